This design comes from an exercise in tuning for small area, a short achievable clock period and few clock cycles on the open sky130 flow, not from production work. The RTL was checked by simulation tests, not by an equivalence proof against the original design. Runs are listed by start time; runs that overlapped did not see each other's results, and the first one shown may already differ from the original design. Not every run is shown, and edits may drop behaviour that the tests do not exercise. Power is estimated from default activity; no workload was simulated.

File: design.v
`default_nettype none
package rv_pkg;
  localparam int XLEN = 32;
  typedef logic [XLEN-1:0] word_t;
  typedef logic [4:0]      reg_addr_t;
  localparam logic [6:0] OPC_OP     = 7'b0110011;
  localparam logic [6:0] OPC_OP_IMM = 7'b0010011;
  localparam logic [6:0] OPC_LOAD   = 7'b0000011;
  localparam logic [6:0] OPC_STORE  = 7'b0100011;
  localparam logic [6:0] OPC_BRANCH = 7'b1100011;
  localparam logic [6:0] OPC_LUI    = 7'b0110111;
endpackage
`default_nettype wire
`timescale 1ns/10ps
`default_nettype none
module rv_alu (
  input  rv_pkg::word_t a,
  input  rv_pkg::word_t b,
  input  logic [2:0]    f3,
  input  logic          alt,
  output rv_pkg::word_t sum,      
  output rv_pkg::word_t y,
  output logic          eq,
  output logic          lt_s,
  output logic          lt_u
);
  logic       lt_lo;
  logic [4:0] shamt;
  logic       left;
  logic [31:0] sh_in;
  logic [31:0] sh_out;
  logic [31:0] sh_rev;
  logic        fill;
  logic [32:0] sum_x;
  assign sum_x = {a, 1'b1} + {b ^ {32{alt}}, alt};
  assign sum   = sum_x[32:1];
  assign eq    = (a == b);
  assign lt_lo = a[30:0] < b[30:0];
  assign lt_u  = (a[31] != b[31]) ? b[31] : lt_lo;
  assign lt_s  = (a[31] != b[31]) ? a[31] : lt_lo;
  assign shamt = b[4:0];
  assign left  = ~f3[2];
  assign fill  = alt & a[31];
  always_comb
  begin
    for (int i = 0; i < 32; i++)
      sh_in[i] = left ? a[31-i] : a[i];
  end
  assign sh_out = $unsigned($signed({fill, sh_in}) >>> shamt);
  always_comb
  begin
    for (int i = 0; i < 32; i++)
      sh_rev[i] = sh_out[31-i];
  end
  always_comb
  begin
    case (f3)
      3'b000:  y = sum;
      3'b001:  y = sh_rev;
      3'b010:  y = {31'b0, lt_s};
      3'b011:  y = {31'b0, lt_u};
      3'b100:  y = a ^ b;
      3'b101:  y = sh_out;
      3'b110:  y = a | b;
      default: y = a & b;
    endcase
  end
endmodule
`default_nettype wire
`timescale 1ns/10ps
`default_nettype none
module rv_regfile (
  input  logic              clk,
  input  rv_pkg::reg_addr_t rs1,
  input  rv_pkg::reg_addr_t rs2,
  output rv_pkg::word_t     rs1_data,
  output rv_pkg::word_t     rs2_data,
  input  logic              wr_en,
  input  rv_pkg::reg_addr_t wr_addr,
  input  rv_pkg::word_t     wr_data
);
  rv_pkg::word_t regs [1:31];
  always_ff @(posedge clk)
  begin
    if (wr_en && (wr_addr != '0))
      regs[wr_addr] <= wr_data;
  end
  assign rs1_data = (rs1 == '0) ? '0 : regs[rs1];
  assign rs2_data = (rs2 == '0) ? '0 : regs[rs2];
endmodule
`default_nettype wire
`timescale 1ns/10ps
`default_nettype none
module rv_core (
  input  logic          clk,
  input  logic          arst_n,
  output rv_pkg::word_t imem_addr,
  input  rv_pkg::word_t imem_data,
  output rv_pkg::word_t dmem_addr,
  output rv_pkg::word_t dmem_wdata,
  output logic          dmem_wr_en,
  output logic          dmem_rd_en,
  input  rv_pkg::word_t dmem_rdata,
  output logic          halt
);
  logic [7:0]        pc;           
  rv_pkg::word_t     instr;
  logic [6:0]        opcode;
  logic [2:0]        funct3;
  rv_pkg::reg_addr_t rs1;
  rv_pkg::reg_addr_t rs2;
  rv_pkg::reg_addr_t rd;
  logic              is_op;
  logic              is_op_imm;
  logic              is_load;
  logic              is_store;
  logic              is_branch;
  logic              is_lui;
  logic              zero_word;
  logic              writes_rd;
  rv_pkg::word_t     imm;
  logic [7:0]        br_off;
  logic [7:0]        pc_inc;
  logic [7:0]        pc_tgt;
  logic              predict;
  rv_pkg::word_t     rf_a;
  rv_pkg::word_t     rf_b;
  rv_pkg::word_t     val_a;
  rv_pkg::word_t     val_b;
  logic              go;           
  logic              e_valid;
  logic              e_we;         
  rv_pkg::reg_addr_t e_rd;
  logic              e_load;
  logic              e_store;
  logic              e_branch;
  logic              e_lui;
  logic [2:0]        e_f3;
  logic              e_alt;
  logic              e_pred;
  logic [7:0]        e_alt_pc;     
  rv_pkg::word_t     e_a;
  rv_pkg::word_t     e_b;          
  rv_pkg::word_t     e_sd;         
  rv_pkg::word_t     sum;
  rv_pkg::word_t     alu_y;
  logic              eq;
  logic              lt_s;
  logic              lt_u;
  logic              taken;
  logic              mispredict;
  rv_pkg::word_t     wb_data;
  assign instr  = imem_data;
  assign opcode = instr[6:0];
  assign funct3 = instr[14:12];
  assign rs1    = instr[19:15];
  assign rs2    = instr[24:20];
  assign rd     = instr[11:7];
  assign is_op     = (opcode == rv_pkg::OPC_OP);
  assign is_op_imm = (opcode == rv_pkg::OPC_OP_IMM);
  assign is_load   = (opcode == rv_pkg::OPC_LOAD);
  assign is_store  = (opcode == rv_pkg::OPC_STORE);
  assign is_branch = (opcode == rv_pkg::OPC_BRANCH);
  assign is_lui    = (opcode == rv_pkg::OPC_LUI);
  assign zero_word = (instr == '0);
  assign writes_rd = is_op | is_op_imm | is_load | is_lui;
  always_comb
  begin
    if (is_lui)
      imm = {instr[31:12], 12'b0};
    else if (is_store)
      imm = {{20{instr[31]}}, instr[31:25], instr[11:7]};
    else
      imm = {{20{instr[31]}}, instr[31:20]};
  end
  assign br_off  = {instr[29:25], instr[11:9]};
  assign pc_inc  = pc + 8'd1;
  assign pc_tgt  = pc + br_off;
  assign predict = is_branch & (instr[31] | funct3[0]);
  rv_regfile i_regfile (
    .clk,
    .rs1,
    .rs2,
    .rs1_data (rf_a),
    .rs2_data (rf_b),
    .wr_en    (e_we),
    .wr_addr  (e_rd),
    .wr_data  (wb_data)
  );
  assign val_a = (e_we && (e_rd == rs1)) ? wb_data : rf_a;
  assign val_b = (e_we && (e_rd == rs2)) ? wb_data : rf_b;
  assign go = !halt && !mispredict && !zero_word;
  always_ff @(posedge clk or negedge arst_n)
  begin
    if (!arst_n)
    begin
      pc      <= '0;
      e_valid <= 1'b0;
      e_we    <= 1'b0;
      halt    <= 1'b0;
    end
    else
    begin
      e_valid <= go;
      e_we    <= go && writes_rd && (rd != '0);
      if (!halt && !mispredict && zero_word)
        halt <= 1'b1;
      if (mispredict)
        pc <= e_alt_pc;
      else if (go)
        pc <= predict ? pc_tgt : pc_inc;
    end
  end
  always_ff @(posedge clk)
  begin
    e_rd     <= rd;
    e_load   <= is_load;
    e_store  <= is_store;
    e_branch <= is_branch;
    e_lui    <= is_lui;
    e_f3     <= funct3;
    e_alt    <= instr[30] & (is_op | (is_op_imm & (funct3 == 3'b101)));
    e_pred   <= predict;
    e_alt_pc <= predict ? pc_inc : pc_tgt;
    e_a      <= val_a;
    e_b      <= (is_op | is_branch) ? val_b : imm;
    e_sd     <= val_b;
  end
  rv_alu i_alu (
    .a    (e_a),
    .b    (e_b),
    .f3   (e_f3),
    .alt  (e_alt),
    .sum,
    .y    (alu_y),
    .eq,
    .lt_s,
    .lt_u
  );
  always_comb
  begin
    case (e_f3)
      3'b000:  taken = eq;
      3'b001:  taken = !eq;
      3'b100:  taken = lt_s;
      3'b101:  taken = !lt_s;
      3'b110:  taken = lt_u;
      3'b111:  taken = !lt_u;
      default: taken = 1'b0;
    endcase
  end
  assign mispredict = e_valid && e_branch && (taken != e_pred);
  assign wb_data = e_load ? dmem_rdata : (e_lui ? e_b : alu_y);
  assign imem_addr  = {22'b0, pc, 2'b00};
  assign dmem_addr  = sum;
  assign dmem_wdata = e_sd;
  assign dmem_rd_en = e_valid && e_load;
  assign dmem_wr_en = e_valid && e_store;
endmodule
`default_nettype wire
File: run.sh
#!/bin/bash
# synth_recipe.tcl (not shown) runs the flow's synth.tcl, then flattens the netlist and writes it again
# the make line also repeats each setting of config.mk as NAME=value (left out here)
make -C /OpenROAD-flow-scripts/flow DESIGN_CONFIG=/design/flow/config.mk WORK_HOME=/design/flow/orfs CLKGATE_MAP_FILE= SYNTH_SCRIPT=/design/flow/synth_recipe.tcl finish
File: config.mk
export PLATFORM = sky130hd
export DESIGN_NAME = rv_core
export DESIGN_NICKNAME = rv_core
export VERILOG_FILES = /design/flow/design.v
export SDC_FILE = /design/flow/constraint.sdc
export NUM_CORES = 4
export LEC_CHECK = 0
export CAP_MARGIN = 20
export CORE_MARGIN = 2
export CORE_UTILIZATION = 40
export SLEW_MARGIN = 20
File: constraint.sdc
create_clock -name core_clock -period 8.0 [get_ports {clk}]
set_input_delay 1.6000 -clock core_clock [delete_from_list [all_inputs] [get_ports {clk}]]
set_output_delay 1.6000 -clock core_clock [all_outputs]
set_load 0.01 [all_outputs]
==> results of run 1 <==
kinds of logic after synthesis:
family          after synthesis
mux                         825
simple gates                596
other cells                   1
compound gates              771
buf+inv                     461
flops                      1121
xor+xnor                     84
fa+ha+maj                   135
state kept, by name (all words and copies together) (netlist names):
register and cells:
e_b 32, i_regfile.regs 992, e_pred 1, e_valid 1
halt 1, e_a 32, e_load 1, e_lui 1
e_alt 1, e_store 1, pc 8, e_we 1
e_branch 1, e_alt_pc 8, e_rd 5, e_f3 3
e_sd 32
cells in the mapped netlist, drive strengths merged (15+ instances only):
library cell	instances
mux2i	177
a221oi	68
o221ai	46
and3	15
edfxtp	992
or3	15
clkbuf	202
inv	123
a21o	25
nor3	54
o22ai	33
o31ai	17
a21oi	198
o211ai	15
dfxtp	118
nor2	169
a211oi	28
xor2	58
a22oi	22
a22o	18
xnor2	26
nand2	200
o21ai	171
nor2b	16
mux2	114
mux4	534
ha	134
nand3	46
buf	131
per-layer routing:
metal / share of wire / vias up / wire (um) / GRT usage
met5: 0.000075 / - / 16 / 0
li1: - / 16300 / - / -
met1: 0.39 / 21300 / 84400 / 0.381
met2: 0.45 / 2370 / 97200 / 0.426
met3: 0.10 / 427 / 22100 / 0.0609
met4: 0.050 / 2 / 10700 / 0.122
worst reg2reg max path: stages, from the launching register on:
cell and delay (ns):
dfxtp_4 0.84, buf_4 0.69, mux4_2 0.62, nor2_1 0.17, or2_1 0.17, nor2_1 0.05, a211oi_1 0.42, o221ai_1 0.38
and2_0 0.31, a21oi_1 0.65, inv_1 0.64
power by group:
group	internal [mW]	total (mW)	switching, mW	leakage, nW
combinational	1.11	2.85	1.75	11.0
sequential	6.67	6.86	0.187	10.1
clock	3.01	5.42	2.41	1.83
cells in the final DEF (no fill, tap or decap), types with 65 or more instances in the layout:
cell type        Yosys  layout
edfxtp_1           992     992
ha_1               134     134
dfxtp_1            118     114
mux2i_1            177     177
o21ai_0            161     160
mux2_2             107     107
inv_1              123     123
clkdlybuf4s50_1      0     130
clkbuf_16            0     120
buf_4               40     133
nand2_1            200     198
mux4_2             534     534
a221oi_1            65      65
nor2_1             168     136
a21oi_1            198     198
final cells by class:
type | count | area share
Clock buffer | 146 | 0.0462
Clock inverter | 69 | 0.00972
Timing Repair Buffer | 278 | 0.0377
Multi-Input combinational cell | 2435 | 0.383
Tap cell | 1944 | 0.0360
Inverter | 128 | 0.00711
Sequential cell | 1121 | 0.480
Antenna cell | 1 | 0.0000370
worst paths after layout:
kind / startpoint / end / slack (ns) / cells after the start
worst min-delay path: e_alt_pc[2]$_DFF_P_ / pc[2]$_DFFE_PN0P_ / 0.43 / 2
worst max-delay path: e_alt$_DFF_P_ / dmem_addr[29] / 1.52 / 10
max in group asynchronous: arst_n / pc[3]$_DFFE_PN0P_ / 6.31 / 1
min in group asynchronous: arst_n / pc[7]$_DFFE_PN0P_ / 1.27 / 1
worst max register to register: e_f3[2]$_DFF_P_ / i_regfile.regs[16][25]$_DFFE_PP_ / 2.65 / 10
worst min register to register: e_alt_pc[2]$_DFF_P_ / pc[2]$_DFFE_PN0P_ / 0.43 / 2
==> flow_metrics.env, run 1 <==
export IMPL_nFillCells=13000
export IMPL_drive_gt1_frac=0.251
export IMPL_cts_setup_buffers=0
export IMPL_dp_final_hpwl_mm=136
export IMPL_synth_top_flop_cell="edfxtp_1"
export IMPL_crit_type="flip-flop to primary output"
export IMPL_power_leakage_nw=22.9
export IMPL_postRouteAntennaNets=0
export IMPL_status="no timing/DRC/antenna violations"
export IMPL_synthAdderAreaFrac=0.0283
export IMPL_drt_pass1_iterations=7
export IMPL_final_max_slew_violation_count=0
export IMPL_slew_headroom=0.212
export IMPL_synth_cells=3994
export IMPL_vias=40400
export IMPL_grt_usage=0.278
export IMPL_synth_cell_types=100
export IMPL_clk_pin_slew_ns=0.06
export IMPL_place_inst=5905
export IMPL_start_util=0.401
export IMPL_async_flop_share=0.00981
export IMPL_crit_path_max_incr_delay_ns=0.83
export IMPL_setup_tns_final_ns=0
export IMPL_fin_crit_sh=0.810
export IMPL_setup_violations=0
export IMPL_crit_buf_inv=1
export IMPL_hold_viol=0
export IMPL_required_ns=6.40
export IMPL_dp_slack_ns=2.32
export IMPL_final_core_util=0.453
export IMPL_die_area_um2=153000
export IMPL_avgRoutedWirePerCell_um=35.0
export IMPL_synth_compound_area_share=0.0871
export IMPL_grt_pass1_wl_mm=301
export IMPL_cts_buffer_depth=3
export IMPL_worst_slew_pin_slew_ns=1.17
export IMPL_clk_latency_ns=0.77
export IMPL_synth_top_area_share=0.497
export IMPL_h_tree_depth=3
export IMPL_cpMostUsedCell="xor2_1"
export IMPL_cts_sinks=1121
export IMPL_path_cells="xor2_1 > ha_1 > nand4_1 > o22ai_1 > a21oi_1 > nor4_1 > o2111ai_1 > nand3_1 > xor2_1 > clkdlybuf4s50_1"
export IMPL_synth_simple_area_share=0.0457
export IMPL_place_gp_congestion=1.02
export IMPL_clock_fmax_mhz=154
export IMPL_yosys_area_top_type="edfxtp_1"
export IMPL_layoutNonFillerInstCount=6122
export IMPL_fin_skew_ns=0.0602
export IMPL_die_h_um=391
export IMPL_fin_crit_ns=6.48
export IMPL_worstPathArrival_ns=4.88
export IMPL_synth_edff_count=992
export IMPL_totalWireLength_mm=214
export IMPL_grt_pass1_vias=39600
export IMPL_drt_iter0_markers=5166
export IMPL_via_per_inst=6.60
export IMPL_critical_path_top_delay_family="compound AO/OA/AOI/OAI gates"
export IMPL_grt_max_degree=103
export IMPL_hold_path_class="flip-flop to flip-flop"
export IMPL_holdWs_ns=0.430
export IMPL_crit_path_start_kind="flip-flop"
export IMPL_critPathSlowestCell="dfxtp_2"
export IMPL_final_setup_worst_slack_ns=1.52
export IMPL_synthToLayoutAreaGrowth_pct=12.8
export IMPL_powerDensity_nw_per_um2=224
export IMPL_postCtsHoldBufs=0
export IMPL_p_total_mw=15.1
export IMPL_io_pins=165
export IMPL_synth_comb_area_leader="multiplexers"
export IMPL_fp_dieW_um=391
export IMPL_regArea_um2=32400
export IMPL_path_max_fanout=25
export IMPL_vdd_ir_drop_max_mv=0.196
export IMPL_core_um2=149000
export IMPL_rsz0062_at_grt="false"
export IMPL_cts_root_buf="clkbuf_16"
export IMPL_antenna_found_initial=8
export IMPL_grt_ovfl_total=0
export IMPL_cts_inserted_buffers=119
export IMPL_post_cts_resized=0
export IMPL_synth_ff_latch_count=1121
export IMPL_yosys_warnings=3
export IMPL_io_buffers=140
export IMPL_synthMuxAreaShare=0.252
export IMPL_synth_seq_area_share=0.541
export IMPL_synth_area_um2=59900
export IMPL_ys_top_cells_by_area="edfxtp_1 50%, mux4_2 20%, dfxtp_1 3.9%"
export IMPL_max_cap_violations=0
export IMPL_fp_row_count=142
export IMPL_dpl_instance_area_um2=63800
export IMPL_syn_avg_cell_area_um2=15.0
export IMPL_layout_nets=4284
export IMPL_cp_end_kind="primary output"
export IMPL_postLayoutCellArea_um2=67600
export IMPL_multi_input_area_um2=25900
export IMPL_synth_xor_area_frac=0.0123
export IMPL_cts_tree="built"
export IMPL_drc_errors=0
Testbench counts, summed over its fixed seeds: cycles 41,100.
==> run 2, diff against run 1 <==
--- a/design.v
+++ b/design.v
@@ -85,8 +85,16 @@
     if (wr_en && (wr_addr != '0))
       regs[wr_addr] <= wr_data;
   end
-  assign rs1_data = (rs1 == '0) ? '0 : regs[rs1];
-  assign rs2_data = (rs2 == '0) ? '0 : regs[rs2];
+  always_comb
+  begin
+    rs1_data = '0;
+    rs2_data = '0;
+    for (int i = 1; i < 32; i++)
+    begin
+      rs1_data = rs1_data | ({32{rs1 == 5'(i)}} & regs[i]);
+      rs2_data = rs2_data | ({32{rs2 == 5'(i)}} & regs[i]);
+    end
+  end
 endmodule
 `default_nettype wire
 `timescale 1ns/10ps
==> run 2 against run 1 <==
  * Global-route usage is 11 points higher
  * Sequential power is 0.6% higher
  * Final area is 5.3% lower
  * Final cell count is 7.0% higher
  * Via count is 22% higher
  * Non-clock buffer count is 73 higher
  * Register-to-register slack worse by 0.33 ns
  * Area after synthesis is 7.6% lower
  * Synthesized cell count is 13% higher
  * Still clean on timing, DRC and antenna
  * Sequential cell count stayed put
  * Routed wire length is 33% higher
  * Clock skew is 0.022 ns lower
==> flow_metrics.env, run 2 <==
export IMPL_drt_pass1_iterations=14
export IMPL_fp_dieW_um=376
export IMPL_synth_simple_area_share=0.0899
export IMPL_drc_errors=0
export IMPL_syn_avg_cell_area_um2=12.3
export IMPL_hold_start="e_alt_pc[7]$_DFF_P_"
export IMPL_path_max_fanout=33
export IMPL_worst_slew_pin_slew_ns=1.25
export IMPL_synthMuxAreaShare=0.0360
export IMPL_cts_setup_buffers=0
export IMPL_cts_root_buf="clkbuf_16"
export IMPL_crit_type="flip-flop to primary output"
export IMPL_layout_nets=4852
export IMPL_drt_iter0_markers=10800
export IMPL_wl_met1_mm=93.2
export IMPL_seq_power_share=0.458
export IMPL_cts_buffer_depth=3
export IMPL_top_layer="met5"
export IMPL_fin_crit_sh=0.939
export IMPL_powerDensity_nw_per_um2=235
export IMPL_yosys_warnings=3
export IMPL_netlist_top_cells_count="992 x edfxtp_1, 601 x a22oi_1, 339 x nand2_1"
export IMPL_synth_comb_area_leader="compound AO/OA/AOI/OAI gates"
export IMPL_vias=49200
export IMPL_reg2regPathDepth=12
export IMPL_synthAdderAreaFrac=0.0306
export IMPL_dp_final_hpwl_mm=173
export IMPL_final_common_cell="edfxtp_1"
export IMPL_postCtsHoldBufs=0
export IMPL_synth_xor_area_frac=0.0139
export IMPL_r2r_setup_slack_ns=2.32
export IMPL_io_pins=165
export IMPL_worstPathArrival_ns=5.91
export IMPL_die_area_um2=141000
export IMPL_final_cell_mix="992 x edfxtp_1, 600 x a22oi_1, 339 x nand2_1, 201 x buf_4, 172 x a22o_1"
export IMPL_cts_sinks=1121
export IMPL_place_gp_congestion=1.03
export IMPL_min_to="pc[7]$_DFFE_PN0P_"
export IMPL_ys_top_cells_by_area="edfxtp_1 54%, a22oi_1 8.1%, dfxtp_1 4.3%"
export IMPL_regMostFlops="i_regfile.regs"
export IMPL_yosys_area_top_type="edfxtp_1"
export IMPL_rsz0062_at_grt="false"
export IMPL_synth_seq_area_share=0.586
export IMPL_synth_top_area_share=0.538
export IMPL_die_h_um=376
export IMPL_required_ns=6.40
export IMPL_clk_pin_slew_ns=0.06
export IMPL_p_sw_mw=4.40
export IMPL_vdd_ir_drop_max_mv=0.188
export IMPL_via_per_inst=7.51
export IMPL_postRouteAntennaNets=0
export IMPL_fin_crit_ns=7.51
export IMPL_grt_ovfl_total=0
export IMPL_grt_pass1_wl_mm=382
export IMPL_start_util=0.403
export IMPL_cts_inserted_buffers=111
export IMPL_max_cap_violations=0
export IMPL_worstHoldPathCells=2
export IMPL_fin_skew_ns=0.0387
export IMPL_synth_ff_latch_count=1121
export IMPL_clk_latency_ns=0.77
export IMPL_p_total_mw=15.0
export IMPL_cp_end_kind="primary output"
export IMPL_async_flop_share=0.00981
export IMPL_avgRoutedWirePerCell_um=43.6
export IMPL_hold_path_class="flip-flop to flip-flop"
export IMPL_grt_max_degree=61
export IMPL_power_leakage_nw=22.0
export IMPL_synth_edff_count=992
export IMPL_final_max_slew_violation_count=0
export IMPL_holdWs_ns=0.445
export IMPL_h_tree_depth=3
export IMPL_setup_violations=0
export IMPL_synthToLayoutAreaGrowth_pct=15.6
export IMPL_pwr_share_clk=0.355
export IMPL_post_cts_resized=0
export IMPL_status="no timing/DRC/antenna violations"
export IMPL_slew_headroom=0.165
export IMPL_synth_area_um2=55400
export IMPL_yosysMostFrequentCell="edfxtp_1"
export IMPL_grt_pass1_vias=45500
export IMPL_grt_usage=0.392
export IMPL_io_buffers=140
export IMPL_reg2reg_from="e_alt$_DFF_P_"
export IMPL_timing_rr_end="i_regfile.regs[3][25]$_DFFE_PP_"
export IMPL_layoutNonFillerInstCount=6553
export IMPL_crit_path_start_kind="flip-flop"
export IMPL_power_frac_comb=0.186
export IMPL_synth_cell_types=88
export IMPL_clock_fmax_mhz=133
export IMPL_totalWireLength_mm=286
export IMPL_synth_top_flop_cell="edfxtp_1"
export IMPL_fp_row_count=136
export IMPL_dr_wl_met2_mm=118
export IMPL_final_core_util=0.465
export IMPL_drive_gt1_frac=0.136
export IMPL_switching_share=0.293
export IMPL_intPower_mw=10.6
export IMPL_hold_viol=0
export IMPL_wl_met3_mm=46.7
export IMPL_setup_tns_final_ns=0
export IMPL_largest_register_ff_count=992
export IMPL_cts_tree="built"
export IMPL_place_inst=6329
export IMPL_synth_cells=4518
export IMPL_synth_compound_area_share=0.209
export IMPL_antenna_found_initial=11
export IMPL_core_um2=137000
==> run 2: routing by layer <==
metal | up-vias | GRT usage
met5 | - | 0.00412
met4 | 18 | 0.288
met3 | 1608 | 0.160
met2 | 5266 | 0.565
met1 | 23800 | 0.472
li1 | 18500 | -
==> run 2: critical path: stages, from the launching register on <==
cell and delay (ns):
dfxtp_2 1.04, xor2_1 0.16, ha_1 0.49, nand4_1 0.21
or2_2 0.34, nor3_1 0.26, o21ai_0 0.31, a2111oi_0 0.98
nor2_1 0.26, o21ai_0 0.30, xor2_1 0.17, clkdlybuf4s50_1 0.56
==> run 2: cells by family (layout without fill, tap and decap cells) <==
family / Yosys count / in the layout
xor+xnor: 88 / 88
compound gates: 1521 / 1521
other cells: 1 / 35
mux: 131 / 131
simple gates: 1047 / 1047
buf+inv: 474 / 681
flops: 1121 / 1121
fa+ha+maj: 135 / 135
==> run 2: worst max path at each step <==
| stage | startpoint | to | slack, ns |
|---|---|---|---|
| final | e_alt$_DFF_P_ | dmem_addr[30] | 0.49 |
| after global routing | e_alt$_DFF_P_ | dmem_addr[30] | 0.20 |
| after CTS | e_alt$_DFF_P_ | dmem_addr[30] | 0.63 |
| after detailed placement | e_alt$_DFF_P_ | dmem_addr[30] | 1.43 |
| after global placement | e_alt$_DFF_P_ | dmem_addr[30] | 1.38 |
| after floorplan | e_alt$_DFF_P_ | dmem_addr[30] | 2.67 |
==> run 2: per-stage QoR <==
| stage | instance area, um^2 | worst slack [ns] |
|---|---|---|
| global route | 64000 | 0.202 |
| CTS | 63900 | 0.625 |
| detailed placement | 60200 | 1.43 |
| global placement | 60200 | 1.38 |
| floorplan | 55400 | 2.67 |
| finish | 64000 | 0.488 |
==> run 2: power groups by stage <==
stage,Clock (mW),Sequential (mW),Combinational [mW]
after detailed placement,0,7.01,2.67
after CTS,5.33,6.89,2.68
final,5.35,6.90,2.80
after global routing,5.56,6.90,2.90
after floorplan,0,6.94,1.43
after global placement,0,7.01,2.66
==> run 2: layout make-up <==
type | instances | area (um^2)
inverters | 120 | 450
clock buffers | 148 | 3090
well taps | 1794 | 2240
clock inverters | 62 | 592
flip-flops and latches | 1121 | 32400
multi-input cells | 2946 | 22000
fillers | 12200 | 73500
diodes | 11 | 27.5
repair buffers | 351 | 3120
Testbench counts for the RTL of run 2, summed over its fixed seeds: cycles 41,100.
==> run 3, diff against run 2 <==
--- a/design.v
+++ b/design.v
@@ -15,32 +15,55 @@
 `default_nettype none
 module rv_alu (
   input  rv_pkg::word_t a,
-  input  rv_pkg::word_t b,
+  input  rv_pkg::word_t p,
+  input  rv_pkg::word_t g,
+  input  logic          cin,
+  input  logic [4:0]    shamt,
   input  logic [2:0]    f3,
-  input  logic          alt,
+  input  logic          alt,      
   output rv_pkg::word_t sum,      
   output rv_pkg::word_t y,
-  output logic          eq,
+  output logic          eq,       
   output logic          lt_s,
   output logic          lt_u
 );
-  logic       lt_lo;
-  logic [4:0] shamt;
-  logic       left;
+  logic [31:0] gg [0:5];
+  logic [31:0] pp [0:5];
+  logic [32:0] carry;
+  logic        left;
   logic [31:0] sh_in;
   logic [31:0] sh_out;
   logic [31:0] sh_rev;
   logic        fill;
-  logic [32:0] sum_x;
-  assign sum_x = {a, 1'b1} + {b ^ {32{alt}}, alt};
-  assign sum   = sum_x[32:1];
-  assign eq    = (a == b);
-  assign lt_lo = a[30:0] < b[30:0];
-  assign lt_u  = (a[31] != b[31]) ? b[31] : lt_lo;
-  assign lt_s  = (a[31] != b[31]) ? a[31] : lt_lo;
-  assign shamt = b[4:0];
-  assign left  = ~f3[2];
-  assign fill  = alt & a[31];
+  always_comb
+  begin
+    gg[0] = g;
+    pp[0] = p;
+    gg[0][0] = g[0] | (p[0] & cin);
+    for (int l = 0; l < 5; l++)
+    begin
+      for (int i = 0; i < 32; i++)
+      begin
+        if (i >= (1 << l))
+        begin
+          gg[l+1][i] = gg[l][i] | (pp[l][i] & gg[l][i - (1 << l)]);
+          pp[l+1][i] = pp[l][i] & pp[l][i - (1 << l)];
+        end
+        else
+        begin
+          gg[l+1][i] = gg[l][i];
+          pp[l+1][i] = pp[l][i];
+        end
+      end
+    end
+  end
+  assign carry = {gg[5], cin};
+  assign sum   = p ^ carry[31:0];
+  assign eq   = &p;
+  assign lt_u = ~carry[32];
+  assign lt_s = p[31] ? sum[31] : a[31];
+  assign left = ~f3[2];
+  assign fill = alt & a[31];
   always_comb
   begin
     for (int i = 0; i < 32; i++)
@@ -59,10 +82,10 @@
       3'b001:  y = sh_rev;
       3'b010:  y = {31'b0, lt_s};
       3'b011:  y = {31'b0, lt_u};
-      3'b100:  y = a ^ b;
+      3'b100:  y = p;           
       3'b101:  y = sh_out;
-      3'b110:  y = a | b;
-      default: y = a & b;
+      3'b110:  y = p | g;       
+      default: y = g;           
     endcase
   end
 endmodule
@@ -124,40 +147,61 @@
   logic              is_store;
   logic              is_branch;
   logic              is_lui;
+  logic              is_sub;
   logic              zero_word;
   logic              writes_rd;
+  logic              uses_rs1;
+  logic              uses_rs2;
   rv_pkg::word_t     imm;
   logic [7:0]        br_off;
   logic [7:0]        pc_inc;
   logic [7:0]        pc_tgt;
+  logic              guess;
   logic              predict;
   rv_pkg::word_t     rf_a;
   rv_pkg::word_t     rf_b;
   rv_pkg::word_t     val_a;
   rv_pkg::word_t     val_b;
+  rv_pkg::word_t     op_a;
+  rv_pkg::word_t     sel_b;
+  rv_pkg::word_t     op_b;
+  logic              is_cmp;
+  logic              inv_b;
+  logic              stall;        
+  logic              stop;         
   logic              go;           
-  logic              e_valid;
-  logic              e_we;         
-  rv_pkg::reg_addr_t e_rd;
-  logic              e_load;
-  logic              e_store;
-  logic              e_branch;
-  logic              e_lui;
-  logic [2:0]        e_f3;
-  logic              e_alt;
-  logic              e_pred;
-  logic [7:0]        e_alt_pc;     
-  rv_pkg::word_t     e_a;
-  rv_pkg::word_t     e_b;          
-  rv_pkg::word_t     e_sd;         
+  logic              x_valid;
+  logic              x_we;         
+  rv_pkg::reg_addr_t x_rd;
+  logic              x_load;
+  logic              x_store;
+  logic              x_branch;
+  logic [2:0]        x_f3;
+  logic              x_alt;
+  logic              x_cin;
+  logic              x_pred;
+  logic [7:0]        x_alt_pc;     
+  rv_pkg::word_t     x_a;          
+  rv_pkg::word_t     x_p;          
+  rv_pkg::word_t     x_g;          
+  logic [4:0]        x_shamt;
+  rv_pkg::word_t     x_sd;         
   rv_pkg::word_t     sum;
-  rv_pkg::word_t     alu_y;
+  rv_pkg::word_t     x_y;
   logic              eq;
   logic              lt_s;
   logic              lt_u;
   logic              taken;
   logic              mispredict;
+  logic              m_valid;
+  logic              m_we;
+  rv_pkg::reg_addr_t m_rd;
+  logic              m_load;
+  logic              m_store;
+  rv_pkg::word_t     m_res;        
+  rv_pkg::word_t     m_sd;
   rv_pkg::word_t     wb_data;
+  logic              halt_next;    
   assign instr  = imem_data;
   assign opcode = instr[6:0];
   assign funct3 = instr[14:12];
@@ -171,7 +215,10 @@
   assign is_branch = (opcode == rv_pkg::OPC_BRANCH);
   assign is_lui    = (opcode == rv_pkg::OPC_LUI);
   assign zero_word = (instr == '0);
+  assign is_sub    = is_op & instr[30] & (funct3 == 3'b000);
   assign writes_rd = is_op | is_op_imm | is_load | is_lui;
+  assign uses_rs1  = is_op | is_op_imm | is_load | is_store | is_branch;
+  assign uses_rs2  = is_op | is_store | is_branch;
   always_comb
   begin
     if (is_lui)
@@ -184,70 +231,117 @@
   assign br_off  = {instr[29:25], instr[11:9]};
   assign pc_inc  = pc + 8'd1;
   assign pc_tgt  = pc + br_off;
-  assign predict = is_branch & (instr[31] | funct3[0]);
+  always_comb
+  begin
+    if (rs1 == rs2)
+      guess = (funct3 == 3'b000) | (funct3[2] & funct3[0]);
+    else if (funct3[2] & funct3[1] & (rs1 == '0))
+      guess = ~funct3[0];
+    else
+      guess = instr[31] | funct3[0];
+  end
+  assign predict = is_branch & guess;
   rv_regfile i_regfile (
     .clk,
     .rs1,
     .rs2,
     .rs1_data (rf_a),
     .rs2_data (rf_b),
-    .wr_en    (e_we),
-    .wr_addr  (e_rd),
+    .wr_en    (m_we),
+    .wr_addr  (m_rd),
     .wr_data  (wb_data)
   );
-  assign val_a = (e_we && (e_rd == rs1)) ? wb_data : rf_a;
-  assign val_b = (e_we && (e_rd == rs2)) ? wb_data : rf_b;
-  assign go = !halt && !mispredict && !zero_word;
+  always_comb
+  begin
+    if (x_we && (x_rd == rs1))
+      val_a = x_y;
+    else if (m_we && (m_rd == rs1))
+      val_a = wb_data;
+    else
+      val_a = rf_a;
+    if (x_we && (x_rd == rs2))
+      val_b = x_y;
+    else if (m_we && (m_rd == rs2))
+      val_b = wb_data;
+    else
+      val_b = rf_b;
+  end
+  assign is_cmp = (is_op | is_op_imm) & (funct3[2:1] == 2'b01);
+  assign inv_b  = is_sub | is_cmp | is_branch;
+  assign op_a   = is_lui ? '0 : val_a;
+  assign sel_b  = (is_op | is_branch) ? val_b : imm;
+  assign op_b   = inv_b ? ~sel_b : sel_b;
+  assign stall = x_valid && x_load && (x_rd != '0) &&
+                 ((uses_rs1 && (rs1 == x_rd)) || (uses_rs2 && (rs2 == x_rd)));
+  assign stop  = !halt && !halt_next && !mispredict && zero_word;
+  assign go    = !halt && !halt_next && !mispredict && !zero_word && !stall;
   always_ff @(posedge clk or negedge arst_n)
   begin
     if (!arst_n)
     begin
-      pc      <= '0;
-      e_valid <= 1'b0;
-      e_we    <= 1'b0;
-      halt    <= 1'b0;
+      pc        <= '0;
+      x_valid   <= 1'b0;
+      x_we      <= 1'b0;
+      m_valid   <= 1'b0;
+      m_we      <= 1'b0;
+      halt_next <= 1'b0;
+      halt      <= 1'b0;
     end
     else
     begin
-      e_valid <= go;
-      e_we    <= go && writes_rd && (rd != '0);
-      if (!halt && !mispredict && zero_word)
+      x_valid <= go;
+      x_we    <= go && writes_rd && !is_load && (rd != '0);
+      m_valid <= x_valid;
+      m_we    <= x_valid && (x_we || (x_load && (x_rd != '0)));
+      if (stop)
+      begin
+        if (x_valid && (x_load || x_store))
+          halt_next <= 1'b1;
+        else
+          halt <= 1'b1;
+      end
+      if (halt_next)
         halt <= 1'b1;
       if (mispredict)
-        pc <= e_alt_pc;
+        pc <= x_alt_pc;
       else if (go)
         pc <= predict ? pc_tgt : pc_inc;
     end
   end
   always_ff @(posedge clk)
   begin
-    e_rd     <= rd;
-    e_load   <= is_load;
-    e_store  <= is_store;
-    e_branch <= is_branch;
-    e_lui    <= is_lui;
-    e_f3     <= funct3;
-    e_alt    <= instr[30] & (is_op | (is_op_imm & (funct3 == 3'b101)));
-    e_pred   <= predict;
-    e_alt_pc <= predict ? pc_inc : pc_tgt;
-    e_a      <= val_a;
-    e_b      <= (is_op | is_branch) ? val_b : imm;
-    e_sd     <= val_b;
+    x_rd     <= rd;
+    x_load   <= is_load;
+    x_store  <= is_store;
+    x_branch <= is_branch;
+    x_f3     <= (is_lui | is_load | is_store) ? 3'b000 : funct3;
+    x_alt    <= instr[30] & (is_op | (is_op_imm & (funct3 == 3'b101)));
+    x_pred   <= predict;
+    x_alt_pc <= predict ? pc_inc : pc_tgt;
+    x_cin    <= inv_b;
+    x_a      <= val_a;
+    x_p      <= op_a ^ op_b;
+    x_g      <= op_a & op_b;
+    x_shamt  <= sel_b[4:0];
+    x_sd     <= val_b;
   end
   rv_alu i_alu (
-    .a    (e_a),
-    .b    (e_b),
-    .f3   (e_f3),
-    .alt  (e_alt),
+    .a     (x_a),
+    .p     (x_p),
+    .g     (x_g),
+    .cin   (x_cin),
+    .shamt (x_shamt),
+    .f3    (x_f3),
+    .alt   (x_alt),
     .sum,
-    .y    (alu_y),
+    .y     (x_y),
     .eq,
     .lt_s,
     .lt_u
   );
   always_comb
   begin
-    case (e_f3)
+    case (x_f3)
       3'b000:  taken = eq;
       3'b001:  taken = !eq;
       3'b100:  taken = lt_s;
@@ -257,12 +351,20 @@
       default: taken = 1'b0;
     endcase
   end
-  assign mispredict = e_valid && e_branch && (taken != e_pred);
-  assign wb_data = e_load ? dmem_rdata : (e_lui ? e_b : alu_y);
+  assign mispredict = x_valid && x_branch && (taken != x_pred);
+  always_ff @(posedge clk)
+  begin
+    m_rd    <= x_rd;
+    m_load  <= x_load;
+    m_store <= x_store;
+    m_res   <= x_y;
+    m_sd    <= x_sd;
+  end
+  assign wb_data = m_load ? dmem_rdata : m_res;
   assign imem_addr  = {22'b0, pc, 2'b00};
-  assign dmem_addr  = sum;
-  assign dmem_wdata = e_sd;
-  assign dmem_rd_en = e_valid && e_load;
-  assign dmem_wr_en = e_valid && e_store;
+  assign dmem_addr  = m_res;
+  assign dmem_wdata = m_sd;
+  assign dmem_rd_en = m_valid && m_load;
+  assign dmem_wr_en = m_valid && m_store;
 endmodule
 `default_nettype wire
--- a/config.mk
+++ b/config.mk
@@ -5,7 +5,10 @@
 export SDC_FILE = /design/flow/constraint.sdc
 export NUM_CORES = 4
 export LEC_CHECK = 0
+export ABC_AREA = 1
 export CAP_MARGIN = 20
 export CORE_MARGIN = 2
 export CORE_UTILIZATION = 40
+export SETUP_SLACK_MARGIN = 4.5
 export SLEW_MARGIN = 20
+export TNS_END_PERCENT = 0
==> run 3 against run 2 <==
  * Critical path depth increased by 5
  * Total power increased by 10%
  * Non-clock buffer count increased by 138
  * Hold slack got worse by 0.12 ns
  * Sequential power increased by 9.9%
  * Sequential share of layout area decreased by 3.0 points
  * Critical path type is now input port to flip-flop
  * Largest power group unchanged
  * Highest routed layer unchanged
==> flow_metrics.env, run 3 <==
export IMPL_path_cells="buf_6 > inv_1 > nand2_2 > nor2_2 > nand2_1 > buf_12 > inv_1 > buf_4 > nand2_1 > o2111ai_1 > nor3_1 > nand4_1 > o211ai_1 > buf_4 > a21oi_1 > ha_1"
export IMPL_setup_violations=0
export IMPL_intPower_mw=11.8
export IMPL_layout_nets=7010
export IMPL_max_cap_violations=0
export IMPL_synth_cell_types=66
export IMPL_clk_latency_ns=0.83
export IMPL_synth_cells=6542
export IMPL_met2_usage=0.619
export IMPL_async_flop_share=0.0114
export IMPL_final_cell_mix="1,594 x nand2_1, 992 x edfxtp_1, 842 x inv_1, 522 x nand3_1, 357 x nor2_1"
export IMPL_powerDensity_nw_per_um2=228
export IMPL_synth_ff_latch_count=1232
export IMPL_critPathSlowestCell="buf_4"
export IMPL_cts_tree="built"
export IMPL_dp_final_hpwl_mm=215
export IMPL_reg2regPathDepth=16
export IMPL_place_inst=8612
export IMPL_start_util=0.401
export IMPL_vias=60000
export IMPL_timing_rr_end="x_p[13]$_DFF_P_"
export IMPL_hold_path_class="flip-flop to flip-flop"
export IMPL_postCtsHoldBufs=0
export IMPL_synthToLayoutAreaGrowth_pct=21.3
export IMPL_cts_sinks=1232
export IMPL_fin_skew_ns=0.0409
export IMPL_synth_edff_count=992
export IMPL_power_leakage_nw=29.1
export IMPL_antenna_found_initial=37
export IMPL_io_pins=165
export IMPL_clk_pin_slew_ns=0.06
export IMPL_drt_iter0_markers=11900
export IMPL_die_area_um2=153000
export IMPL_totalWireLength_mm=354
export IMPL_grt_util_met3=0.216
export IMPL_crit_type="input port to flip-flop"
export IMPL_pwr_share_clk=0.404
export IMPL_gr_usage_met1=0.518
export IMPL_grt_ovfl_total=0
export IMPL_regMostFlops="i_regfile.regs"
export IMPL_drt_pass1_iterations=13
export IMPL_grt_pass1_vias=53400
export IMPL_path_max_fanout=21
export IMPL_status="no timing/DRC/antenna violations"
export IMPL_hold_viol=0
export IMPL_fp_row_count=142
export IMPL_grt_busiest_layer="met2"
export IMPL_power_frac_comb=0.139
export IMPL_synth_seq_area_share=0.578
export IMPL_yosysMostFrequentCell="nand2_1"
export IMPL_required_ns=8.69
export IMPL_switching_share=0.290
export IMPL_postLayoutCellArea_um2=72700
export IMPL_worstPathArrival_ns=4.55
export IMPL_seq_power_share=0.457
export IMPL_rsz0062_at_grt="true"
export IMPL_final_max_slew_violation_count=0
export IMPL_reg2reg_from="x_f3[2]$_SDFF_PP0_"
export IMPL_final_common_cell="nand2_1"
export IMPL_cts_inserted_buffers=140
export IMPL_grt_usage=0.447
export IMPL_ys_top_cells_by_area="edfxtp_1 50%, nand2_1 10%, dfxtp_1 7.5%"
export IMPL_cts_buffer_depth=3
export IMPL_fp_dieW_um=391
export IMPL_slew_headroom=0.180
export IMPL_r2r_setup_slack_ns=4.40
export IMPL_core_um2=149000
export IMPL_fin_crit_ns=3.86
export IMPL_cp_end_kind="flip-flop"
export IMPL_dpl_instance_area_um2=64300
export IMPL_fin_crit_sh=0.482
export IMPL_synth_xor_area_frac=0.00365
export IMPL_grt_pass1_wl_mm=460
export IMPL_min_to="m_sd[28]$_DFF_P_"
export IMPL_synth_compound_area_share=0.115
export IMPL_crit_path_max_incr_delay_ns=0.37
export IMPL_place_gp_congestion=1.06
export IMPL_grt_max_degree=54
export IMPL_synth_comb_area_leader="simple AND/OR/NAND/NOR gates"
export IMPL_worstHoldPathCells=0
export IMPL_avgRoutedWirePerCell_um=39.0
export IMPL_layoutNonFillerInstCount=9077
export IMPL_worst_slew_pin_slew_ns=1.22
export IMPL_io_buffers=140
export IMPL_synth_top_area_share=0.497
export IMPL_clock_fmax_mhz=259
export IMPL_yosys_warnings=5
export IMPL_synthMuxAreaShare=0.00186
export IMPL_drc_errors=0
export IMPL_syn_avg_cell_area_um2=9.17
export IMPL_setup_tns_final_ns=0
export IMPL_h_tree_depth=4
export IMPL_p_sw_mw=4.82
export IMPL_synth_area_um2=60000
export IMPL_via_per_inst=6.61
export IMPL_hold_start="x_sd[28]$_DFF_P_"
export IMPL_crit_path_start_kind="input port"
export IMPL_die_h_um=391
export IMPL_synth_top_flop_cell="edfxtp_1"
export IMPL_postRouteAntennaNets=0
export IMPL_cts_root_buf="clkbuf_16"
export IMPL_drive_gt1_frac=0.130
export IMPL_synth_simple_area_share=0.212
export IMPL_largest_register_ff_count=992
export IMPL_vdd_ir_drop_max_mv=0.194
export IMPL_synthAdderAreaFrac=0.00909
export IMPL_yosys_area_top_type="edfxtp_1"
export IMPL_netlist_top_cells_count="1,643 x nand2_1, 992 x edfxtp_1, 879 x inv_1"
-- run 3: cell types whose count changed after synthesis, moves of 168 or more --
| cell | before | now |
|---|---|---|
| a22oi_1 | 601 | 44 |
| nand2_1 | 339 | 1643 |
| nand3_1 | 103 | 548 |
| a22o_1 | 172 | 4 |
| o22ai_1 | 9 | 320 |
| inv_1 | 117 | 879 |
-- run 3: power by group through the flow --
stage | combinational (mW) | sequential [mW] | clock (mW)
after floorplan | 1.04 | 7.59 | 0
after global placement | 2.06 | 7.71 | 0
after detailed placement | 2.07 | 7.71 | 0
after CTS | 2.13 | 7.57 | 6.68
after global routing | 2.39 | 7.59 | 6.94
final | 2.31 | 7.58 | 6.70
-- run 3: cells by family (layout without fill, tap and decap cells) --
kind of cell | after synthesis | count (layout)
adder cells (fa/ha/maj) | 43 | 43
AO/OA/AOI/OAI | 1073 | 1073
AND/OR/NAND/NOR | 2932 | 2932
buffers and inverters | 1226 | 1675
other | 1 | 71
XOR/XNOR | 25 | 25
multiplexers | 10 | 10
flip-flops | 1232 | 1232
-- run 3: metal layers --
metal	wire length (um)	vias to the layer above	share of wire
li1	-	23400	-
met1	118000	28500	0.33
met2	140000	6049	0.40
met3	56000	1995	0.16
met4	39500	38	0.11
met5	793	-	0.0022
-- run 3: what timing repair did --
| action | in CTS | in global routing |
|---|---|---|
| pin swaps | 18 | 33 |
| resized for setup | 299 | 273 |
| setup endpoints to repair | 194 | 223 |
| gates cloned | 6 | 6 |
| setup buffers | 77 | 74 |
-- run 3: worst max-delay path by stage --
stage	to	start
6_report	x_p[28]$_DFF_P_	imem_data[17]
5_1_grt	x_p[28]$_DFF_P_	imem_data[17]
4_1_cts	x_p[21]$_DFF_P_	imem_data[0]
3_5_place_dp	x_p[8]$_DFF_P_	imem_data[23]
3_3_place_gp	x_p[27]$_DFF_P_	imem_data[15]
2_1_floorplan	i_regfile.regs[11][0]$_DFFE_PP_	m_rd[3]$_DFF_P_
-- run 3: area by class of cell --
| class | instances | area (um^2) |
|---|---|---|
| Timing Repair Buffer | 489 | 5350 |
| Timing Repair inverter | 4 | 33.8 |
| Clock inverter | 75 | 776 |
| Fill cell | 13900 | 76700 |
| Clock buffer | 180 | 3910 |
| Multi-Input combinational cell | 4107 | 21600 |
| Sequential cell | 1232 | 34700 |
| Inverter | 927 | 3760 |
| Antenna cell | 47 | 118 |
| Tap cell | 2016 | 2520 |
-- run 3: worst max-delay path: cells and delay by family --
kind | cells | cell delay (ns)
adder cells (fa/ha/maj) | 1 | 0.26
AND/OR/NAND/NOR | 6 | 1.05
AO/OA/AOI/OAI | 3 | 0.45
buffers and inverters | 6 | 1.13
-- run 3: through the flow --
stage / hold WS [ns] / util / total power, mW / worst slack, ns
6_report: 0.323 / 0.487 / 16.6 / 4.14
5_1_grt: 0.322 / 0.486 / 16.9 / 4.23
4_1_cts: 0.320 / 0.475 / 16.4 / 4.09
3_5_place_dp: 0.312 / 0.431 / 9.77 / 2.10
3_3_place_gp: 0.311 / 0.430 / 9.77 / 2.12
2_1_floorplan: 0.310 / - / 8.64 / 3.63
Testbench counts for the RTL of run 3, summed over its fixed seeds: cycles 43,510.
==> run 4, diff against run 3 <==
--- a/design.v
+++ b/design.v
@@ -167,11 +167,14 @@
   rv_pkg::word_t     op_b;
   logic              is_cmp;
   logic              inv_b;
-  logic              stall;        
   logic              stop;         
   logic              go;           
   logic              x_valid;
   logic              x_we;         
+  logic              x_fa;         
+  logic              x_fb;         
+  logic              x_fsd;        
+  logic              x_inv;        
   rv_pkg::reg_addr_t x_rd;
   logic              x_load;
   logic              x_store;
@@ -182,10 +185,13 @@
   logic              x_pred;
   logic [7:0]        x_alt_pc;     
   rv_pkg::word_t     x_a;          
-  rv_pkg::word_t     x_p;          
-  rv_pkg::word_t     x_g;          
-  logic [4:0]        x_shamt;
+  rv_pkg::word_t     x_b;          
   rv_pkg::word_t     x_sd;         
+  rv_pkg::word_t     fa;
+  rv_pkg::word_t     fb;
+  rv_pkg::word_t     fsd;
+  rv_pkg::word_t     fp;
+  rv_pkg::word_t     fg;
   rv_pkg::word_t     sum;
   rv_pkg::word_t     x_y;
   logic              eq;
@@ -251,30 +257,15 @@
     .wr_addr  (m_rd),
     .wr_data  (wb_data)
   );
-  always_comb
-  begin
-    if (x_we && (x_rd == rs1))
-      val_a = x_y;
-    else if (m_we && (m_rd == rs1))
-      val_a = wb_data;
-    else
-      val_a = rf_a;
-    if (x_we && (x_rd == rs2))
-      val_b = x_y;
-    else if (m_we && (m_rd == rs2))
-      val_b = wb_data;
-    else
-      val_b = rf_b;
-  end
+  assign val_a = (m_we && (m_rd == rs1)) ? wb_data : rf_a;
+  assign val_b = (m_we && (m_rd == rs2)) ? wb_data : rf_b;
   assign is_cmp = (is_op | is_op_imm) & (funct3[2:1] == 2'b01);
   assign inv_b  = is_sub | is_cmp | is_branch;
   assign op_a   = is_lui ? '0 : val_a;
   assign sel_b  = (is_op | is_branch) ? val_b : imm;
   assign op_b   = inv_b ? ~sel_b : sel_b;
-  assign stall = x_valid && x_load && (x_rd != '0) &&
-                 ((uses_rs1 && (rs1 == x_rd)) || (uses_rs2 && (rs2 == x_rd)));
   assign stop  = !halt && !halt_next && !mispredict && zero_word;
-  assign go    = !halt && !halt_next && !mispredict && !zero_word && !stall;
+  assign go    = !halt && !halt_next && !mispredict && !zero_word;
   always_ff @(posedge clk or negedge arst_n)
   begin
     if (!arst_n)
@@ -290,9 +281,9 @@
     else
     begin
       x_valid <= go;
-      x_we    <= go && writes_rd && !is_load && (rd != '0);
+      x_we    <= go && writes_rd && (rd != '0);
       m_valid <= x_valid;
-      m_we    <= x_valid && (x_we || (x_load && (x_rd != '0)));
+      m_we    <= x_we;
       if (stop)
       begin
         if (x_valid && (x_load || x_store))
@@ -319,18 +310,25 @@
     x_pred   <= predict;
     x_alt_pc <= predict ? pc_inc : pc_tgt;
     x_cin    <= inv_b;
-    x_a      <= val_a;
-    x_p      <= op_a ^ op_b;
-    x_g      <= op_a & op_b;
-    x_shamt  <= sel_b[4:0];
+    x_inv    <= inv_b;
+    x_a      <= op_a;
+    x_b      <= op_b;
     x_sd     <= val_b;
-  end
+    x_fa     <= x_we && (x_rd == rs1) && uses_rs1;
+    x_fb     <= x_we && (x_rd == rs2) && (is_op || is_branch);
+    x_fsd    <= x_we && (x_rd == rs2) && is_store;
+  end
+  assign fa  = x_fa ? wb_data : x_a;
+  assign fb  = x_fb ? (wb_data ^ {32{x_inv}}) : x_b;
+  assign fsd = x_fsd ? wb_data : x_sd;
+  assign fp  = fa ^ fb;
+  assign fg  = fa & fb;
   rv_alu i_alu (
-    .a     (x_a),
-    .p     (x_p),
-    .g     (x_g),
+    .a     (fa),
+    .p     (fp),
+    .g     (fg),
     .cin   (x_cin),
-    .shamt (x_shamt),
+    .shamt (fb[4:0]),
     .f3    (x_f3),
     .alt   (x_alt),
     .sum,
@@ -358,7 +356,7 @@
     m_load  <= x_load;
     m_store <= x_store;
     m_res   <= x_y;
-    m_sd    <= x_sd;
+    m_sd    <= fsd;
   end
   assign wb_data = m_load ? dmem_rdata : m_res;
   assign imem_addr  = {22'b0, pc, 2'b00};
==> run 4 against run 3 <==
  * Still clean
  * Count of clock-buffer cells in the layout up 3
  * Area after synthesis increased by 0.18%
  * Sequential share of layout area decreased by 1.7 points
==> flow_metrics.env, run 4 <==
export IMPL_status="no timing/DRC/antenna violations"
export IMPL_die_area_um2=153000
export IMPL_cts_buffer_depth=3
export IMPL_cts_root_buf="clkbuf_16"
export IMPL_fin_skew_ns=0.0387
export IMPL_drt_pass1_iterations=15
export IMPL_start_util=0.402
export IMPL_netlist_top_cells_count="1,841 x nand2_1, 992 x edfxtp_1, 876 x inv_1"
export IMPL_io_pins=165
export IMPL_async_flop_share=0.0117
export IMPL_yosys_warnings=5
export IMPL_crit_path_start_kind="input port"
export IMPL_layout_nets=7175
export IMPL_postRouteAntennaNets=0
export IMPL_avgRoutedWirePerCell_um=39.1
export IMPL_max_cap_violations=0
export IMPL_synth_area_um2=60100
export IMPL_holdWs_ns=0.349
export IMPL_drive_gt1_frac=0.164
export IMPL_grt_usage=0.460
export IMPL_die_h_um=392
export IMPL_antenna_found_initial=48
export IMPL_cts_tree="built"
export IMPL_h_tree_depth=4
export IMPL_fin_crit_ns=4.12
export IMPL_regMostFlops="i_regfile.regs"
export IMPL_synth_top_flop_cell="edfxtp_1"
export IMPL_hold_path_class="flip-flop to flip-flop"
export IMPL_grt_pass1_wl_mm=472
export IMPL_path_max_fanout=18
export IMPL_synth_top_area_share=0.496
export IMPL_crit_type="input port to flip-flop"
export IMPL_final_cell_mix="1,675 x nand2_1, 992 x edfxtp_1, 804 x inv_1, 429 x nand3_1, 311 x buf_4"
export IMPL_yosys_area_top_type="edfxtp_1"
export IMPL_crit_buf_inv=6
export IMPL_ys_top_cells_by_area="edfxtp_1 50%, nand2_1 12%, dfxtp_1 6.4%"
export IMPL_grt_pass1_vias=55300
export IMPL_clock_fmax_mhz=243
export IMPL_drc_errors=0
export IMPL_critPathSlowestCell="nand4_1"
export IMPL_slew_headroom=0.189
export IMPL_intPower_mw=11.8
export IMPL_switching_share=0.298
export IMPL_cp_end_kind="flip-flop"
export IMPL_grt_ovfl_total=0
export IMPL_power_leakage_nw=29.7
export IMPL_dp_final_hpwl_mm=207
export IMPL_postCtsHoldBufs=0
export IMPL_fp_row_count=142
export IMPL_synth_cells=6622
export IMPL_seq_power_share=0.430
export IMPL_worst_slew_pin_slew_ns=1.22
export IMPL_synth_edff_count=992
export IMPL_place_gp_congestion=1.05
export IMPL_required_ns=8.72
export IMPL_synth_seq_area_share=0.566
export IMPL_hold_viol=0
export IMPL_via_per_inst=6.73
export IMPL_crit_path_max_incr_delay_ns=0.62
export IMPL_cts_sinks=1198
export IMPL_critical_path_top_delay_family="simple AND/OR/NAND/NOR gates"
export IMPL_final_max_slew_violation_count=0
export IMPL_core_um2=149000
export IMPL_vdd_ir_drop_max_mv=0.249
export IMPL_powerDensity_nw_per_um2=227
export IMPL_cts_inserted_buffers=135
export IMPL_pwr_share_clk=0.389
export IMPL_fin_crit_sh=0.515
export IMPL_largest_register_ff_count=992
export IMPL_p_sw_mw=5.00
export IMPL_clk_latency_ns=0.82
export IMPL_fp_dieW_um=392
export IMPL_synth_ff_latch_count=1198
export IMPL_path_cells="clkdlybuf4s15_1 > buf_12 > clkinvlp_4 > buf_4 > nand2_2 > buf_8 > o22ai_1 > nor2_1 > nand2_1 > nor2_1 > nand4_1 > nand2_1 > inv_1 > nand2_1 > o21ai_0 > nand2_1 > nand2_1"
export IMPL_io_buffers=140
export IMPL_drt_iter0_markers=12600
export IMPL_final_common_cell="nand2_1"
export IMPL_clk_pin_slew_ns=0.07
export IMPL_synthToLayoutAreaGrowth_pct=23.0
export IMPL_setup_tns_final_ns=0
export IMPL_vias=62100
export IMPL_cpMostUsedCell="nand2_1"
export IMPL_yosysMostFrequentCell="nand2_1"
export IMPL_synth_cell_types=67
export IMPL_worstPathArrival_ns=4.84
export IMPL_nFillCells=13900
export IMPL_rsz0062_at_grt="true"
export IMPL_totalWireLength_mm=361
export IMPL_grt_max_degree=55
export IMPL_setup_violations=0
export IMPL_power_frac_comb=0.180
export IMPL_syn_avg_cell_area_um2=9.07
## run 4: cell count changes after synthesis, moves of 46 or more
cell | previous run | this run
a211oi_1 | 86 | 30
nand2_1 | 1643 | 1841
nand3_1 | 548 | 464
nor2_1 | 396 | 281
o21ai_0 | 225 | 317
o22ai_1 | 320 | 274
or2_2 | 10 | 63
## run 4: worst paths after layout
| kind | endpoint | depth (start not counted) | slack, ns | startpoint |
|---|---|---|---|---|
| worst max-delay path | x_b[9]$_DFF_P_ | 17 | 3.88 | imem_data[24] |
| max in group asynchronous | pc[2]$_DFFE_PN0P_ | 1 | 6.42 | arst_n |
| worst max register to register | pc[2]$_DFFE_PN0P_ | 26 | 4.17 | x_fb$_DFF_P_ |
| worst min register to register | m_load$_DFF_P_ | 0 | 0.35 | x_load$_DFF_P_ |
| min in group asynchronous | halt$_DFFE_PN0P_ | 1 | 1.17 | arst_n |
| worst min-delay path | m_load$_DFF_P_ | 0 | 0.35 | x_load$_DFF_P_ |
## run 4: metal layers
layer / routed length (um) / vias to the layer above / global-route usage
met5: 1120 / - / 0.0526
li1: - / 23800 / -
met2: 138000 / 6767 / 0.624
met4: 41800 / 38 / 0.389
met3: 64400 / 2324 / 0.261
met1: 115000 / 29100 / 0.513
## run 4: what timing repair did
item,CTS,global route
endpoints found under the hold margin,0,0
setup endpoints to repair,177,201
gates resized for setup,656,16
pin swaps,166,8
cloned,50,0
setup buffers,182,11
## run 4: cell type report
class                           count  area (um^2)  share of cell area
Timing Repair Buffer              526         4970              0.0672
Sequential cell                  1198        34000               0.460
Inverter                          909         3660              0.0496
Antenna cell                       62          155             0.00210
Timing Repair inverter              7         56.3            0.000762
Multi-Input combinational cell   4257        24000               0.325
Tap cell                         2016         2520              0.0341
Clock buffer                      183         3770              0.0510
Clock inverter                     60          744              0.0101
## run 4: metrics by stage
step,std cells,total power [mW],setup WS (ns),utilization,cell area (um^2)
3_3_place_gp,8668,9.57,1.76,0.433,64600
4_1_cts,9145,16.5,4.28,0.492,73600
5_1_grt,9168,17.0,3.99,0.494,73800
3_5_place_dp,8670,9.57,1.85,0.433,64700
2_1_floorplan,6645,8.51,3.75,-,60600
6_report,9218,16.8,3.88,0.495,73900
## run 4: cells by family after synthesis
kind of cell	after synthesis	share of synthesized area
DFF	1198	0.566
muxes	1	0.000167
and+or+nand+nor	2960	0.211
adders and majority gates	75	0.0160
AOI/OAI and AO/OA	1133	0.121
other	1	0.0000624
xor gates and xnor gates	27	0.00394
buffers and inverters	1227	0.0821
## run 4: power by group through the flow
stage	sequential, mW	clock, mW	combinational (mW)
after floorplan	7.32	0	1.20
final	7.22	6.53	3.02
after detailed placement	7.34	0	2.23
after global placement	7.34	0	2.23
after global routing	7.22	6.72	3.07
after CTS	7.21	6.48	2.80
Testbench counts for the RTL of run 4, summed over its fixed seeds: cycles 40,889.
==> run 5, diff against run 4 <==
--- a/design.v
+++ b/design.v
@@ -103,19 +103,30 @@
   input  rv_pkg::word_t     wr_data
 );
   rv_pkg::word_t regs [1:31];
+  logic [31:1]   we;
+  logic          byp1;
+  logic          byp2;
+  always_comb
+  begin
+    for (int i = 1; i < 32; i++)
+      we[i] = wr_en && (wr_addr == 5'(i));
+  end
   always_ff @(posedge clk)
   begin
-    if (wr_en && (wr_addr != '0))
-      regs[wr_addr] <= wr_data;
+    for (int i = 1; i < 32; i++)
+      if (we[i])
+        regs[i] <= wr_data;
   end
+  assign byp1 = wr_en && (wr_addr != '0) && (wr_addr == rs1);
+  assign byp2 = wr_en && (wr_addr != '0) && (wr_addr == rs2);
   always_comb
   begin
-    rs1_data = '0;
-    rs2_data = '0;
+    rs1_data = {32{byp1}} & wr_data;
+    rs2_data = {32{byp2}} & wr_data;
     for (int i = 1; i < 32; i++)
     begin
-      rs1_data = rs1_data | ({32{rs1 == 5'(i)}} & regs[i]);
-      rs2_data = rs2_data | ({32{rs2 == 5'(i)}} & regs[i]);
+      rs1_data = rs1_data | ({32{(rs1 == 5'(i)) && !we[i]}} & regs[i]);
+      rs2_data = rs2_data | ({32{(rs2 == 5'(i)) && !we[i]}} & regs[i]);
     end
   end
 endmodule
@@ -257,8 +268,8 @@
     .wr_addr  (m_rd),
     .wr_data  (wb_data)
   );
-  assign val_a = (m_we && (m_rd == rs1)) ? wb_data : rf_a;
-  assign val_b = (m_we && (m_rd == rs2)) ? wb_data : rf_b;
+  assign val_a = rf_a;
+  assign val_b = rf_b;
   assign is_cmp = (is_op | is_op_imm) & (funct3[2:1] == 2'b01);
   assign inv_b  = is_sub | is_cmp | is_branch;
   assign op_a   = is_lui ? '0 : val_a;
==> run 5 against run 4 <==
  * Area after synthesis increased by 1.1%
  * Utilization about the same
  * Final area increased by 1.2%
  * Sequential cell count unchanged
  * Worst setup slack improved by 0.12 ns
  * Highest routed layer unchanged
  * Clock skew increased by 0.018 ns
  * Largest power group unchanged
  * Maximum frequency increased by 2.9%
  * Register-to-register slack got worse by 0.06 ns
  * Clock power decreased by 4.7%
  * Sequential share of layout area decreased by 0.56 points
  * Largest cell class unchanged
==> flow_metrics.env, run 5 <==
export IMPL_required_ns=8.70
export IMPL_rsz0062_at_grt="true"
export IMPL_vdd_ir_drop_max_mv=0.181
export IMPL_grt_pass1_vias=55800
export IMPL_synth_cells=6794
export IMPL_h_tree_depth=3
export IMPL_cp_end_kind="flip-flop"
export IMPL_setup_tns_final_ns=0
export IMPL_min_to="m_load$_DFF_P_"
export IMPL_grt_usage=0.460
export IMPL_synthToLayoutAreaGrowth_pct=23.1
export IMPL_postRouteAntennaNets=0
export IMPL_start_util=0.402
export IMPL_final_cell_mix="1,723 x nand2_1, 992 x edfxtp_1, 838 x inv_1, 416 x nand3_1, 355 x nor2_1"
export IMPL_clock_fmax_mhz=250
export IMPL_cts_inserted_buffers=121
export IMPL_die_area_um2=155000
export IMPL_worst_slew_pin_slew_ns=1.23
export IMPL_drc_errors=0
export IMPL_grt_ovfl_total=0
export IMPL_critPathSlowestCell="dlygate4sd2_1"
export IMPL_path_cells="dlygate4sd2_1 > buf_4 > nor3_1 > nand2_2 > inv_1 > nand2_1 > nand4_1 > a2111oi_1 > nand3_1 > nand2_1 > inv_1"
export IMPL_reg2regPathDepth=15
export IMPL_syn_avg_cell_area_um2=8.95
export IMPL_holdWs_ns=0.346
export IMPL_io_pins=165
export IMPL_fin_crit_ns=4.00
export IMPL_clk_pin_slew_ns=0.06
export IMPL_final_setup_worst_slack_ns=4.00
export IMPL_layout_nets=7370
export IMPL_clk_latency_ns=0.81
export IMPL_powerDensity_nw_per_um2=223
export IMPL_cts_sinks=1198
export IMPL_cts_root_buf="clkbuf_16"
export IMPL_fin_crit_sh=0.500
export IMPL_setup_violations=0
export IMPL_final_common_cell="nand2_1"
export IMPL_grt_max_degree=61
export IMPL_drt_pass1_iterations=12
export IMPL_final_core_util=0.494
export IMPL_dpl_instance_area_um2=64900
export IMPL_worstHoldPathCells=0
export IMPL_async_flop_share=0.0117
export IMPL_crit_type="input port to flip-flop"
export IMPL_place_gp_congestion=1.03
export IMPL_avgRoutedWirePerCell_um=39.5
export IMPL_dp_final_hpwl_mm=219
export IMPL_timing_rr_end="x_a[31]$_SDFF_PP0_"
export IMPL_synth_top_area_share=0.490
export IMPL_final_max_slew_violation_count=0
export IMPL_worstSetupPathDepth=11
export IMPL_vias=62200
export IMPL_synth_edff_count=992
export IMPL_cts_tree="built"
export IMPL_hold_viol=0
export IMPL_critical_path_top_delay_family="buffers and inverters"
export IMPL_yosys_area_top_type="edfxtp_1"
export IMPL_fp_row_count=143
export IMPL_crit_path_max_incr_delay_ns=0.50
export IMPL_slew_headroom=0.181
export IMPL_netlist_top_cells_count="1,910 x nand2_1, 992 x edfxtp_1, 927 x inv_1"
export IMPL_cts_buffer_depth=3
export IMPL_ys_top_cells_by_area="edfxtp_1 49%, nand2_1 12%, dfxtp_1 6.3%"
export IMPL_yosys_warnings=6
export IMPL_crit_path_start_kind="input port"
export IMPL_die_h_um=394
export IMPL_reg2reg_from="m_we$_DFF_PN0_"
export IMPL_drive_gt1_frac=0.175
export IMPL_regMostFlops="i_regfile.regs"
export IMPL_status="no timing/DRC/antenna violations"
export IMPL_hold_path_class="flip-flop to flip-flop"
export IMPL_power_leakage_nw=30.5
export IMPL_drt_iter0_markers=12200
export IMPL_largest_register_ff_count=992
export IMPL_fin_skew_ns=0.0565
export IMPL_crit_buf_inv=4
export IMPL_max_cap_violations=0
export IMPL_worstPathArrival_ns=4.70
export IMPL_antenna_found_initial=44
export IMPL_core_um2=151000
export IMPL_synth_seq_area_share=0.559
export IMPL_synth_top_flop_cell="edfxtp_1"
export IMPL_io_buffers=140
export IMPL_fp_dieW_um=394
export IMPL_synth_area_um2=60800
export IMPL_totalWireLength_mm=372
export IMPL_yosysMostFrequentCell="nand2_1"
export IMPL_via_per_inst=6.59
export IMPL_path_max_fanout=17
export IMPL_synth_cell_types=69
export IMPL_hold_start="x_load$_DFF_P_"
export IMPL_postLayoutCellArea_um2=74800
export IMPL_dp_slack_ns=1.86
export IMPL_r2r_setup_slack_ns=4.11
export IMPL_grt_pass1_wl_mm=483
export IMPL_synth_ff_latch_count=1198
## run 5: changes by cell type after synthesis, sizes merged, moves of 50 or more
cell / delta
clkbuf: -66
buf: +50
inv: +81
o22ai: +56
nand2: +102
nor2: +104
a22oi: -53
## run 5: cell type report
cell class,count,area [um^2]
fillers,14200,76500
clock inverters,79,985
flip-flops and latches,1198,34000
repair buffers,561,5530
repair inverters,5,45.0
diodes,63,158
clock buffers,148,3250
inverters,988,4100
multi-input cells,4354,24200
well taps,2030,2540
## run 5: per-stage QoR
step,std cells,total power [mW]
after detailed placement,8871,9.61
final,9426,16.7
after floorplan,6817,8.49
after global placement,8871,9.61
after global routing,9377,16.9
after CTS,9317,16.3
## run 5: worst max path at each step
stage | from | to | slack (ns)
after floorplan | dmem_rdata[0] | pc[0]$_DFFE_PN0P_ | 3.66
after global placement | dmem_rdata[0] | pc[7]$_DFFE_PN0P_ | 1.78
after detailed placement | dmem_rdata[0] | pc[6]$_DFFE_PN0P_ | 1.86
after CTS | imem_data[24] | x_b[22]$_DFF_P_ | 4.26
after global routing | imem_data[24] | x_b[10]$_DFF_P_ | 4.09
final | imem_data[19] | x_a[3]$_SDFF_PP0_ | 4.00
## run 5: metal layers
layer	global-route usage	up-vias	part of all wire
met5	0.0286	-	0.0025
met1	0.515	29300	0.32
met3	0.248	2148	0.17
met2	0.638	6537	0.40
li1	-	24100	-
met4	0.383	50	0.11
## run 5: cell families after synthesis
logic type	count (synthesis)	synth area share
AO/OA/AOI/OAI	1042	0.110
buffers and inverters	1290	0.0878
AND/OR/NAND/NOR	3154	0.223
other	1	0.0000617
flip-flops	1198	0.559
XOR/XNOR	34	0.00490
adder cells (fa/ha/maj)	75	0.0158
## run 5: repair_timing
| item | 4_1_cts | 5_1_grt |
|---|---|---|
| hold endpoints to repair | 0 | 0 |
| cloned | 43 | 1 |
| hold buffers | 0 | 0 |
| endpoints found under the setup margin | 160 | 158 |
| setup buffers | 176 | 45 |
| pin swaps | 168 | 122 |
| gates resized for setup | 700 | 151 |
## run 5: worst register-to-register path, stage by stage (launching register included)
cell	delay (ns)
dfrtp_1	0.46
inv_1	0.11
nor2_4	0.37
inv_1	0.26
nor2_4	0.15
buf_6	0.57
nor2_2	0.11
buf_8	0.28
inv_4	0.53
o22ai_1	0.14
a211oi_1	0.33
nand4_1	0.13
nor2_1	0.13
nand4_1	0.09
nand2_1	0.08
inv_1	0.05
## run 5: report_power, final
part | internal, mW | switching [mW] | leakage [nW]
Sequential | 7.11 | 0.147 | 10.8
Clock | 3.56 | 2.66 | 2.03
Combinational | 1.04 | 2.18 | 17.6
Testbench counts for the RTL of run 5, summed over its fixed seeds: cycles 40,889.
==> run 6, diff against run 5 <==
--- a/config.mk
+++ b/config.mk
@@ -9,6 +9,8 @@
 export CAP_MARGIN = 20
 export CORE_MARGIN = 2
 export CORE_UTILIZATION = 40
+export CTS_CLUSTER_DIAMETER = 80
+export CTS_CLUSTER_SIZE = 22
 export SETUP_SLACK_MARGIN = 4.5
 export SLEW_MARGIN = 20
 export TNS_END_PERCENT = 0
==> run 6 against run 5 <==
  * Still clean
  * Register-to-register slack got worse by 0.03 ns
  * Via count down 1.2%
  * Die area stayed put
  * Non-clock buffer count shrank 38
  * First-iteration DRC count increased by 2.5%
  * Critical path depth grew 5
  * Hold slack gained 0.0084 ns
  * Clock power fell by 31%
  * Sequential power barely moved
  * Global-route usage is essentially flat
  * Count of clock-buffer cells in the layout shrank 43
  * Final area fell by 3.5%
  * Critical endpoint is now x_b[25]$_DFF_P_
==> flow_metrics.env, run 6 <==
export IMPL_regArea_um2=34000
export IMPL_netlist_top_cells_count="1,910 x nand2_1, 992 x edfxtp_1, 927 x inv_1"
export IMPL_dp_final_hpwl_mm=219
export IMPL_cts_buffer_depth=3
export IMPL_final_core_util=0.477
export IMPL_io_buffers=140
export IMPL_final_common_cell="nand2_1"
export IMPL_clk_latency_ns=0.74
export IMPL_hold_path_class="flip-flop to flip-flop"
export IMPL_p_total_mw=14.7
export IMPL_worstPathArrival_ns=4.76
export IMPL_slew_headroom=0.180
export IMPL_totalWireLength_mm=370
export IMPL_synth_seq_area_share=0.559
export IMPL_fp_dieW_um=394
export IMPL_grt_max_degree=61
export IMPL_cpMostUsedCell="nand2_1"
export IMPL_crit_type="input port to flip-flop"
export IMPL_synth_area_um2=60800
export IMPL_io_pins=165
export IMPL_clock_fmax_mhz=242
export IMPL_layout_nets=7282
export IMPL_async_flop_share=0.0117
export IMPL_setup_violations=0
export IMPL_cts_tree="built"
export IMPL_vdd_ir_drop_max_mv=0.168
export IMPL_via_per_inst=6.62
export IMPL_postCtsHoldBufs=0
export IMPL_clk_pin_slew_ns=0.09
export IMPL_start_util=0.402
export IMPL_fin_crit_ns=4.13
export IMPL_grt_ovfl_total=0
export IMPL_final_setup_worst_slack_ns=3.87
export IMPL_crit_buf_inv=3
export IMPL_hold_viol=0
export IMPL_synthToLayoutAreaGrowth_pct=18.8
export IMPL_syn_avg_cell_area_um2=8.95
export IMPL_yosys_area_top_type="edfxtp_1"
export IMPL_drive_gt1_frac=0.156
export IMPL_drt_iter0_markers=12500
export IMPL_synth_cell_types=69
export IMPL_reg2reg_from="m_we$_DFF_PN0_"
export IMPL_dp_slack_ns=1.86
export IMPL_critPathSlowestCell="inv_4"
export IMPL_fin_skew_ns=0.0434
export IMPL_postRouteAntennaNets=0
export IMPL_synth_cells=6794
export IMPL_power_leakage_nw=29.3
export IMPL_worst_slew_pin_slew_ns=1.23
export IMPL_synth_edff_count=992
export IMPL_multi_input_area_um2=23900
export IMPL_vias=61400
export IMPL_crit_path_max_incr_delay_ns=0.52
export IMPL_max_cap_violations=0
export IMPL_cts_sinks=1198
export IMPL_yosysMostFrequentCell="nand2_1"
export IMPL_path_cells="dlygate4sd2_1 > inv_1 > nor2_2 > nand2_1 > nor2_1 > nand2_4 > inv_4 > nand2_1 > o21ai_0 > a21oi_1 > o2111ai_1 > nor2_1 > nand2_1 > nand2_1 > nand3_1 > nand2_1"
export IMPL_grt_pass1_vias=55400
export IMPL_rsz0062_at_grt="true"
export IMPL_powerDensity_nw_per_um2=203
export IMPL_synth_ff_latch_count=1198
export IMPL_ys_top_cells_by_area="edfxtp_1 49%, nand2_1 12%, dfxtp_1 6.3%"
export IMPL_cp_end_kind="flip-flop"
export IMPL_cts_inserted_buffers=73
export IMPL_startpoint="imem_data[23]"
export IMPL_h_tree_depth=3
export IMPL_setup_tns_final_ns=0
export IMPL_final_max_slew_violation_count=0
export IMPL_yosys_warnings=6
export IMPL_synth_top_area_share=0.490
export IMPL_required_ns=8.64
export IMPL_fin_crit_sh=0.516
export IMPL_grt_pass1_wl_mm=482
export IMPL_path_max_fanout=12
export IMPL_cts_root_buf="clkbuf_16"
export IMPL_die_h_um=394
export IMPL_avgRoutedWirePerCell_um=39.9
export IMPL_core_um2=151000
export IMPL_largest_register_ff_count=992
export IMPL_drc_errors=0
export IMPL_place_gp_congestion=1.03
export IMPL_synth_top_flop_cell="edfxtp_1"
export IMPL_crit_path_start_kind="input port"
export IMPL_critical_path_top_delay_family="simple AND/OR/NAND/NOR gates"
export IMPL_drt_pass1_iterations=11
export IMPL_die_area_um2=155000
export IMPL_grt_usage=0.460
export IMPL_nFillCells=14400
export IMPL_hold_start="x_load$_DFF_P_"
export IMPL_final_cell_mix="1,743 x nand2_1, 992 x edfxtp_1, 842 x inv_1, 426 x nand3_1, 353 x nor2_1"
export IMPL_regMostFlops="i_regfile.regs"
export IMPL_antenna_found_initial=49
export IMPL_fp_row_count=143
export IMPL_status="no timing/DRC/antenna violations"
run 6: cell counts after synthesis:
No cell type changed its count.
run 6: per-stage QoR:
stage          instances  hold WS [ns]  area (um^2)
3_5_place_dp        8871         0.337        64900
2_1_floorplan       6817         0.326        61100
6_report            9272         0.355        72200
4_1_cts             9227         0.349        72000
3_3_place_gp        8871         0.333        64900
5_1_grt             9243         0.364        72200
run 6: cells by family after synthesis:
group / synth area share
AOI/OAI and AO/OA: 0.110
other: 0.0000617
DFF: 0.559
xor gates and xnor gates: 0.00490
adders and majority gates: 0.0158
buffers and inverters: 0.0878
and+or+nand+nor: 0.223
run 6: path summary, 6_finish.rpt:
path	endpoint	slack, ns	depth (start not counted)
max	x_b[25]$_DFF_P_	3.87	16
min	m_load$_DFF_P_	0.35	0
max reg2reg	x_a[10]$_SDFF_PP0_	4.08	12
min reg2reg	m_load$_DFF_P_	0.35	0
max in group asynchronous	m_valid$_DFF_PN0_	6.26	1
min in group asynchronous	pc[2]$_DFFE_PN0P_	1.30	1
run 6: repair_timing:
action                                  4_1_cts  5_1_grt
cloned                                       41        0
setup buffers                               184        0
pin swaps                                   167        2
endpoints found under the setup margin      155      155
resized for setup                           719       18
run 6: final cells by class:
| type | count | share of cell area |
|---|---|---|
| Sequential cell | 1198 | 0.471 |
| Multi-Input combinational cell | 4353 | 0.332 |
| Timing Repair Buffer | 523 | 0.0713 |
| Inverter | 988 | 0.0564 |
| Tap cell | 2030 | 0.0352 |
| Clock buffer | 105 | 0.0283 |
| Clock inverter | 26 | 0.00471 |
| Antenna cell | 45 | 0.00156 |
| Timing Repair inverter | 4 | 0.000398 |
run 6: where the power goes:
part	total (mW)	leakage, nW	internal (mW)	switching [mW]
registers	7.24	10.8	7.10	0.141
clock network	4.29	1.14	1.90	2.40
logic	3.15	17.4	0.987	2.16
run 6: metal layers:
metal | wire length (um) | global-route usage | vias to the layer above
li1 | - | - | 23800
met1 | 118000 | 0.517 | 29200
met2 | 145000 | 0.633 | 6233
met3 | 65800 | 0.246 | 2040
met4 | 39900 | 0.383 | 49
met5 | 1650 | 0.0579 | -

## port drivers added, routing unchanged
No port has a modelled driver above. Below, the same layouts with a new extraction and two added sets of constraints. Step 1, drivers: a clkbuf_16 drives clk and a buf_2 each remaining input, both assumed. Step 2 times the ports against the registers' clock, not the clock port: input delays grow and output delays shrink by t, the midpoint of the rising clock arrivals with the driver on. Three values: ideal ports, drivers, drivers and shift; two values: the first two.
| run | t, ns | setup slack, ns | worst setup path after step 2 | worst data-port slew with drivers (ns) |
|---|---|---|---|---|
| run 1 | 0.823 | 1.517 / 1.435 / 2.258 | register to output | 0.08 |
| run 2 | 0.829 | 0.488 / 0.412 / 1.241 | register to output | 0.09 |
| run 3 | 0.891 | 4.143 / 4.185 / 3.294 | input to register | 0.06 |
| run 4 | 0.893 | 3.880 / 3.936 / 3.044 | input to register | 0.10 |
| run 5 | 0.867 | 3.997 / 4.051 / 3.183 | input to register | 0.06 |
| run 6 | 0.804 | 3.873 / 3.931 / 3.127 | input to register | 0.06 |
After both steps every run listed still meets setup and hold. For run 3, which loses most, drivers alone change the setup slack by +0.042 ns; drivers and shift together by -0.849 ns.
